This is an optimization exercise on Yosys and OpenROAD, whose aim is small area, not a production implementation.
In this exercise RTL edits were held to simulation tests only and were not proved equivalent to the original.
Runs are listed by start time; runs that overlapped did not see each other's results, and the first one shown may already differ from the original design.
Not every run is shown, and edits may drop behaviour that the tests do not exercise.
Power figures rest on the tool's default switching activity, not on a simulated workload.

==> flow/design.v <==
package core_pkg;
    localparam int XLEN       = 32;
    localparam int NUM_REGS   = 16;
    localparam int REG_AW     = 4;
    localparam int DMEM_WORDS = 16;
    localparam int DMEM_AW    = 4;
    localparam int COND_MSB     = 31;
    localparam int COND_LSB     = 28;
    localparam int TYPE_MSB     = 27;
    localparam int TYPE_LSB     = 26;
    localparam int IMM_FLAG_BIT = 25;
    localparam int OPC_MSB      = 24;
    localparam int OPC_LSB      = 21;
    localparam int LOAD_BIT     = 20;
    localparam int RN_LSB       = 16;
    localparam int RD_LSB       = 12;
    localparam int RM_LSB       = 0;
    localparam int IMM8_WIDTH   = 8;
    localparam int OFFSET_WIDTH = 24;    
    localparam logic [1:0] TYPE_DATA       = 2'b00;
    localparam logic [1:0] TYPE_LOAD_STORE = 2'b01;
    localparam logic [1:0] TYPE_BRANCH     = 2'b10;
    localparam logic [3:0] OPC_AND  = 4'b0000;
    localparam logic [3:0] OPC_ANDS = 4'b0001;
    localparam logic [3:0] OPC_SUB  = 4'b0010;
    localparam logic [3:0] OPC_SUBS = 4'b0011;
    localparam logic [3:0] OPC_ADD  = 4'b0100;
    localparam logic [3:0] OPC_LSL  = 4'b1101;
    localparam logic [1:0] STATUS_UPDATE = 2'b11;    
    localparam logic [3:0] COND_NE = 4'b0001;
    localparam logic [3:0] COND_LE = 4'b1101;    
    localparam logic [3:0] COND_AL = 4'b1110;
    typedef enum logic [1:0] {
        ALU_AND = 2'b00,
        ALU_ADD = 2'b01,
        ALU_SUB = 2'b10,
        ALU_LSL = 2'b11
    } alu_op_t;
endpackage
`timescale 1ns/1ps
import core_pkg::*;
module control_unit (
    input  logic [XLEN-1:0] instruction,
    output logic            reg_write_enable,
    output logic            mem_write_enable,
    output logic            mem_to_reg_select,
    output logic            alu_source_select,    
    output logic [1:0]      status_bits,
    output core_pkg::alu_op_t         alu_operation,
    output logic            pc_source_select      
);
    logic [1:0] op_type;
    logic [3:0] opcode;
    logic       imm_flag;
    logic       load_bit;
    assign op_type  = instruction[TYPE_MSB:TYPE_LSB];
    assign opcode   = instruction[OPC_MSB:OPC_LSB];
    assign imm_flag = instruction[IMM_FLAG_BIT];
    assign load_bit = instruction[LOAD_BIT];
    always_comb begin
        reg_write_enable  = 1'b0;
        mem_write_enable  = 1'b0;
        mem_to_reg_select = 1'b0;
        alu_source_select = 1'b0;
        status_bits       = 2'b00;
        alu_operation     = ALU_ADD;
        pc_source_select  = 1'b0;
        case (op_type)
            TYPE_DATA: begin
                reg_write_enable  = 1'b1;
                alu_source_select = imm_flag;
                case (opcode)
                    OPC_AND:  alu_operation = ALU_AND;
                    OPC_ANDS: begin
                        alu_operation = ALU_AND;
                        status_bits   = STATUS_UPDATE;
                    end
                    OPC_SUB:  alu_operation = ALU_SUB;
                    OPC_SUBS: begin
                        alu_operation = ALU_SUB;
                        status_bits   = STATUS_UPDATE;
                    end
                    OPC_ADD:  alu_operation = ALU_ADD;
                    OPC_LSL:  alu_operation = ALU_LSL;
                    default:  alu_operation = ALU_ADD;    
                endcase
            end
            TYPE_LOAD_STORE: begin
                alu_source_select = 1'b1;    
                alu_operation     = ALU_ADD;
                if (load_bit) begin
                    reg_write_enable  = 1'b1;    
                    mem_to_reg_select = 1'b1;
                end else begin
                    mem_write_enable = 1'b1;     
                end
            end
            TYPE_BRANCH: pc_source_select = 1'b1;
            default: ;    
        endcase
        if (instruction == '0) begin
            reg_write_enable  = 1'b0;
            mem_write_enable  = 1'b0;
            mem_to_reg_select = 1'b0;
            alu_source_select = 1'b0;
            status_bits       = 2'b00;
            alu_operation     = ALU_ADD;
            pc_source_select  = 1'b0;
        end
    end
endmodule
`timescale 1ns/1ps
import core_pkg::*;
module reg_file (
    input  logic              clk,
    input  logic              rst_n,
    input  logic [REG_AW-1:0] rd_addr_a,
    input  logic [REG_AW-1:0] rd_addr_b,
    input  logic              wr_enable,
    input  logic [REG_AW-1:0] wr_addr,
    input  logic [XLEN-1:0]   wr_data,
    output logic [XLEN-1:0]   rd_data_a,
    output logic [XLEN-1:0]   rd_data_b
);
    logic [XLEN-1:0] regs [NUM_REGS];
    always_ff @(posedge clk) begin
        if (!rst_n) begin
            for (int i = 0; i < NUM_REGS; i++) begin
                regs[i] <= '0;
            end
        end else if (wr_enable) begin
            regs[wr_addr] <= wr_data;
        end
    end
    assign rd_data_a = (wr_enable && wr_addr == rd_addr_a) ? wr_data : regs[rd_addr_a];
    assign rd_data_b = (wr_enable && wr_addr == rd_addr_b) ? wr_data : regs[rd_addr_b];
endmodule
`timescale 1ns/1ps
import core_pkg::*;
module decode_stage (
    input  logic                     clk,
    input  logic                     rst_n,
    input  logic                     instr_valid,
    input  logic [XLEN-1:0]          instruction,
    input  logic [XLEN-1:0]          rd_data_a,
    input  logic [XLEN-1:0]          rd_data_b,
    output logic [REG_AW-1:0]        rd_addr_a,
    output logic [REG_AW-1:0]        rd_addr_b,
    output logic                     d_valid,
    output logic                     d_reg_write,
    output logic                     d_mem_write,
    output logic                     d_mem_to_reg,
    output logic [1:0]               d_status,
    output core_pkg::alu_op_t                  d_alu_op,
    output logic                     d_branch,
    output logic [XLEN-1:0]          d_op_a,
    output logic [XLEN-1:0]          d_op_b,
    output logic [XLEN-1:0]          d_store_data,
    output logic [REG_AW-1:0]        d_rd,
    output logic [COND_MSB-COND_LSB:0] d_cond,
    output logic [OFFSET_WIDTH-1:0]  d_offset
);
    logic              reg_write_enable;
    logic              mem_write_enable;
    logic              mem_to_reg_select;
    logic              alu_source_select;
    logic [1:0]        status_bits;
    core_pkg::alu_op_t           alu_operation;
    logic              pc_source_select;
    logic [REG_AW-1:0] rd_field;
    logic [XLEN-1:0]   imm_ext;
    control_unit control_unit_i (
        .instruction       (instruction),
        .reg_write_enable  (reg_write_enable),
        .mem_write_enable  (mem_write_enable),
        .mem_to_reg_select (mem_to_reg_select),
        .alu_source_select (alu_source_select),
        .status_bits       (status_bits),
        .alu_operation     (alu_operation),
        .pc_source_select  (pc_source_select)
    );
    assign rd_field  = instruction[RD_LSB +: REG_AW];
    assign rd_addr_a = instruction[RN_LSB +: REG_AW];
    assign rd_addr_b = mem_write_enable ? rd_field : instruction[RM_LSB +: REG_AW];    
    assign imm_ext   = {{(XLEN-IMM8_WIDTH){1'b0}}, instruction[IMM8_WIDTH-1:0]};
    always_ff @(posedge clk) begin
        if (!rst_n) begin
            d_valid      <= 1'b0;
            d_reg_write  <= 1'b0;
            d_mem_write  <= 1'b0;
            d_mem_to_reg <= 1'b0;
            d_status     <= 2'b00;
            d_alu_op     <= ALU_ADD;
            d_branch     <= 1'b0;
        end else begin
            d_valid      <= instr_valid && (instruction != '0);    
            d_reg_write  <= reg_write_enable;
            d_mem_write  <= mem_write_enable;
            d_mem_to_reg <= mem_to_reg_select;
            d_status     <= status_bits;
            d_alu_op     <= alu_operation;
            d_branch     <= pc_source_select;
        end
    end
    always_ff @(posedge clk) begin
        d_op_a       <= rd_data_a;
        d_op_b       <= alu_source_select ? imm_ext : rd_data_b;
        d_store_data <= rd_data_b;
        d_rd         <= rd_field;
        d_cond       <= instruction[COND_MSB:COND_LSB];
        d_offset     <= instruction[OFFSET_WIDTH-1:0];
    end
endmodule
`timescale 1ns/1ps
import core_pkg::*;
module execute_stage (
    input  logic                       clk,
    input  logic                       rst_n,
    input  logic                       d_valid,
    input  logic                       d_reg_write,
    input  logic                       d_mem_write,
    input  logic                       d_mem_to_reg,
    input  logic [1:0]                 d_status,
    input  core_pkg::alu_op_t                    d_alu_op,
    input  logic                       d_branch,
    input  logic [XLEN-1:0]            d_op_a,
    input  logic [XLEN-1:0]            d_op_b,
    input  logic [XLEN-1:0]            d_store_data,
    input  logic [REG_AW-1:0]          d_rd,
    input  logic [COND_MSB-COND_LSB:0] d_cond,
    input  logic [OFFSET_WIDTH-1:0]    d_offset,
    output logic                       e_valid,
    output logic [XLEN-1:0]            e_result,
    output logic [XLEN-1:0]            e_store_data,
    output logic [REG_AW-1:0]          e_rd,
    output logic                       e_reg_write,
    output logic                       e_mem_write,
    output logic                       e_mem_to_reg,
    output logic                       branch_taken,
    output logic [OFFSET_WIDTH-1:0]    branch_offset,
    output logic                       flag_n,
    output logic                       flag_z
);
    logic [XLEN-1:0] alu_result;
    logic            cond_pass;
    always_comb begin
        case (d_alu_op)
            ALU_AND: alu_result = d_op_a & d_op_b;
            ALU_SUB: alu_result = d_op_a - d_op_b;
            ALU_LSL: alu_result = d_op_a << d_op_b[$clog2(XLEN)-1:0];    
            default: alu_result = d_op_a + d_op_b;
        endcase
    end
    always_comb begin
        case (d_cond)
            COND_NE: cond_pass = !flag_z;
            COND_LE: cond_pass = flag_z || flag_n;
            COND_AL: cond_pass = 1'b1;
            default: cond_pass = 1'b0;
        endcase
    end
    always_ff @(posedge clk) begin
        if (!rst_n) begin
            e_valid      <= 1'b0;
            e_reg_write  <= 1'b0;
            e_mem_write  <= 1'b0;
            e_mem_to_reg <= 1'b0;
            branch_taken <= 1'b0;
            flag_n       <= 1'b0;
            flag_z       <= 1'b0;
        end else begin
            e_valid      <= d_valid;
            e_reg_write  <= d_valid && d_reg_write;
            e_mem_write  <= d_valid && d_mem_write;
            e_mem_to_reg <= d_mem_to_reg;
            branch_taken <= d_valid && d_branch && cond_pass;    
            if (d_valid && d_status == STATUS_UPDATE) begin
                flag_n <= alu_result[XLEN-1];
                flag_z <= (alu_result == '0);
            end
        end
    end
    always_ff @(posedge clk) begin
        e_result      <= alu_result;
        e_store_data  <= d_store_data;
        e_rd          <= d_rd;
        branch_offset <= d_offset;
    end
endmodule
`timescale 1ns/1ps
import core_pkg::*;
module memory_stage (
    input  logic              clk,
    input  logic              rst_n,
    input  logic              e_valid,
    input  logic [XLEN-1:0]   e_result,
    input  logic [XLEN-1:0]   e_store_data,
    input  logic [REG_AW-1:0] e_rd,
    input  logic              e_reg_write,
    input  logic              e_mem_write,
    input  logic              e_mem_to_reg,
    output logic              wb_valid,
    output logic [REG_AW-1:0] wb_reg,
    output logic [XLEN-1:0]   wb_data
);
    logic [XLEN-1:0]    dmem [DMEM_WORDS];
    logic [DMEM_AW-1:0] word_idx;
    logic [1:0]         byte_sel;
    logic [XLEN-1:0]    rd_word;
    logic [7:0]         load_byte;
    logic               st_valid;    
    logic [DMEM_AW-1:0] st_idx;
    logic [XLEN-1:0]    st_data;
    assign word_idx  = e_result[DMEM_AW+1:2];
    assign byte_sel  = e_result[1:0];
    assign rd_word   = dmem[word_idx];
    assign load_byte = rd_word[{byte_sel, 3'b000} +: 8];    
    always_ff @(posedge clk) begin
        if (!rst_n) begin
            wb_valid <= 1'b0;
            st_valid <= 1'b0;
            for (int i = 0; i < DMEM_WORDS; i++) begin
                dmem[i] <= '0;
            end
        end else begin
            wb_valid <= e_valid && e_reg_write;
            st_valid <= e_valid && e_mem_write;
            if (st_valid) begin
                dmem[st_idx] <= st_data;    
            end
        end
    end
    always_ff @(posedge clk) begin
        wb_reg  <= e_rd;
        wb_data <= e_mem_to_reg ? {{(XLEN-8){1'b0}}, load_byte} : e_result;
        st_idx  <= word_idx;
        st_data <= e_store_data;
    end
endmodule
`timescale 1ns/1ps
import core_pkg::*;
module core_top (
    input  logic                    clk,
    input  logic                    rst_n,
    input  logic                    instr_valid,
    input  logic [XLEN-1:0]         instruction,
    output logic                    wb_valid,
    output logic [REG_AW-1:0]       wb_reg,
    output logic [XLEN-1:0]         wb_data,
    output logic                    branch_taken,
    output logic [OFFSET_WIDTH-1:0] branch_offset,
    output logic                    flag_n,
    output logic                    flag_z
);
    logic [REG_AW-1:0]          rd_addr_a;
    logic [REG_AW-1:0]          rd_addr_b;
    logic [XLEN-1:0]            rd_data_a;
    logic [XLEN-1:0]            rd_data_b;
    logic                       d_valid;
    logic                       d_reg_write;
    logic                       d_mem_write;
    logic                       d_mem_to_reg;
    logic [1:0]                 d_status;
    core_pkg::alu_op_t                    d_alu_op;
    logic                       d_branch;
    logic [XLEN-1:0]            d_op_a;
    logic [XLEN-1:0]            d_op_b;
    logic [XLEN-1:0]            d_store_data;
    logic [REG_AW-1:0]          d_rd;
    logic [COND_MSB-COND_LSB:0] d_cond;
    logic [OFFSET_WIDTH-1:0]    d_offset;
    logic                       e_valid;
    logic [XLEN-1:0]            e_result;
    logic [XLEN-1:0]            e_store_data;
    logic [REG_AW-1:0]          e_rd;
    logic                       e_reg_write;
    logic                       e_mem_write;
    logic                       e_mem_to_reg;
    decode_stage decode_stage_i (
        .clk          (clk),
        .rst_n        (rst_n),
        .instr_valid  (instr_valid),
        .instruction  (instruction),
        .rd_data_a    (rd_data_a),
        .rd_data_b    (rd_data_b),
        .rd_addr_a    (rd_addr_a),
        .rd_addr_b    (rd_addr_b),
        .d_valid      (d_valid),
        .d_reg_write  (d_reg_write),
        .d_mem_write  (d_mem_write),
        .d_mem_to_reg (d_mem_to_reg),
        .d_status     (d_status),
        .d_alu_op     (d_alu_op),
        .d_branch     (d_branch),
        .d_op_a       (d_op_a),
        .d_op_b       (d_op_b),
        .d_store_data (d_store_data),
        .d_rd         (d_rd),
        .d_cond       (d_cond),
        .d_offset     (d_offset)
    );
    execute_stage execute_stage_i (
        .clk           (clk),
        .rst_n         (rst_n),
        .d_valid       (d_valid),
        .d_reg_write   (d_reg_write),
        .d_mem_write   (d_mem_write),
        .d_mem_to_reg  (d_mem_to_reg),
        .d_status      (d_status),
        .d_alu_op      (d_alu_op),
        .d_branch      (d_branch),
        .d_op_a        (d_op_a),
        .d_op_b        (d_op_b),
        .d_store_data  (d_store_data),
        .d_rd          (d_rd),
        .d_cond        (d_cond),
        .d_offset      (d_offset),
        .e_valid       (e_valid),
        .e_result      (e_result),
        .e_store_data  (e_store_data),
        .e_rd          (e_rd),
        .e_reg_write   (e_reg_write),
        .e_mem_write   (e_mem_write),
        .e_mem_to_reg  (e_mem_to_reg),
        .branch_taken  (branch_taken),
        .branch_offset (branch_offset),
        .flag_n        (flag_n),
        .flag_z        (flag_z)
    );
    memory_stage memory_stage_i (
        .clk          (clk),
        .rst_n        (rst_n),
        .e_valid      (e_valid),
        .e_result     (e_result),
        .e_store_data (e_store_data),
        .e_rd         (e_rd),
        .e_reg_write  (e_reg_write),
        .e_mem_write  (e_mem_write),
        .e_mem_to_reg (e_mem_to_reg),
        .wb_valid     (wb_valid),
        .wb_reg       (wb_reg),
        .wb_data      (wb_data)
    );
    reg_file reg_file_i (
        .clk       (clk),
        .rst_n     (rst_n),
        .rd_addr_a (rd_addr_a),
        .rd_addr_b (rd_addr_b),
        .wr_enable (wb_valid),
        .wr_addr   (wb_reg),
        .wr_data   (wb_data),
        .rd_data_a (rd_data_a),
        .rd_data_b (rd_data_b)
    );
endmodule
==> flow/run.sh <==
#!/bin/bash
# synth_recipe.tcl (not shown) runs the flow's synth.tcl, then flattens the netlist and writes it again
# the make line also repeats each setting of config.mk as NAME=value (left out here)
make -C /OpenROAD-flow-scripts/flow DESIGN_CONFIG=/design/flow/config.mk WORK_HOME=/design/flow/orfs CLKGATE_MAP_FILE= SYNTH_SCRIPT=/design/flow/synth_recipe.tcl finish
==> flow/config.mk <==
export PLATFORM = sky130hd
export DESIGN_NAME = core_top
export DESIGN_NICKNAME = core_top
export VERILOG_FILES = /design/flow/design.v
export SDC_FILE = /design/flow/constraint.sdc
export NUM_CORES = 4
export LEC_CHECK = 0
export CAP_MARGIN = 20
export CORE_MARGIN = 2
export CORE_UTILIZATION = 40
export SLEW_MARGIN = 20
==> flow/constraint.sdc <==
create_clock -name core_clock -period 5.5 [get_ports {clk}]
set_input_delay 1.1000 -clock core_clock [delete_from_list [all_inputs] [get_ports {clk}]]
set_output_delay 1.1000 -clock core_clock [all_outputs]
set_load 0.01 [all_outputs]
==> summary.md, run 1 <==
| Metric | Value |
|---|---|
| Dpl ws | 282 ps |
| Routed Antenna Nets | 0 |
| FF-to-FF Start | decode_stage_i.d_op_b[6]$_DFF_P_ |
| CP Cell Sequence | or4_4 -> nor4_4 -> nand2_1 -> nor3_2 -> nand2b_1 -> nor3_1 -> buf_4 -> a21oi_1 -> xnor2_1 -> ha_2 -> nand4_1 -> or3_1 -> a211oi_2 -> nor3_1 -> or3_4 -> a31o_1 -> o31a_1 -> or4_1 -> o31ai_2 |
| Netlist cell types | 77 |
| # placed instances | 6165 |
| Max-slew headroom | 17.8% |
| Pwr dens | 383 nW/um^2 |
| CP Max Fanout | 5 |
| Syn_area_per_cell | 14.8 um^2 |
| Synth area leaders | edfxtp_1 49%, mux4_2 17%, and2_1 11%, dfxtp_1 9.7%, mux2_2 1.6% |
| Origin of the worst setup path | decode_stage_i.d_op_b[6]$_DFF_P_ |
| Site Rows | 144 |
| CTS tree | built |
| Final net count | 4340 |
| Clock skew | 34.5 ps |
| Initial antenna violation count | 11 |
| Buf/Inv on CP | 1 |
| Adder-cell share of the synthesized area | 0.777% |
| Cell Area, Placed | 66400 um^2 |
| Main synth FF type | edfxtp_1 |
| Die footprint | 158000 um^2 |
| First-pass GRT wire length | 277 mm |
| Xor-xnor portion of the synthesized cell area | 0.888% |
| Synth cell count leaders | 1089 x and2_1, 1024 x edfxtp_1, 473 x mux4_2 |
| Ys async rst share | 0% |
| Non-filler cells, final | 6431 |
| Die W | 398 um |
| DR top layer | met5 |
| Post-Syn Area | 62100 um^2 |
| Hpwl dp | 118 mm |
| CP endpoint kind | register |
| Vias in the first global route | 38100 |
| Worst-path clk slew | 60 ps |
| Pwr Total | 27.2 mW |
| Period minus WS final | 5240 ps |
| Simple-gate share of the synthesized area | 14.1% |
| Drt wl/cell | 29.8 um |
| CTS root buf | clkbuf_16 |
| DR vias/cell | 5.81 |
| Chip height | 398 um |
| DR DRC count | 0 |
| Hold crit path type | register to register |
| GRT Overall Usage | 24.3% |
| RSZ-0062 raised after global routing | no |
| Share of cells above drive strength 1 | 23.6% |
| Slowest cell on the critical path | or4_4 |
| GP Congestion | 0.927 |
| Crit path to | execute_stage_i.flag_z$_SDFFE_PN0P_ |
| Core ar. | 154000 um^2 |
| Post-Layout Inst Area | 71000 um^2 |
| Insertion delay to the later sink of the worst-skew pair | 770 ps |
| Reg2Reg Setup Slack | 260 ps |
| Peak supply drop | 269 uV |
| Sequential cell area | 36800 um^2 |
| Mux share of post-synthesis cell area | 19.2% |
| CTS HTree Levels | 4 |
| Total gr overflow | 0 |
| Register bit total from synthesis | 1325 |
| Setup-failing EPs final | 0 |
| Reg2reg end | execute_stage_i.flag_z$_SDFFE_PN0P_ |
| Largest net degree at the start of global routing | 71 |
| Final hold viol count | 0 |
| Max Cap Viol | 0 |
| Multi-input logic area | 24400 um^2 |
| Vias | 37300 |
| Met1 WL | 77.6 mm |
| Area share of the largest cell type after synthesis | 49.5% |
| 1st-iter DRT viols | 4059 |
| Top delay family on crit path | simple AND/OR/NAND/NOR gates |
| Met2 Routed Length | 91.3 mm |
| Setup total negative slack | 0 ps |
| # port buffers | 98 |
| Crit path kind | register to register |
| CP required | 6180 ps |
| Setup crit start kind | register |
| Seq/Total Area, Yosys | 59.2% |
| Fillers | 13400 |
| Fin crit share | 95.4% |
| Largest regs | memory_stage_i.dmem: 512 flops, reg_file_i.regs: 512 flops |
| Outcome | timing/DRC/antenna clean |
| Synth-to-Final Area Change | 14.3% |
| Detailed route wirelength on metal3 | 14.8 mm |
| Post-Synthesis Net Count | 4279 |
| CTS Hold Bufs | 0 |
| Synth area leader | edfxtp_1 |
| Number of warnings issued by yosys | 5 |
| Clk sinks | 1325 |
| Largest family of logic cells by synthesized area | multiplexers |
| Most used cell, CP | nor3_1 |
| Max incr delay on CP | 580 ps |
| Leakage Power | 25.6 nW |
| Routed WL | 191 mm |
| Max Slew Vio Count | 0 |
| Number of enable flip-flop cells after synthesis | 1024 |
| First-pass detailed-route iteration total | 5 |
| Count leader, synth | and2_1 |
| Top achievable clock speed | 191 MHz |
| CP Depth | 19 |
| Worst-case clock buffer depth | 3 |
| Compound-cell area share of the yosys netlist | 3.50% |
| Reg2reg path depth | 19 |
| Critical Path AT | 5920 ps |
| CTS Buf Count | 142 |
| Worst-Margin Slew | 1230 ps |
| Mapped Cells | 4206 |
| Starting Density | 40.3% |
| I/O Pins | 99 |
| Worst Setup Slack, final | 255 ps |
-- cell usage in the layout, fill, tap and decap left out, drive strengths merged, types with 14 or more instances in the layout --
cell / n
and2: 1089
o21ai: 64
a211oi: 50
a21o: 14
nor4: 15
nand2: 152
buf: 166
edfxtp: 1024
xnor2: 55
nand2b: 21
a31oi: 62
nor2: 81
clkbuf: 217
nor2b: 38
nor3: 25
mux2: 88
dfxtp: 301
mux2i: 29
mux4: 473
nand3: 17
inv: 29
a21oi: 77
clkinv: 34
clkdlybuf4s50: 93
ha: 37
-- power breakdown --
group / leakage, nW / total (mW) / internal (mW) / switching [mW]
clock: 2.24 / 9.43 / 5.45 / 3.98
combinational: 10.2 / 5.38 / 2.55 / 2.83
sequential: 13.1 / 12.4 / 11.4 / 0.991
-- metrics by stage --
stage | hold slack [ps] | utilization [%]
global placement | 310 | 43.0
detailed placement | 312 | 43.0
global route | 316 | 46.0
CTS | 315 | 46.0
finish | 319 | 46.0
floorplan | 310 | -
-- cell type report --
type,count,share of cell area (%)
Clock buffer,217,5.96
Sequential cell,1325,51.8
Multi-Input combinational cell,2513,34.4
Tap cell,2044,3.60
Timing Repair Buffer,259,3.59
Inverter,26,0.137
Antenna cell,4,0.0141
Clock inverter,43,0.485
-- worst min path at each step --
| stage | to | cells after the start | from |
|---|---|---|---|
| 3_5_place_dp | execute_stage_i.branch_offset[6]$_DFF_P_ | 0 | decode_stage_i.d_offset[6]$_DFF_P_ |
| 2_1_floorplan | execute_stage_i.branch_offset[0]$_DFF_P_ | 0 | decode_stage_i.d_offset[0]$_DFF_P_ |
| 5_1_grt | execute_stage_i.branch_offset[14]$_DFF_P_ | 0 | decode_stage_i.d_rd[2]$_DFF_P_ |
| 3_3_place_gp | execute_stage_i.branch_offset[11]$_DFF_P_ | 0 | decode_stage_i.d_offset[11]$_DFF_P_ |
| 4_1_cts | execute_stage_i.branch_offset[14]$_DFF_P_ | 0 | decode_stage_i.d_rd[2]$_DFF_P_ |
| 6_report | execute_stage_i.branch_offset[14]$_DFF_P_ | 0 | decode_stage_i.d_rd[2]$_DFF_P_ |
-- layer usage --
layer  global-route usage, %  vias up
met1                    32.3    19400
met2                    39.2     1704
met3                    5.06      381
li1                        -    15900
met4                    9.18        6
met5                       0        -
-- cells by family (layout without fill, tap and decap cells) --
group | after synthesis | in the layout
AO/OA/AOI/OAI | 335 | 335
XOR/XNOR | 63 | 63
adder cells (fa/ha/maj) | 38 | 38
buffers and inverters | 368 | 545
flip-flops | 1325 | 1325
multiplexers | 590 | 590
other | 0 | 4
AND/OR/NAND/NOR | 1487 | 1487
-- timing repair --
item / in CTS / in global routing
setup endpoints to repair: 0 / 1
setup buffers: 0 / 2
endpoints found under the hold margin: 0 / 0
resized for setup: 0 / 6
==> run 2, diff against run 1 <==
==> flow/design.v (replaced) <==
package core_pkg;
    localparam int XLEN       = 32;
    localparam int NUM_REGS   = 16;
    localparam int REG_AW     = 4;
    localparam int DMEM_WORDS = 16;
    localparam int DMEM_AW    = 4;
    localparam int COND_MSB     = 31;
    localparam int COND_LSB     = 28;
    localparam int TYPE_MSB     = 27;
    localparam int TYPE_LSB     = 26;
    localparam int IMM_FLAG_BIT = 25;
    localparam int OPC_MSB      = 24;
    localparam int OPC_LSB      = 21;
    localparam int LOAD_BIT     = 20;
    localparam int RN_LSB       = 16;
    localparam int RD_LSB       = 12;
    localparam int RM_LSB       = 0;
    localparam int IMM8_WIDTH   = 8;
    localparam int OFFSET_WIDTH = 24;    
    localparam logic [1:0] TYPE_DATA       = 2'b00;
    localparam logic [1:0] TYPE_LOAD_STORE = 2'b01;
    localparam logic [1:0] TYPE_BRANCH     = 2'b10;
    localparam logic [3:0] OPC_AND  = 4'b0000;
    localparam logic [3:0] OPC_ANDS = 4'b0001;
    localparam logic [3:0] OPC_SUB  = 4'b0010;
    localparam logic [3:0] OPC_SUBS = 4'b0011;
    localparam logic [3:0] OPC_ADD  = 4'b0100;
    localparam logic [3:0] OPC_LSL  = 4'b1101;
    localparam logic [1:0] STATUS_UPDATE = 2'b11;    
    localparam logic [3:0] COND_NE = 4'b0001;
    localparam logic [3:0] COND_LE = 4'b1101;    
    localparam logic [3:0] COND_AL = 4'b1110;
    typedef enum logic [1:0] {
        ALU_AND = 2'b00,
        ALU_ADD = 2'b01,
        ALU_SUB = 2'b10,
        ALU_LSL = 2'b11
    } alu_op_t;
endpackage
`timescale 1ns/1ps
import core_pkg::*;
module reg_file (
    input  logic              clk,
    input  logic              rst_n,
    input  logic [REG_AW-1:0] rd_addr_a,
    input  logic [REG_AW-1:0] rd_addr_b,
    input  logic              wr_enable,
    input  logic [REG_AW-1:0] wr_addr,
    input  logic [XLEN-1:0]   wr_data,      
    output logic [XLEN-1:0]   rd_data_a,
    output logic [XLEN-1:0]   rd_data_b
);
    logic [XLEN-1:0] regs [NUM_REGS];
    for (genvar i = 0; i < NUM_REGS; i++) begin : g_row
        always_ff @(posedge clk) begin
            if (!rst_n || (wr_enable && wr_addr == REG_AW'(i)))
                regs[i] <= wr_data;
        end
    end
    always_comb begin
        rd_data_a = '0;
        rd_data_b = '0;
        for (int i = 0; i < NUM_REGS; i++) begin
            rd_data_a = rd_data_a | (regs[i] & {XLEN{rd_addr_a == REG_AW'(i)}});
            rd_data_b = rd_data_b | (regs[i] & {XLEN{rd_addr_b == REG_AW'(i)}});
        end
    end
endmodule
`timescale 1ns/1ps
import core_pkg::*;
module memory_stage (
    input  logic               clk,
    input  logic               rst_n,
    input  logic               wr_enable,
    input  logic [DMEM_AW-1:0] wr_addr,
    input  logic [XLEN-1:0]    wr_data,     
    input  logic [DMEM_AW+1:0] rd_addr,     
    output logic [7:0]         rd_byte
);
    logic [XLEN-1:0] dmem [DMEM_WORDS];
    for (genvar i = 0; i < DMEM_WORDS; i++) begin : g_word
        always_ff @(posedge clk) begin
            if (!rst_n || (wr_enable && wr_addr == DMEM_AW'(i)))
                dmem[i] <= wr_data;
        end
    end
    always_comb begin
        rd_byte = '0;
        for (int i = 0; i < DMEM_WORDS; i++) begin
            for (int j = 0; j < 4; j++) begin
                rd_byte = rd_byte | (dmem[i][8*j +: 8] & {8{rd_addr == (DMEM_AW+2)'(4*i + j)}});
            end
        end
    end
endmodule
`timescale 1ns/1ps
import core_pkg::*;
module core_top (
    input  logic                    clk,
    input  logic                    rst_n,
    input  logic                    instr_valid,
    input  logic [XLEN-1:0]         instruction,
    output logic                    wb_valid,
    output logic [REG_AW-1:0]       wb_reg,
    output logic [XLEN-1:0]         wb_data,
    output logic                    branch_taken,
    output logic [OFFSET_WIDTH-1:0] branch_offset,
    output logic                    flag_n,
    output logic                    flag_z
);
    logic [1:0]        op_type;
    logic [3:0]        opcode;
    logic [3:0]        cond;
    logic [REG_AW-1:0] f_rn, f_rd, f_rm;
    logic [7:0]        f_imm;
    logic              live, is_dp, is_ls, is_br;
    logic              n_wr, n_ld, n_st, n_s;
    logic [1:0]        n_op;
    logic [1:0]        n_br;
    assign op_type = instruction[TYPE_MSB:TYPE_LSB];
    assign opcode  = instruction[OPC_MSB:OPC_LSB];
    assign cond    = instruction[COND_MSB:COND_LSB];
    assign f_rn    = instruction[RN_LSB +: REG_AW];
    assign f_rd    = instruction[RD_LSB +: REG_AW];
    assign f_rm    = instruction[RM_LSB +: REG_AW];
    assign f_imm   = instruction[IMM8_WIDTH-1:0];
    assign live    = instr_valid && (instruction != '0);
    assign is_dp   = op_type == TYPE_DATA;
    assign is_ls   = op_type == TYPE_LOAD_STORE;
    assign is_br   = op_type == TYPE_BRANCH;
    always_comb begin
        n_wr = live && (is_dp || (is_ls && instruction[LOAD_BIT]));
        n_ld = live && is_ls &&  instruction[LOAD_BIT];
        n_st = live && is_ls && !instruction[LOAD_BIT];
        n_s  = live && is_dp && (opcode == OPC_ANDS || opcode == OPC_SUBS);
        case (opcode)
            OPC_AND, OPC_ANDS: n_op = ALU_AND;
            OPC_SUB, OPC_SUBS: n_op = ALU_SUB;
            OPC_LSL:           n_op = ALU_LSL;
            default:           n_op = ALU_ADD;
        endcase
        n_br = 2'b00;
        if (live && is_br) begin
            case (cond)
                COND_NE: n_br = 2'b01;
                COND_LE: n_br = 2'b10;
                COND_AL: n_br = 2'b11;
                default: n_br = 2'b00;
            endcase
        end
    end
    logic [XLEN-1:0]  port_a, port_b;
    logic [DMEM_AW+1:0] ls_addr;    
    logic              e_wr, e_st;
    logic [REG_AW-1:0] e_rd;        
    logic [XLEN-1:0]   e_data;      
    logic [XLEN-1:0]   e_wdata;
    assign e_wdata = e_data & {XLEN{rst_n}};
    reg_file reg_file_i (
        .clk       (clk),
        .rst_n     (rst_n),
        .rd_addr_a (f_rn),
        .rd_addr_b (is_ls ? f_rd : f_rm),    
        .wr_enable (e_wr),
        .wr_addr   (e_rd),
        .wr_data   (e_wdata),
        .rd_data_a (port_a),
        .rd_data_b (port_b)
    );
    assign ls_addr = port_a[DMEM_AW+1:0] + f_imm[DMEM_AW+1:0];
    logic              i_wr, i_ld, i_st, i_s;
    logic [1:0]        i_op;
    logic [1:0]        i_br;
    logic [REG_AW-1:0] i_rd;        
    logic [XLEN-1:0]   i_a;         
    logic [XLEN-1:0]   i_b;         
    always_ff @(posedge clk) begin
        if (!rst_n) begin
            i_wr <= 1'b0;
            i_ld <= 1'b0;
            i_st <= 1'b0;
            i_s  <= 1'b0;
            i_br <= 2'b00;
        end else begin
            i_wr <= n_wr;
            i_ld <= n_ld;
            i_st <= n_st;
            i_s  <= n_s;
            i_br <= n_br;
        end
    end
    always_ff @(posedge clk) begin
        i_op <= n_op;
        i_rd <= (is_ls && !instruction[LOAD_BIT]) ? ls_addr[DMEM_AW+1:2] : f_rd;
        i_a  <= is_ls ? {port_a[XLEN-1:DMEM_AW+2], ls_addr} : port_a;
        if (is_br)
            i_b <= {{(XLEN-OFFSET_WIDTH){1'b0}}, instruction[OFFSET_WIDTH-1:0]};
        else if ((is_dp && instruction[IMM_FLAG_BIT]) || (is_ls && instruction[LOAD_BIT]))
            i_b <= {{(XLEN-IMM8_WIDTH){1'b0}}, f_imm};
        else
            i_b <= port_b;
    end
    logic [XLEN-1:0] alu;
    logic            cond_pass;
    logic [7:0]      ld_byte;
    always_comb begin
        case (i_op)
            ALU_AND: alu = i_a & i_b;
            ALU_SUB: alu = i_a - i_b;
            ALU_LSL: alu = i_a << i_b[4:0];
            default: alu = i_a + i_b;
        endcase
    end
    always_comb begin
        case (i_br)
            2'b01:   cond_pass = !flag_z;
            2'b10:   cond_pass = flag_z || flag_n;
            2'b11:   cond_pass = 1'b1;
            default: cond_pass = 1'b0;
        endcase
    end
    memory_stage memory_stage_i (
        .clk       (clk),
        .rst_n     (rst_n),
        .wr_enable (e_st),
        .wr_addr   (e_rd),
        .wr_data   (e_wdata),
        .rd_addr   (i_a[DMEM_AW+1:0]),
        .rd_byte   (ld_byte)
    );
    always_ff @(posedge clk) begin
        if (!rst_n) begin
            e_wr         <= 1'b0;
            e_st         <= 1'b0;
            branch_taken <= 1'b0;
            flag_n       <= 1'b0;
            flag_z       <= 1'b0;
        end else begin
            e_wr         <= i_wr;
            e_st         <= i_st;
            branch_taken <= cond_pass;
            if (i_s) begin
                flag_n <= alu[XLEN-1];
                flag_z <= (alu == '0);
            end
        end
    end
    always_ff @(posedge clk) begin
        e_rd <= i_rd;
        if (i_ld)
            e_data <= {{(XLEN-8){1'b0}}, ld_byte};
        else if (i_st || i_br != 2'b00)
            e_data <= i_b;
        else
            e_data <= alu;
    end
    assign branch_offset = e_data[OFFSET_WIDTH-1:0];
    always_ff @(posedge clk) begin
        if (!rst_n) wb_valid <= 1'b0;
        else        wb_valid <= e_wr;
    end
    always_ff @(posedge clk) begin
        wb_reg  <= e_rd;
        wb_data <= e_data;
    end
endmodule
==> run 2 against run 1 <==
Compared with the run above: critical path depth fell by 1; setup slack improved by 110 ps; non-clock buffer count is 71 higher; via count increased by 0.68%; critical path type unchanged; synthesized cell count shrank 18%; clock skew grew 14 ps; core utilization increased by 1.3 points.
==> summary.md, run 2 <==
| Metric | Value |
|---|---|
| Crit path kind | register to register |
| Sequential power share | 49.5% |
| Ys async rst share | 0% |
| CTS tree | built |
| 1st-iter DRT viols | 7342 |
| Pwr dens | 450 nW/um^2 |
| FF-to-FF Start | i_b[10]$_DFF_P_ |
| Max Cap Viol | 0 |
| Routed Antenna Nets | 0 |
| Mapped Cells | 3448 |
| Worst Setup Slack, final | 366 ps |
| Final net count | 3775 |
| Main synth FF type | edfxtp_1 |
| Hold Path End | e_rd[1]$_DFF_P_ |
| Commonest non-fill, non-tap cell in the layout | edfxtp_1 |
| CTS root buf | clkbuf_16 |
| Post-CTS Setup Inserts | 0 |
| DR DRC count | 0 |
| Part of the power in combinational logic | 19.4% |
| Vias | 37600 |
| Starting Density | 40.4% |
| Register bit total from synthesis | 1178 |
| Setup-failing EPs final | 0 |
| Clock share of power | 31.2% |
| Hold crit path type | register to register |
| Met2 Routed Length | 85.5 mm |
| DR vias/cell | 6.91 |
| Largest net degree at the start of global routing | 39 |
| CP required | 6190 ps |
| Reg2reg path depth | 18 |
| First-pass detailed-route iteration total | 6 |
| CTS resizes | 0 |
| Synth cell count leaders | 1024 x edfxtp_1, 301 x a22oi_1, 231 x a221oi_1 |
| Leakage Power | 19.9 nW |
| Netlist cell types | 80 |
| RSZ-0062 raised after global routing | no |
| DR top layer | met5 |
| Routed WL | 204 mm |
| Setup crit start kind | register |
| Largest regs | memory_stage_i.dmem: 512 flops, reg_file_i.regs: 512 flops |
| Die footprint | 126000 um^2 |
| I/O Pins | 99 |
| Setup total negative slack | 0 ps |
| Core ar. | 122000 um^2 |
| Post-Syn Area | 49200 um^2 |
| Synth area leader | edfxtp_1 |
| Hold Path Cell Cnt | 0 |
| Max-slew headroom | 14.3% |
| GRT Overall Usage | 31.7% |
| Worst-case clock buffer depth | 3 |
| GP Congestion | 1.00 |
| Number of enable flip-flop cells after synthesis | 1024 |
| Origin of the worst setup path | i_b[10]$_DFF_P_ |
| Peak supply drop | 281 uV |
| CTS Hold Bufs | 0 |
| Die W | 355 um |
| Clk sinks | 1178 |
| Seq/Total Area, Yosys | 68.8% |
| Fillers | 10500 |
| Chip height | 355 um |
| Period minus WS final | 5130 ps |
| Fin crit share | 93.3% |
| Share of cells above drive strength 1 | 15.6% |
| Synth-to-Final Area Change | 17.4% |
| Site Rows | 128 |
| # port buffers | 98 |
| Max Slew Vio Count | 0 |
| Pwr Total | 26.0 mW |
| Count leader, synth | edfxtp_1 |
| Worst-Margin Slew | 1280 ps |
| Switch share | 30.6% |
| Non-filler cells, final | 5439 |
| Most frequent cells in the layout | 1024 x edfxtp_1, 301 x a22oi_1, 231 x a221oi_1 |
| Initial antenna violation count | 14 |
| Post-Layout Inst Area | 57800 um^2 |
| Reg2reg end | flag_z$_SDFFE_PN0P_ |
| Drt wl/cell | 37.5 um |
| Area share of the largest cell type after synthesis | 62.5% |
| Clock skew | 48.2 ps |
| Outcome | timing/DRC/antenna clean |
| Number of warnings issued by yosys | 5 |
| CP endpoint kind | register |
| Synth area leaders | edfxtp_1 63%, dfxtp_1 6.3%, a22oi_1 4.6%, a221oi_1 4.1%, a22o_1 4.0% |
| Hold_sp | i_rd[1]$_DFF_P_ |
| Internal | 18.0 mW |
| Reg2Reg Setup Slack | 370 ps |
| Critical Path AT | 5820 ps |
| Insertion delay to the later sink of the worst-skew pair | 780 ps |
| Vias in the first global route | 34900 |
| Fin util | 47.4% |
| Met1 WL | 76.4 mm |
| Dpl ws | 490 ps |
| Net Switching | 7.94 mW |
| Final hold slack | 335 ps |
| Final hold viol count | 0 |
| Top achievable clock speed | 195 MHz |
| CTS HTree Levels | 3 |
| Worst-path clk slew | 70 ps |
| # placed instances | 5199 |
| CP Max Fanout | 6 |
| Syn_area_per_cell | 14.3 um^2 |
| CTS Buf Count | 120 |
| First-pass GRT wire length | 280 mm |
| Hpwl dp | 130 mm |
| Cell Area, Placed | 53800 um^2 |
| Post-Synthesis Net Count | 3527 |
| Detailed route wirelength on metal3 | 32.1 mm |
| Total gr overflow | 0 |
run 2: changes by cell type in the layout (fill, tap and decap cells not counted), sizes merged, moves of 31 or more:
cell	previous run	this run
nand4	10	101
clkbuf	217	176
buf	166	233
a211oi	50	19
a221oi	1	231
dfxtp	301	154
nor2	81	207
nand3	17	57
and2	1089	43
a22o	1	225
o21ai	64	103
a22oi	7	301
mux2	88	16
mux4	473	20
run 2: layout make-up:
| cell class | instances | area [um^2] | share of cell area, % |
|---|---|---|---|
| flip-flops and latches | 1178 | 33800 | 58.6 |
| multi-input cells | 2038 | 15100 | 26.1 |
| clock buffers | 176 | 3430 | 5.93 |
| repair buffers | 330 | 2770 | 4.80 |
| well taps | 1625 | 2030 | 3.52 |
| clock inverters | 52 | 458 | 0.793 |
| inverters | 28 | 105 | 0.182 |
| diodes | 12 | 30.0 | 0.0520 |
run 2: worst max path at each step:
stage	endpoint	slack (ps)	cells after the start
after detailed placement	i_b[8]$_DFF_P_	490	12
after global placement	i_b[8]$_DFF_P_	450	12
after floorplan	flag_z$_SDFFE_PN0P_	710	22
final	flag_z$_SDFFE_PN0P_	370	18
after global routing	flag_z$_SDFFE_PN0P_	100	18
after CTS	flag_z$_SDFFE_PN0P_	440	18
run 2: power groups by stage:
stage | Sequential (mW) | Combinational [mW] | Clock [mW]
2_1_floorplan | 12.5 | 2.64 | 0
3_3_place_gp | 13.0 | 4.86 | 0
3_5_place_dp | 13.0 | 4.85 | 0
4_1_cts | 12.8 | 4.87 | 8.14
5_1_grt | 13.0 | 5.24 | 8.47
6_report | 12.9 | 5.03 | 8.09
run 2: kinds of logic after synthesis:
logic type | share of synthesized area, %
flip-flops | 68.8
AO/OA/AOI/OAI | 17.6
AND/OR/NAND/NOR | 7.29
buffers and inverters | 1.99
multiplexers | 2.20
XOR/XNOR | 0.962
adder cells (fa/ha/maj) | 1.15
run 2: worst max-delay path: stages (launching register included):
cell       delay [ps]
dfxtp_1           350
or4_1             590
nor4_1            470
nand2_1           200
nor2_1            400
a21oi_1           150
xnor2_1           140
ha_1              390
a21o_1            220
a31o_2            270
nor3_1            150
o211ai_1          170
and2_1            200
xor2_1            170
a2111oi_2         370
nand4_1           190
nor4b_1           360
nand3_1           120
o21ai_1           140
run 2: per-layer routing:
layer	up-vias	track usage, %
met5	-	0
met4	12	13.3
met3	630	11.1
met2	3526	45.5
met1	18700	43.5
li1	14800	-
==> run 3, diff against run 2 <==
--- a/flow/design.v
+++ b/flow/design.v
@@ -44,2 +44,3 @@
     input  logic              rst_n,
+    input  logic              rd_en_a,      
     input  logic [REG_AW-1:0] rd_addr_a,
@@ -63,3 +64,3 @@
         for (int i = 0; i < NUM_REGS; i++) begin
-            rd_data_a = rd_data_a | (regs[i] & {XLEN{rd_addr_a == REG_AW'(i)}});
+            rd_data_a = rd_data_a | (regs[i] & {XLEN{rd_en_a && rd_addr_a == REG_AW'(i)}});
             rd_data_b = rd_data_b | (regs[i] & {XLEN{rd_addr_b == REG_AW'(i)}});
@@ -117,3 +118,2 @@
     logic              n_wr, n_ld, n_st, n_s;
-    logic [1:0]        n_op;
     logic [1:0]        n_br;
@@ -135,8 +135,2 @@
         n_s  = live && is_dp && (opcode == OPC_ANDS || opcode == OPC_SUBS);
-        case (opcode)
-            OPC_AND, OPC_ANDS: n_op = ALU_AND;
-            OPC_SUB, OPC_SUBS: n_op = ALU_SUB;
-            OPC_LSL:           n_op = ALU_LSL;
-            default:           n_op = ALU_ADD;
-        endcase
         n_br = 2'b00;
@@ -151,4 +145,5 @@
     end
-    logic [XLEN-1:0]  port_a, port_b;
+    logic [XLEN-1:0]    port_a, port_b, op2;
     logic [DMEM_AW+1:0] ls_addr;    
+    logic               n_st_f, use_imm, n_and, n_sub;
     logic              e_wr, e_st;
@@ -158,2 +153,3 @@
     assign e_wdata = e_data & {XLEN{rst_n}};
+    assign n_st_f  = is_ls && !instruction[LOAD_BIT];
     reg_file reg_file_i (
@@ -161,4 +157,5 @@
         .rst_n     (rst_n),
-        .rd_addr_a (f_rn),
-        .rd_addr_b (is_ls ? f_rd : f_rm),    
+        .rd_en_a   (!is_br),
+        .rd_addr_a (n_st_f ? f_rd : f_rn),
+        .rd_addr_b (n_st_f ? f_rn : f_rm),
         .wr_enable (e_wr),
@@ -169,5 +166,10 @@
     );
-    assign ls_addr = port_a[DMEM_AW+1:0] + f_imm[DMEM_AW+1:0];
-    logic              i_wr, i_ld, i_st, i_s;
-    logic [1:0]        i_op;
+    assign ls_addr = (n_st_f ? port_b[DMEM_AW+1:0] : port_a[DMEM_AW+1:0]) + f_imm[DMEM_AW+1:0];
+    assign use_imm = is_br || (is_dp && instruction[IMM_FLAG_BIT]);
+    assign op2     = use_imm ? (is_br ? {{(XLEN-OFFSET_WIDTH){1'b0}}, instruction[OFFSET_WIDTH-1:0]}
+                                      : {{(XLEN-IMM8_WIDTH){1'b0}}, f_imm})
+                             : port_b;
+    assign n_and   = is_dp && (opcode == OPC_AND || opcode == OPC_ANDS);
+    assign n_sub   = is_dp && (opcode == OPC_SUB || opcode == OPC_SUBS);
+    logic              i_wr, i_ld, i_st, i_s, i_lsl, i_cin;
     logic [1:0]        i_br;
@@ -175,3 +177,3 @@
     logic [XLEN-1:0]   i_a;         
-    logic [XLEN-1:0]   i_b;         
+    logic [XLEN-1:0]   i_b;
     always_ff @(posedge clk) begin
@@ -192,23 +194,21 @@
     always_ff @(posedge clk) begin
-        i_op <= n_op;
-        i_rd <= (is_ls && !instruction[LOAD_BIT]) ? ls_addr[DMEM_AW+1:2] : f_rd;
-        i_a  <= is_ls ? {port_a[XLEN-1:DMEM_AW+2], ls_addr} : port_a;
-        if (is_br)
-            i_b <= {{(XLEN-OFFSET_WIDTH){1'b0}}, instruction[OFFSET_WIDTH-1:0]};
-        else if ((is_dp && instruction[IMM_FLAG_BIT]) || (is_ls && instruction[LOAD_BIT]))
-            i_b <= {{(XLEN-IMM8_WIDTH){1'b0}}, f_imm};
+        i_lsl <= is_dp && opcode == OPC_LSL;
+        i_cin <= n_sub;
+        i_rd  <= n_st_f ? ls_addr[DMEM_AW+1:2] : f_rd;
+        if (n_and)
+            i_a <= port_a & op2;
+        else if (is_ls && instruction[LOAD_BIT])
+            i_a <= {port_a[XLEN-1:DMEM_AW+2], ls_addr};
         else
-            i_b <= port_b;
-    end
-    logic [XLEN-1:0] alu;
+            i_a <= port_a;
+        if (n_and || n_st_f)
+            i_b <= '0;
+        else
+            i_b <= op2 ^ {XLEN{n_sub}};
+    end
+    logic [XLEN-1:0] alu, sum;
     logic            cond_pass;
     logic [7:0]      ld_byte;
-    always_comb begin
-        case (i_op)
-            ALU_AND: alu = i_a & i_b;
-            ALU_SUB: alu = i_a - i_b;
-            ALU_LSL: alu = i_a << i_b[4:0];
-            default: alu = i_a + i_b;
-        endcase
-    end
+    assign sum = i_a + i_b + XLEN'(i_cin);
+    assign alu = i_lsl ? (i_a << i_b[4:0]) : sum;
     always_comb begin
@@ -249,8 +249,3 @@
         e_rd <= i_rd;
-        if (i_ld)
-            e_data <= {{(XLEN-8){1'b0}}, ld_byte};
-        else if (i_st || i_br != 2'b00)
-            e_data <= i_b;
-        else
-            e_data <= alu;
+        e_data <= i_ld ? {{(XLEN-8){1'b0}}, ld_byte} : alu;
     end
==> run 3 against run 2 <==
Compared with the run above: setup slack improved by 370 ps; worst hold slack improved by 26 ps; synthesized cell count rose by 3.2%; clock power rose by 2.8%; maximum frequency rose by 7.8%; critical path type is now input pin to register; core utilization rose by 0.50 points; via count rose by 2.3%; final cell count rose by 3.9%; power rose by 4.6%; count of clock-buffer cells in the layout fell by 21.
==> summary.md, run 3 <==
| Metric | Value |
|---|---|
| Outcome | timing/DRC/antenna clean |
| Max incr delay on CP | 530 ps |
| Post-Syn Area | 50100 um^2 |
| Routed Antenna Nets | 0 |
| Total gr overflow | 0 |
| Worst-path clk slew | 70 ps |
| # placed instances | 5422 |
| Seq/Total Area, Yosys | 67.6% |
| Buf/Inv on CP | 3 |
| Setup-failing EPs final | 0 |
| Die W | 358 um |
| Chip height | 358 um |
| CTS Buf Count | 117 |
| Clock skew | 83.4 ps |
| Hold crit path type | register to register |
| Max Slew Vio Count | 0 |
| Most frequent cells in the layout | 1024 x edfxtp_1, 340 x buf_4, 326 x a22oi_1 |
| Insertion delay to the later sink of the worst-skew pair | 790 ps |
| Setup total negative slack | 0 ps |
| Initial antenna violation count | 12 |
| CTS resizes | 0 |
| Syn_area_per_cell | 14.1 um^2 |
| First-pass detailed-route iteration total | 10 |
| Die footprint | 128000 um^2 |
| Worst-case clock buffer depth | 3 |
| Synth-to-Final Area Change | 18.6% |
| Worst-Margin Slew | 1280 ps |
| CTS HTree Levels | 3 |
| Share of cells above drive strength 1 | 17.9% |
| Leakage Power | 20.7 nW |
| Hpwl dp | 138 mm |
| I/O Pins | 99 |
| Dpl ws | -57.5 ps |
| Mapped Cells | 3559 |
| Count leader, synth | edfxtp_1 |
| Synth cell count leaders | 1024 x edfxtp_1, 326 x a22oi_1, 229 x nor2_1 |
| RSZ-0062 raised after global routing | no |
| Commonest non-fill, non-tap cell in the layout | edfxtp_1 |
| Fin crit share | 86.6% |
| CP Cell Sequence | clkdlybuf4s50_1 -> buf_4 -> a22o_1 -> a22oi_1 -> buf_4 -> nor2b_1 -> and3_1 -> a222oi_1 -> nand3_1 -> or3_1 -> nor2_1 -> a21oi_1 -> ha_1 -> fa_1 -> a21o_1 -> a21oi_1 -> xnor2_1 -> nor2_1 -> a221oi_1 |
| Register bit total from synthesis | 1178 |
| Sequential cell area | 33800 um^2 |
| Period minus WS final | 4760 ps |
| Critical Path AT | 5450 ps |
| Number of enable flip-flop cells after synthesis | 1024 |
| Site Rows | 129 |
| Setup crit start kind | input pin |
| Max Cap Viol | 0 |
| CTS tree | built |
| Top achievable clock speed | 210 MHz |
| Top delay family on crit path | compound AO/OA/AOI/OAI gates |
| Final hold slack | 361 ps |
| Vias | 38500 |
| Final hold viol count | 0 |
| Final net count | 3978 |
| Max-slew headroom | 14.8% |
| First-pass GRT wire length | 294 mm |
| Peak supply drop | 303 uV |
| Pwr dens | 458 nW/um^2 |
| Clk sinks | 1178 |
| Ys async rst share | 0% |
| Non-filler cells, final | 5650 |
| Synth area leader | edfxtp_1 |
| # port buffers | 98 |
| GP Congestion | 1.01 |
| Routed WL | 215 mm |
| Post-CTS Setup Inserts | 0 |
| 1st-iter DRT viols | 7723 |
| DR DRC count | 0 |
| Core ar. | 124000 um^2 |
| Netlist cell types | 98 |
| CTS Hold Bufs | 0 |
| Crit path kind | input pin to register |
| CTS root buf | clkbuf_16 |
| GRT Overall Usage | 33.1% |
| Largest net degree at the start of global routing | 48 |
| Slowest cell on the critical path | clkdlybuf4s50_1 |
| CP endpoint kind | register |
| Main synth FF type | edfxtp_1 |
| Largest regs | memory_stage_i.dmem: 512 flops, reg_file_i.regs: 512 flops |
| CP required | 6190 ps |
| Synth area leaders | edfxtp_1 61%, dfxtp_1 6.2%, a22oi_1 4.9%, a221oi_1 2.6%, a22o_1 2.2% |
| CP Max Fanout | 10 |
| Fillers | 10800 |
| Multi-input logic area | 15600 um^2 |
| Drt wl/cell | 38.0 um |
| Number of warnings issued by yosys | 5 |
| DR vias/cell | 6.81 |
| Starting Density | 40.4% |
| Area share of the largest cell type after synthesis | 61.4% |
| Vias in the first global route | 35800 |
| Worst Setup Slack, final | 737 ps |
| Post-Synthesis Net Count | 3633 |
==> run 3: metrics by stage <==
| stage | cell area [um^2] | utilization [%] | power, mW |
|---|---|---|---|
| 6_report | 59400 | 47.9 | 27.2 |
| 5_1_grt | 59400 | 47.9 | 27.9 |
| 4_1_cts | 59300 | 47.9 | 27.0 |
| 3_5_place_dp | 55300 | 44.6 | 18.8 |
| 3_3_place_gp | 55300 | 44.6 | 18.8 |
| 2_1_floorplan | 50100 | - | 15.7 |
==> run 3: final cells by class <==
type | count | area share, %
flip-flops and latches | 1178 | 57.0
clock inverters | 67 | 1.37
diodes | 6 | 0.0253
repair buffers | 448 | 6.31
clock buffers | 155 | 5.41
multi-input cells | 2133 | 26.3
well taps | 1637 | 3.45
inverters | 26 | 0.164
==> run 3: final timing paths <==
check,start,endpoint,slack [ps],depth (start not counted)
worst max-delay path,instruction[27],i_a[4]$_DFF_P_,740,19
worst min-delay path,e_data[30]$_SDFF_PP0_,wb_data[30]$_DFF_P_,360,0
worst max register to register,i_a[0]$_DFF_P_,flag_z$_SDFFE_PN0P_,900,14
worst min register to register,e_data[30]$_SDFF_PP0_,wb_data[30]$_DFF_P_,360,0
==> run 3: kinds of logic after synthesis <==
group | Yosys count | share of synthesized area [%]
flops | 1178 | 67.6
compound gates | 1096 | 16.4
simple gates | 825 | 8.23
buf+inv | 248 | 2.45
mux | 117 | 3.33
xor+xnor | 56 | 0.980
fa+ha+maj | 39 | 1.02
==> run 3: layer usage <==
layer,share of wire (%),wire length (um),GRT usage [%],vias to the layer above
met4,6.1,13000,16.1,14
li1,-,-,-,15200
met5,0.044,94,0,-
met3,15,32200,11.2,714
met2,42,90500,47.9,3643
met1,37,79000,44.5,18900
==> run 3: power breakdown <==
group	leakage, nW	internal [mW]	switching, mW	total (mW)
sequential	11.7	12.1	1.09	13.1
combinational	7.00	1.91	3.80	5.71
clock	1.92	4.64	3.68	8.32
total	20.7	18.6	8.58	27.2
==> run 4, diff against run 3 <==
==> flow/flow/run.sh (new file) <==
#!/bin/bash
# Own layout flow: the standard ORFS flow with
#  - the standard synthesis script, except that ABC maps for area
#    (flow/abc_area.script) and adders use Yosys's default carry lookahead
#    instead of the Kogge-Stone map; flip-flops are mapped exactly as in the
#    standard synthesis (dfflibmap runs before ABC and ABC never sees them);
#  - smaller port buffers and a clock tree without dummy loads.
# Every tool's output goes to a log file in this folder (and ORFS's own logs
# under orfs/logs).
set -euo pipefail
W=$PWD
F=$W/flow

# Synthesis script: synth_recipe.tcl with ABC and synth wrapped.
{
  cat <<TCL
proc abc {args} {
  set i [lsearch -exact \$args -script]
  if {\$i >= 0} { set args [lreplace \$args [expr {\$i+1}] [expr {\$i+1}] $F/abc_area.script] }
  puts "own flow abc: \$args"
  yosys abc {*}\$args
}
proc synth {args} {
  set i [lsearch -glob \$args *lcu_kogge_stone.v]
  if {\$i > 0} { set args [lreplace \$args [expr {\$i-1}] \$i] }
  puts "own flow synth: \$args"
  yosys synth -nofsm -noshare {*}\$args
}
TCL
  tail -n +2 $W/synth_recipe.tcl
} > $W/own_synth.tcl

CTS="-sink_clustering_enable -repair_clock_nets -dont_use_dummy_load"
if [[ -f $F/cts_args ]]; then CTS=$(cat $F/cts_args); fi
EXTRA=()
if [[ -f $F/extra_vars ]]; then mapfile -t EXTRA < $F/extra_vars; fi

make -C "$FLOW_HOME" DESIGN_CONFIG=$W/config.mk WORK_HOME=$W/orfs CLKGATE_MAP_FILE= \
  SYNTH_SCRIPT=$W/own_synth.tcl \
  "BUFFER_PORTS_ARGS=-buffer_cell sky130_fd_sc_hd__buf_1" \
  "CTS_ARGS=$CTS" "${EXTRA[@]}" \
  finish > $W/make_finish.log 2>&1

R=$W/orfs/results/$FLOW_PLATFORM/core_top/base
: # left out here: write the final layout as DEF
==> flow/flow/abc_area.script (new file) <==
&get -n
&st
&dch
&nf -a
&st
&syn2
&dch
&nf -a
&st
&dch -f
&nf -a
&put
topo
dnsize -c
==> flow/flow/cts_args (new file) <==
-sink_clustering_enable -repair_clock_nets -dont_use_dummy_load -sink_clustering_size 22 -sink_clustering_max_diameter 100 -buf_list sky130_fd_sc_hd__clkbuf_16
==> flow/standard.sh (new file) <==
#!/bin/bash
# synth_recipe.tcl (not shown) runs the flow's synth.tcl, then flattens the netlist and writes it again
# the make line also repeats each setting of config.mk as NAME=value (left out here)
make -C /OpenROAD-flow-scripts/flow DESIGN_CONFIG=/design/flow/config.mk WORK_HOME=/design/flow/orfs CLKGATE_MAP_FILE= SYNTH_SCRIPT=/design/flow/synth_recipe.tcl "${@:-finish}"
--- a/flow/config.mk
+++ b/flow/config.mk
@@ -9,3 +9,3 @@
 export CORE_MARGIN = 2
-export CORE_UTILIZATION = 40
+export CORE_UTILIZATION = 30
 export SLEW_MARGIN = 20
removed: flow/run.sh
==> run 4 against run 3 <==
Compared with the run above: setup slack got worse by 480 ps; core utilization is 13 points lower; sequential cell count unchanged; power decreased by 17%; maximum frequency decreased by 9.1%; still clean on timing, DRC and antenna; via count down 10%; sequential power is essentially flat; die area grew 23%; largest cell class unchanged; clock skew increased by 7.2 ps; synthesized cell count down 15%; largest power group unchanged; final cell count down 2.8%.
==> summary.md, run 4 <==
| Metric | Value |
|---|---|
| I/O Pins | 99 |
| Initial antenna violation count | 15 |
| Netlist cell types | 54 |
| Post-Layout Inst Area | 53700 um^2 |
| Worst Setup Slack, final | 262 ps |
| Fin util | 34.9% |
| Site Rows | 144 |
| Register bit total from synthesis | 1178 |
| Synth area leader | edfxtp_1 |
| CP endpoint kind | register |
| # placed instances | 5416 |
| Internal | 15.5 mW |
| 1st-iter DRT viols | 8300 |
| DR DRC count | 0 |
| Dpl ws | -161 ps |
| Drt wl/cell | 35.5 um |
| Peak supply drop | 252 uV |
| Max incr delay on CP | 370 ps |
| Most used cell, CP | a21o_1 |
| Slowest cell on the critical path | fa_2 |
| Max-slew headroom | 15.5% |
| Largest net degree at the start of global routing | 43 |
| Routed WL | 195 mm |
| Share of cells above drive strength 1 | 13.5% |
| Crit path kind | register to register |
| DR vias/cell | 6.28 |
| Setup-failing EPs final | 0 |
| Largest regs | memory_stage_i.dmem: 512 flops, reg_file_i.regs: 512 flops |
| Ys async rst share | 0% |
| Final hold viol count | 0 |
| Max Cap Viol | 0 |
| Post-Syn Area | 46300 um^2 |
| Worst-case clock buffer depth | 3 |
| Count leader, synth | edfxtp_1 |
| Net Switching | 7.12 mW |
| Insertion delay to the later sink of the worst-skew pair | 710 ps |
| GP Congestion | 0.960 |
| Fin crit share | 95.2% |
| Critical Path AT | 5810 ps |
| Number of warnings issued by yosys | 5 |
| Number of enable flip-flop cells after synthesis | 1024 |
| Core ar. | 154000 um^2 |
| CTS root buf | clkbuf_16 |
| Top achievable clock speed | 191 MHz |
| Cell Area, Placed | 51900 um^2 |
| Worst-Margin Slew | 1260 ps |
| CP required | 6070 ps |
| First-pass detailed-route iteration total | 13 |
| Clk sinks | 1178 |
| Post-Synthesis Net Count | 3110 |
| Part of the power in combinational logic | 20.4% |
| GRT Overall Usage | 23.9% |
| Main synth FF type | edfxtp_1 |
| Clock share of power | 22.1% |
| Total gr overflow | 0 |
| CTS HTree Levels | 3 |
| Setup crit start kind | register |
| Pwr Total | 22.6 mW |
| Vias | 34500 |
| Max Slew Vio Count | 0 |
| Most frequent cells in the layout | 1024 x edfxtp_1, 285 x a222oi_1, 279 x buf_4 |
| Synth-to-Final Area Change | 15.9% |
| Fillers | 14600 |
| Switch share | 31.5% |
| Leakage Power | 18.3 nW |
| RSZ-0062 raised after global routing | yes |
| Chip height | 397 um |
| Sequential power share | 57.5% |
| Commonest non-fill, non-tap cell in the layout | edfxtp_1 |
| Final net count | 3535 |
| Die W | 397 um |
| First-pass GRT wire length | 264 mm |
| Synth area leaders | edfxtp_1 66%, dfxtp_1 6.7%, a222oi_1 6.2%, a22oi_1 2.5%, nor2_1 2.2% |
| # port buffers | 98 |
| Mapped Cells | 3023 |
| Hold crit path type | register to register |
| Vias in the first global route | 32700 |
| CTS tree | built |
| Die footprint | 158000 um^2 |
| Pwr dens | 422 nW/um^2 |
| Non-filler cells, final | 5493 |
| Seq/Total Area, Yosys | 73.0% |
| Period minus WS final | 5240 ps |
| Synth cell count leaders | 1024 x edfxtp_1, 285 x a222oi_1, 270 x nor2_1 |
| Area share of the largest cell type after synthesis | 66.4% |
| Outcome | timing/DRC/antenna clean |
| Clock skew | 90.6 ps |
| Syn_area_per_cell | 15.3 um^2 |
| Starting Density | 30.1% |
| Worst-path clk slew | 90 ps |
| Routed Antenna Nets | 0 |
| CTS Buf Count | 67 |
| Hpwl dp | 122 mm |
| CP Max Fanout | 3 |
[run 4: cell count changes in the layout (fill, tap and decap cells not counted), sizes merged, moves of 41 or more]
cell           delta
clkdlybuf4s50    -97
a21oi            -72
a22oi           -172
a221oi           -69
a222oi          +236
nor2             +41
a22o             -61
clkbuf           -87
[run 4: worst paths after layout]
check                                      endpoint  slack (ps)  depth (start not counted)                  start
worst max-delay path            flag_z$_SDFFE_PN0P_         260                         30      i_b[0]$_SDFF_PP0_
worst min-delay path            wb_data[29]$_DFF_P_         290                          0  e_data[29]$_SDFF_PP0_
worst max register to register  flag_z$_SDFFE_PN0P_         260                         30      i_b[0]$_SDFF_PP0_
worst min register to register  wb_data[29]$_DFF_P_         290                          0  e_data[29]$_SDFF_PP0_
[run 4: cell families after synthesis]
| group | after synthesis | share of synthesized area [%] |
|---|---|---|
| multiplexers | 52 | 1.17 |
| buffers and inverters | 42 | 0.535 |
| adder cells (fa/ha/maj) | 52 | 1.73 |
| AND/OR/NAND/NOR | 787 | 7.65 |
| flip-flops | 1178 | 73.0 |
| XOR/XNOR | 51 | 0.964 |
| AO/OA/AOI/OAI | 861 | 14.9 |
[run 4: critical path, delay by kind of cell (launching register included)]
kind / cells / cell delay [ps]
buffers and inverters: 1 / 80
AOI/OAI and AO/OA: 20 / 3140
DFF: 1 / 360
adders and majority gates: 3 / 790
and+or+nand+nor: 5 / 660
xor gates and xnor gates: 1 / 140
[run 4: area by class of cell]
cell class | instances | area (um^2) | share of cell area (%)
Multi-Input combinational cell | 1803 | 13000 | 24.2
Timing Repair Buffer | 380 | 2530 | 4.71
Tap cell | 2044 | 2560 | 4.77
Inverter | 18 | 72.6 | 0.135
Antenna cell | 3 | 7.51 | 0.0140
Sequential cell | 1178 | 33800 | 63.1
Clock buffer | 67 | 1680 | 3.12
[run 4: routing by layer]
layer / global-route usage (%) / up-vias / wire, um
met2: 35.3 / 3307 / 83400
met3: 8.19 / 573 / 30600
met4: 10.3 / 2 / 9200
li1: - / 13500 / -
met1: 31.7 / 17100 / 71600
met5: 0 / - / 13
[run 4: metrics by stage]
stage | setup TNS (ps) | hold WS [ps]
after floorplan | 0 | 310
after global placement | -188 | 312
after detailed placement | -208 | 318
after CTS | 0 | 312
after global routing | -144 | 322
final | 0 | 292
[run 4: power by group through the flow]
stage                     sequential (mW)  combinational (mW)  clock, mW
after floorplan                      12.9                2.12          0
after detailed placement             13.2                4.41          0
after CTS                            13.0                4.44       5.04
after global routing                 13.2                4.81       5.33
final                                13.0                4.62       5.00
after global placement               13.2                4.41          0
[run 4: timing repair]
item / CTS / global route
endpoints found under the setup margin: 1 / 5
gates resized for setup: 8 / 12
pin swaps: 6 / 28
gates cloned: 0 / 0
hold buffers: 0 / 0
setup buffers: 1 / 6
==> run 5, diff against run 4 <==
--- a/flow/config.mk
+++ b/flow/config.mk
@@ -7,5 +7,5 @@
 export LEC_CHECK = 0
-export CAP_MARGIN = 20
+export CAP_MARGIN = 5
 export CORE_MARGIN = 2
 export CORE_UTILIZATION = 30
-export SLEW_MARGIN = 20
+export SLEW_MARGIN = 5
==> run 5 against run 4 <==
Compared with the run above: still clean on timing, DRC and antenna; sequential share of layout area stayed put; via count did not move; register-to-register slack is essentially flat.
==> summary.md, run 5 <==
| Metric | Value |
|---|---|
| DR DRC count | 0 |
| Pwr Total | 22.6 mW |
| Starting Density | 30.1% |
| Drt wl/cell | 35.5 um |
| Net Switching | 7.12 mW |
| Final hold viol count | 0 |
| Post-Syn Area | 46300 um^2 |
| Origin of the worst setup path | i_b[0]$_SDFF_PP0_ |
| Sequential cell area | 33800 um^2 |
| Post-Synthesis Net Count | 3110 |
| Internal | 15.5 mW |
| Worst-Margin Slew | 1260 ps |
| Clock skew | 90.6 ps |
| Vias in the first global route | 32700 |
| Synth-to-Final Area Change | 15.9% |
| Mapped Cells | 3023 |
| Reg2reg end | flag_z$_SDFFE_PN0P_ |
| CTS root buf | clkbuf_16 |
| Pwr dens | 422 nW/um^2 |
| Fillers | 14600 |
| Site Rows | 144 |
| Non-filler cells, final | 5493 |
| Setup crit start kind | register |
| DR vias/cell | 6.28 |
| Netlist cell types | 54 |
| Share of cells above drive strength 1 | 13.5% |
| Count leader, synth | edfxtp_1 |
| Syn_area_per_cell | 15.3 um^2 |
| Ys async rst share | 0% |
| Synth area leaders | edfxtp_1 66%, dfxtp_1 6.7%, a222oi_1 6.2%, a22oi_1 2.5%, nor2_1 2.2% |
| Reg2Reg Setup Slack | 260 ps |
| Synth area leader | edfxtp_1 |
| Hpwl dp | 122 mm |
| Peak supply drop | 252 uV |
| Largest regs | memory_stage_i.dmem: 512 flops, reg_file_i.regs: 512 flops |
| Most frequent cells in the layout | 1024 x edfxtp_1, 285 x a222oi_1, 279 x buf_4 |
| Leakage Power | 18.3 nW |
| Chip height | 397 um |
| Multi-input logic area | 13000 um^2 |
| Period minus WS final | 5240 ps |
| Core ar. | 154000 um^2 |
| Initial antenna violation count | 15 |
| First-pass detailed-route iteration total | 13 |
| Main synth FF type | edfxtp_1 |
| Clk sinks | 1178 |
| Commonest non-fill, non-tap cell in the layout | edfxtp_1 |
| Hold crit path type | register to register |
| CTS Hold Bufs | 0 |
| Number of enable flip-flop cells after synthesis | 1024 |
| Max Slew Vio Count | 0 |
| # placed instances | 5416 |
| Slowest cell on the critical path | fa_2 |
| Max Cap Viol | 0 |
| Synth cell count leaders | 1024 x edfxtp_1, 285 x a222oi_1, 270 x nor2_1 |
| 1st-iter DRT viols | 8300 |
| CTS HTree Levels | 3 |
| Sequential power share | 57.5% |
| Seq/Total Area, Yosys | 73.0% |
| Crit path to | flag_z$_SDFFE_PN0P_ |
| Routed WL | 195 mm |
| Fin util | 34.9% |
| Crit path kind | register to register |
| GRT Overall Usage | 23.9% |
| # port buffers | 98 |
| Final net count | 3535 |
| Max incr delay on CP | 370 ps |
| Vias | 34500 |
| CTS tree | built |
| Max-slew headroom | 15.5% |
| Setup-failing EPs final | 0 |
| Part of the power in combinational logic | 20.4% |
| FF-to-FF Start | i_b[0]$_SDFF_PP0_ |
| CP endpoint kind | register |
| First-pass GRT wire length | 264 mm |
| Die W | 397 um |
| Switch share | 31.5% |
| CP required | 6070 ps |
| Largest net degree at the start of global routing | 43 |
| Critical Path AT | 5810 ps |
| Worst-case clock buffer depth | 3 |
| Number of warnings issued by yosys | 5 |
| GP Congestion | 0.960 |
| CTS Buf Count | 67 |
| Most used cell, CP | a21o_1 |
| Register bit total from synthesis | 1178 |
| Reg2reg path depth | 30 |
| Area share of the largest cell type after synthesis | 66.4% |
| Die footprint | 158000 um^2 |
| Routed Antenna Nets | 0 |
| Outcome | timing/DRC/antenna clean |
| CP Max Fanout | 3 |
| Insertion delay to the later sink of the worst-skew pair | 710 ps |
| Top achievable clock speed | 191 MHz |
| RSZ-0062 raised after global routing | yes |
| Worst-path clk slew | 90 ps |
| Clock share of power | 22.1% |
| I/O Pins | 99 |
| Total gr overflow | 0 |
| Fin crit share | 95.2% |
-- run 5: cell counts after synthesis --
Identical to the previous run, type by type.
-- run 5: power groups by stage --
stage | logic (mW) | registers (mW) | clock network [mW]
final | 4.62 | 13.0 | 5.00
after global placement | 4.41 | 13.2 | 0
after global routing | 4.81 | 13.2 | 5.33
after detailed placement | 4.41 | 13.2 | 0
after floorplan | 2.12 | 12.9 | 0
after CTS | 4.44 | 13.0 | 5.04
-- run 5: cell type report --
class	instances	area share, %
diodes	3	0.0140
clock buffers	67	3.12
inverters	18	0.135
multi-input cells	1803	24.2
well taps	2044	4.77
flip-flops and latches	1178	63.1
repair buffers	380	4.71
-- run 5: how the worst min path moves through the flow --
stage               depth (start not counted)  slack [ps]                  end                  start
global route                                0         320  wb_data[29]$_DFF_P_  e_data[29]$_SDFF_PP0_
global placement                            0         310      e_rd[1]$_DFF_P_        i_rd[1]$_DFF_P_
CTS                                         0         310  wb_data[29]$_DFF_P_  e_data[29]$_SDFF_PP0_
finish                                      0         290  wb_data[29]$_DFF_P_  e_data[29]$_SDFF_PP0_
detailed placement                          0         320      e_rd[2]$_DFF_P_        i_rd[2]$_DFF_P_
floorplan                                   0         310      e_rd[0]$_DFF_P_        i_rd[0]$_DFF_P_
-- run 5: repair_timing --
action,4_1_cts,5_1_grt
resized for setup,8,12
pin swaps,6,28
endpoints found under the setup margin,1,5
setup buffers,1,6
-- run 5: cell families (layout without fill, tap and decap cells) --
kind of cell | Yosys count | after routing | synth area share, %
flops | 1178 | 1178 | 73.0
buf+inv | 42 | 465 | 0.535
xor+xnor | 51 | 51 | 0.964
fa+ha+maj | 52 | 52 | 1.73
other cells | 0 | 3 | 0
mux | 52 | 52 | 1.17
simple gates | 787 | 787 | 7.65
compound gates | 861 | 861 | 14.9
-- run 5: critical path: cells and delay by family, from the launching register on --
kind                       cells  cell delay [ps]
AOI/OAI and AO/OA             20             3140
adders and majority gates      3              790
and+or+nand+nor                5              660
DFF                            1              360
xor gates and xnor gates       1              140
buffers and inverters          1               80
-- run 5: through the flow --
stage               cell area [um^2]  setup TNS (ps)  hold slack, ps  setup WS, ps
finish                         53700               0             292           262
global route                   53700            -144             322          -144
CTS                            53600               0             312          34.4
detailed placement             51900            -208             318          -161
global placement               51900            -188             312          -188
floorplan                      46400               0             310           124
-- run 5: layer usage --
| layer | GRT usage, % | vias up | part of all wire, % |
|---|---|---|---|
| met4 | 10.3 | 2 | 4.7 |
| li1 | - | 13500 | - |
| met3 | 8.19 | 573 | 16 |
| met1 | 31.7 | 17100 | 37 |
| met5 | 0 | - | 0.0067 |
| met2 | 35.3 | 3307 | 43 |
==> run 6, diff against run 5 <==
==> flow/flow/cts_args (replaced) <==
-sink_clustering_enable -repair_clock_nets -dont_use_dummy_load -sink_clustering_size 26 -sink_clustering_max_diameter 100 -buf_list sky130_fd_sc_hd__clkbuf_16
--- a/flow/config.mk
+++ b/flow/config.mk
@@ -7,5 +7,5 @@
 export LEC_CHECK = 0
-export CAP_MARGIN = 5
+export CAP_MARGIN = 20
 export CORE_MARGIN = 2
 export CORE_UTILIZATION = 30
-export SLEW_MARGIN = 5
+export SLEW_MARGIN = 20
==> run 6 against run 5 <==
Compared with the run above: clock skew up 57 ps; maximum frequency decreased by 0.29%; core utilization fell by 0.23 points; non-clock buffer count unchanged; final area down 0.65%; combinational power hardly changed; final cell count fell by 0.24%; setup slack got worse by 15 ps; critical endpoint unchanged.
==> summary.md, run 6 <==
| Metric | Value |
|---|---|
| Syn_area_per_cell | 15.3 um^2 |
| Die footprint | 158000 um^2 |
| Fin crit share | 95.5% |
| Number of enable flip-flop cells after synthesis | 1024 |
| # placed instances | 5416 |
| GRT Overall Usage | 23.7% |
| Final hold slack | 298 ps |
| Drt wl/cell | 35.5 um |
| Crit path kind | register to register |
| Period minus WS final | 5250 ps |
| GP Congestion | 0.960 |
| Max incr delay on CP | 370 ps |
| Pwr Total | 22.1 mW |
| Routed WL | 194 mm |
| Largest net degree at the start of global routing | 43 |
| CTS tree | built |
| Post-Synthesis Net Count | 3110 |
| # port buffers | 98 |
| I/O Pins | 99 |
| Seq/Total Area, Yosys | 73.0% |
| Synth area leaders | edfxtp_1 66%, dfxtp_1 6.7%, a222oi_1 6.2%, a22oi_1 2.5%, nor2_1 2.2% |
| Critical Path AT | 5850 ps |
| Insertion delay to the later sink of the worst-skew pair | 740 ps |
| Non-filler cells, final | 5480 |
| Clock skew | 148 ps |
| Top delay family on crit path | compound AO/OA/AOI/OAI gates |
| Max Cap Viol | 0 |
| Number of warnings issued by yosys | 5 |
| Synth cell count leaders | 1024 x edfxtp_1, 285 x a222oi_1, 270 x nor2_1 |
| Setup-failing EPs final | 0 |
| Die W | 397 um |
| Most frequent cells in the layout | 1024 x edfxtp_1, 285 x a222oi_1, 279 x buf_4 |
| CTS root buf | clkbuf_16 |
| Buf/Inv on CP | 1 |
| First-pass detailed-route iteration total | 13 |
| Outcome | timing/DRC/antenna clean |
| Netlist cell types | 54 |
| Dpl ws | -161 ps |
| First-pass GRT wire length | 263 mm |
| Initial antenna violation count | 16 |
| Slowest cell on the critical path | fa_2 |
| RSZ-0062 raised after global routing | yes |
| Main synth FF type | edfxtp_1 |
| DR vias/cell | 6.29 |
| Routed Antenna Nets | 0 |
| Post-Syn Area | 46300 um^2 |
| Peak supply drop | 285 uV |
| Final net count | 3521 |
| DR DRC count | 0 |
| Mapped Cells | 3023 |
| Register bit total from synthesis | 1178 |
| CP required | 6100 ps |
| Leakage Power | 18.2 nW |
| Fin util | 34.7% |
| Hpwl dp | 122 mm |
| Chip height | 397 um |
| 1st-iter DRT viols | 8126 |
| Vias | 34500 |
| Max Slew Vio Count | 0 |
| Worst-case clock buffer depth | 3 |
| Worst-path clk slew | 100 ps |
| CP endpoint kind | register |
| Core ar. | 154000 um^2 |
| Synth-to-Final Area Change | 15.1% |
| CTS Buf Count | 53 |
| Commonest non-fill, non-tap cell in the layout | edfxtp_1 |
| Final hold viol count | 0 |
| Top achievable clock speed | 190 MHz |
| Total gr overflow | 0 |
| Worst Setup Slack, final | 247 ps |
| Site Rows | 144 |
| Share of cells above drive strength 1 | 13.2% |
| Area share of the largest cell type after synthesis | 66.4% |
| Largest regs | memory_stage_i.dmem: 512 flops, reg_file_i.regs: 512 flops |
| Starting Density | 30.1% |
| Synth area leader | edfxtp_1 |
| CTS HTree Levels | 2 |
| Hold crit path type | register to register |
| Worst-Margin Slew | 1220 ps |
| Ys async rst share | 0% |
| CP Max Fanout | 3 |
| Most used cell, CP | a21o_1 |
| Pwr dens | 414 nW/um^2 |
| Clk sinks | 1178 |
| Max-slew headroom | 18.2% |
| Vias in the first global route | 32500 |
| Setup crit start kind | register |
| Count leader, synth | edfxtp_1 |
run 6: final cells by class:
cell class	instances	area, um^2
Fill cell	14700	100000
Sequential cell	1178	33800
Multi-Input combinational cell	1803	13000
Tap cell	2044	2560
Timing Repair Buffer	380	2530
Clock buffer	53	1330
Inverter	18	72.6
Antenna cell	4	10.0
run 6: routing by layer:
metal / vias up / global-route usage (%) / routed length [um]
met2: 3396 / 35.2 / 82900
met1: 17000 / 31.6 / 70500
met4: 2 / 9.65 / 9700
met5: - / 0 / 12
met3: 611 / 8.14 / 31400
li1: 13500 / - / -
run 6: cell families (layout without fill, tap and decap cells):
group	Yosys count	count (layout)	share of synthesized area, %
other	0	4	0
xor gates and xnor gates	51	51	0.964
muxes	52	52	1.17
AOI/OAI and AO/OA	861	861	14.9
buffers and inverters	42	451	0.535
and+or+nand+nor	787	787	7.65
adders and majority gates	52	52	1.73
DFF	1178	1178	73.0
run 6: final timing paths:
kind	end	slack (ps)	from	depth (start not counted)
min	wb_data[6]$_DFF_P_	300	e_data[6]$_DFF_P_	0
max	flag_z$_SDFFE_PN0P_	250	i_b[0]$_SDFF_PP0_	30
min reg2reg	wb_data[6]$_DFF_P_	300	e_data[6]$_DFF_P_	0
max reg2reg	flag_z$_SDFFE_PN0P_	250	i_b[0]$_SDFF_PP0_	30
run 6: power by group:
part	leakage [nW]	switching, mW	internal (mW)
Clock	0.653	2.72	1.72
Combinational	5.76	3.33	1.29
Sequential	11.8	0.965	12.0
run 6: per-stage QoR:
step / setup TNS (ps) / area [um^2]
after floorplan: 0 / 46400
after global placement: -188 / 51900
after detailed placement: -208 / 51900
after CTS: 0 / 53200
after global routing: -161 / 53300
final: 0 / 53300
run 6: repair_timing:
action,4_1_cts,5_1_grt
hold buffers,0,0
setup buffers,1,6
endpoints found under the setup margin,1,5
gates resized for setup,7,13
cloned,0,0
pin swaps,5,29
==> run 7, diff against run 6 <==
==> flow/flow/cts_args (replaced) <==
-sink_clustering_enable -repair_clock_nets -dont_use_dummy_load -sink_clustering_size 28 -sink_clustering_max_diameter 100 -buf_list sky130_fd_sc_hd__clkbuf_16
==> run 7 against run 6 <==
Compared with the run above: non-clock buffer count shrank 2; final area about the same; sequential share of layout area hardly changed; die area stayed put; synthesized area did not move; count of clock-buffer cells in the layout is 1 lower; clock skew increased by 6.9 ps; still clean on timing, DRC and antenna; sequential cell count stayed put.
==> summary.md, run 7 <==
| Metric | Value |
|---|---|
| Vias in the first global route | 32400 |
| GP Congestion | 0.960 |
| I/O Pins | 99 |
| Register bit total from synthesis | 1178 |
| Ys async rst share | 0% |
| # port buffers | 98 |
| Number of enable flip-flop cells after synthesis | 1024 |
| Hpwl dp | 122 mm |
| Most used cell, CP | a21o_1 |
| 1st-iter DRT viols | 8279 |
| Crit path kind | register to register |
| Fillers | 14700 |
| Syn_area_per_cell | 15.3 um^2 |
| Synth area leader | edfxtp_1 |
| Synth cell count leaders | 1024 x edfxtp_1, 285 x a222oi_1, 270 x nor2_1 |
| Slowest cell on the critical path | fa_1 |
| Insertion delay to the later sink of the worst-skew pair | 740 ps |
| CTS HTree Levels | 2 |
| Mapped Cells | 3023 |
| Area share of the largest cell type after synthesis | 66.4% |
| Leakage Power | 18.1 nW |
| Starting Density | 30.1% |
| Period minus WS final | 5190 ps |
| Max Slew Vio Count | 0 |
| CP Max Fanout | 3 |
| CTS tree | built |
| Outcome | timing/DRC/antenna clean |
| CTS Buf Count | 52 |
| Final hold viol count | 0 |
| Post-Synthesis Net Count | 3110 |
| CTS Hold Bufs | 0 |
| Routed Antenna Nets | 0 |
| Buf/Inv on CP | 1 |
| Clock skew | 154 ps |
| Die W | 397 um |
| First-pass detailed-route iteration total | 14 |
| Drt wl/cell | 35.5 um |
| Peak supply drop | 224 uV |
| CP required | 6180 ps |
| Largest regs | memory_stage_i.dmem: 512 flops, reg_file_i.regs: 512 flops |
| Pwr Total | 22.0 mW |
| Most frequent cells in the layout | 1024 x edfxtp_1, 285 x a222oi_1, 277 x buf_4 |
| DR vias/cell | 6.27 |
| Top delay family on crit path | compound AO/OA/AOI/OAI gates |
| Max incr delay on CP | 420 ps |
| Final net count | 3518 |
| Number of warnings issued by yosys | 5 |
| Post-Syn Area | 46300 um^2 |
| Setup-failing EPs final | 0 |
| Max-slew headroom | 16.4% |
| Initial antenna violation count | 14 |
| Top achievable clock speed | 193 MHz |
| Core ar. | 154000 um^2 |
| First-pass GRT wire length | 263 mm |
| CP endpoint kind | register |
| Critical Path AT | 5870 ps |
| Pwr dens | 413 nW/um^2 |
| Largest net degree at the start of global routing | 43 |
| Chip height | 397 um |
| Clk sinks | 1178 |
| DR DRC count | 0 |
| Netlist cell types | 54 |
| Vias | 34300 |
| Fin util | 34.7% |
| Max Cap Viol | 0 |
| Site Rows | 144 |
| Share of cells above drive strength 1 | 13.1% |
| CTS root buf | clkbuf_16 |
| Routed WL | 194 mm |
| Die footprint | 158000 um^2 |
| Commonest non-fill, non-tap cell in the layout | edfxtp_1 |
| Synth-to-Final Area Change | 15.0% |
| Main synth FF type | edfxtp_1 |
| Worst-Margin Slew | 1250 ps |
| Worst-path clk slew | 110 ps |
| Worst-case clock buffer depth | 3 |
| Count leader, synth | edfxtp_1 |
| Hold crit path type | register to register |
| Fin crit share | 94.4% |
| Setup crit start kind | register |
| GRT Overall Usage | 23.7% |
| Seq/Total Area, Yosys | 73.0% |
| Synth area leaders | edfxtp_1 66%, dfxtp_1 6.7%, a222oi_1 6.2%, a22oi_1 2.5%, nor2_1 2.2% |
| Total gr overflow | 0 |
[run 7: kinds of logic after synthesis]
family / count (synthesis) / share of synthesized area (%)
AO/OA/AOI/OAI: 861 / 14.9
XOR/XNOR: 51 / 0.964
adder cells (fa/ha/maj): 52 / 1.73
buffers and inverters: 42 / 0.535
flip-flops: 1178 / 73.0
multiplexers: 52 / 1.17
AND/OR/NAND/NOR: 787 / 7.65
[run 7: stage by stage]
stage	hold slack [ps]	setup TNS, ps	setup WS, ps	instances	area [um^2]
after CTS	321	0	24.1	5468	53200
after global routing	313	-66.9	-66.9	5474	53300
final	313	0	311	5478	53300
after global placement	312	-188	-188	5416	51900
after detailed placement	318	-208	-161	5416	51900
after floorplan	310	0	124	3023	46400
[run 7: cell type report]
| class | count | area, um^2 | area share [%] |
|---|---|---|---|
| Clock buffer | 52 | 1300 | 2.44 |
| Antenna cell | 5 | 12.5 | 0.0235 |
| Timing Repair Buffer | 378 | 2510 | 4.71 |
| Tap cell | 2044 | 2560 | 4.80 |
| Sequential cell | 1178 | 33800 | 63.5 |
| Multi-Input combinational cell | 1803 | 13000 | 24.4 |
| Inverter | 18 | 68.8 | 0.129 |
[run 7: power breakdown]
group	internal (mW)	leakage, nW	switching (mW)
Combinational	1.28	5.75	3.33
Sequential	12.0	11.8	0.961
Clock	1.69	0.641	2.71
Total	15.0	18.1	7.01
[run 7: what timing repair did]
action	4_1_cts	5_1_grt
setup buffers	0	5
resized for setup	4	15
pin swaps	1	17
gates cloned	0	0
endpoints found under the setup margin	1	5
[run 7: final timing paths]
| path | startpoint | end | slack (ps) | depth (start not counted) |
|---|---|---|---|---|
| worst max-delay path | i_a[0]$_DFF_P_ | flag_z$_SDFFE_PN0P_ | 310 | 26 |
| worst min-delay path | e_data[28]$_SDFF_PP0_ | wb_data[28]$_DFF_P_ | 310 | 0 |
| worst max register to register | i_a[0]$_DFF_P_ | flag_z$_SDFFE_PN0P_ | 310 | 26 |
| worst min register to register | e_data[28]$_SDFF_PP0_ | wb_data[28]$_DFF_P_ | 310 | 0 |
[run 7: layer usage]
metal / routed length (um) / track usage, %
met1: 71700 / 31.8
met2: 83100 / 35.3
met3: 30400 / 7.86
met4: 9080 / 9.21
met5: 14 / 0
==> run 8, diff against run 7 <==
==> flow/flow/cts_args (replaced) <==
-sink_clustering_enable -repair_clock_nets -dont_use_dummy_load -sink_clustering_size 26 -sink_clustering_max_diameter 100 -buf_list sky130_fd_sc_hd__clkbuf_16
--- a/flow/config.mk
+++ b/flow/config.mk
@@ -9,3 +9,3 @@
 export CORE_MARGIN = 2
-export CORE_UTILIZATION = 30
+export CORE_UTILIZATION = 40
 export SLEW_MARGIN = 20
==> run 8 against run 7 <==
Compared with the run above: still clean on timing, DRC and antenna; power is 0.74% lower; sequential power hardly changed; clock skew is 110 ps lower; count of clock-buffer cells in the layout is 1 higher; critical endpoint unchanged; largest power group unchanged.
==> summary.md, run 8 <==
| Metric | Value |
|---|---|
| Hold Path Cell Cnt | 0 |
| Most frequent cells in the layout | 1024 x edfxtp_1, 285 x a222oi_1, 256 x buf_4 |
| GP Congestion | 0.997 |
| Fillers | 9964 |
| Worst-path clk slew | 100 ps |
| Cell Area, Placed | 51100 um^2 |
| Period minus WS final | 5200 ps |
| Fin crit share | 94.5% |
| Number of warnings issued by yosys | 5 |
| Critical Path AT | 5820 ps |
| First-pass GRT wire length | 258 mm |
| RSZ-0062 raised after global routing | yes |
| Die W | 344 um |
| Core ar. | 115000 um^2 |
| DR DRC count | 0 |
| Slowest cell on the critical path | fa_2 |
| Setup crit start kind | register |
| Synth-to-Final Area Change | 13.3% |
| Post-Syn Area | 46300 um^2 |
| Largest net degree at the start of global routing | 42 |
| Register bit total from synthesis | 1178 |
| Initial antenna violation count | 10 |
| Count leader, synth | edfxtp_1 |
| Fin util | 45.8% |
| Synth area leader | edfxtp_1 |
| Leakage Power | 18.1 nW |
| Synth area leaders | edfxtp_1 66%, dfxtp_1 6.7%, a222oi_1 6.2%, a22oi_1 2.5%, nor2_1 2.2% |
| Drt wl/cell | 38.3 um |
| Peak supply drop | 294 uV |
| Worst-case clock buffer depth | 3 |
| Non-filler cells, final | 4924 |
| Chip height | 344 um |
| Max incr delay on CP | 370 ps |
| Final net count | 3498 |
| Most used cell, CP | a21o_1 |
| I/O Pins | 99 |
| Routed Antenna Nets | 0 |
| Setup-failing EPs final | 0 |
| Main synth FF type | edfxtp_1 |
| Ys async rst share | 0% |
| Total gr overflow | 0 |
| CP required | 6120 ps |
| Area share of the largest cell type after synthesis | 66.4% |
| Post-Layout Inst Area | 52500 um^2 |
| Clk sinks | 1178 |
| Post-Synthesis Net Count | 3110 |
| Clock skew | 48.4 ps |
| Seq/Total Area, Yosys | 73.0% |
| GRT Overall Usage | 31.3% |
| Syn_area_per_cell | 15.3 um^2 |
| Number of enable flip-flop cells after synthesis | 1024 |
| CTS tree | built |
| CTS Hold Bufs | 0 |
| Pwr dens | 416 nW/um^2 |
| Hold_sp | i_rd[0]$_DFF_P_ |
| Hpwl dp | 116 mm |
| Origin of the worst setup path | i_b[0]$_SDFF_PP0_ |
| Insertion delay to the later sink of the worst-skew pair | 700 ps |
| CP endpoint kind | register |
| # port buffers | 98 |
| Vias | 34200 |
| FF-to-FF Start | i_b[0]$_SDFF_PP0_ |
| Setup total negative slack | 0 ps |
| Top achievable clock speed | 192 MHz |
| Site Rows | 124 |
| Reg2reg path depth | 30 |
| 1st-iter DRT viols | 8690 |
| CTS HTree Levels | 2 |
| Worst-Margin Slew | 1210 ps |
| Crit path kind | register to register |
| CTS Buf Count | 53 |
| Max Cap Viol | 0 |
| Share of cells above drive strength 1 | 12.6% |
| Largest regs | memory_stage_i.dmem: 512 flops, reg_file_i.regs: 512 flops |
| Max Slew Vio Count | 0 |
| First-pass detailed-route iteration total | 14 |
| Routed WL | 189 mm |
| # placed instances | 4865 |
| Hold crit path type | register to register |
| Outcome | timing/DRC/antenna clean |
| Die footprint | 119000 um^2 |
| Max-slew headroom | 18.9% |
| Final hold viol count | 0 |
| CP Max Fanout | 3 |
| CTS root buf | clkbuf_16 |
| DR vias/cell | 6.94 |
| Synth cell count leaders | 1024 x edfxtp_1, 285 x a222oi_1, 270 x nor2_1 |
| Mapped Cells | 3023 |
| Starting Density | 40.4% |
| Netlist cell types | 54 |
| Vias in the first global route | 32400 |
| Commonest non-fill, non-tap cell in the layout | edfxtp_1 |
==> run 8: worst paths after layout <==
check,slack [ps],endpoint
worst max register to register,300,flag_z$_SDFFE_PN0P_
worst min-delay path,340,e_rd[0]$_DFF_P_
worst min register to register,340,e_rd[0]$_DFF_P_
worst max-delay path,300,flag_z$_SDFFE_PN0P_
==> run 8: metrics by stage <==
step	setup WS (ps)	total power [mW]	hold slack, ps
after floorplan	124	15.0	310
after CTS	22.1	21.7	345
after global placement	-185	17.4	318
after detailed placement	-250	17.4	315
final	300	21.9	344
after global routing	-98.5	22.5	353
==> run 8: layer usage <==
layer | routed length [um] | global-route usage, % | vias to the layer above
li1 | - | - | 13500
met1 | 68100 | 43.1 | 16600
met2 | 79300 | 45.9 | 3416
met3 | 30900 | 9.34 | 666
met4 | 10200 | 13.4 | 8
met5 | 56 | 0 | -
==> run 8: area by class of cell <==
class	count	area (um^2)	area share, %
Sequential cell	1178	33800	64.5
Multi-Input combinational cell	1803	13000	24.7
Timing Repair Buffer	357	2350	4.48
Tap cell	1512	1890	3.60
Clock buffer	53	1330	2.53
Inverter	18	71.3	0.136
Antenna cell	3	7.51	0.0143
==> run 8: where the power goes <==
group | leakage (nW) | total (mW) | internal, mW | switching [mW]
clock | 0.653 | 4.41 | 1.72 | 2.69
combinational | 5.64 | 4.46 | 1.28 | 3.18
sequential | 11.8 | 13.0 | 12.0 | 0.952
total | 18.1 | 21.9 | 15.0 | 6.83
==> run 8: cell families (layout without fill, tap and decap cells) <==
family | count (synthesis) | in the layout | synth area share, %
AOI/OAI and AO/OA | 861 | 861 | 14.9
buffers and inverters | 42 | 428 | 0.535
muxes | 52 | 52 | 1.17
other | 0 | 3 | 0
and+or+nand+nor | 787 | 787 | 7.65
xor gates and xnor gates | 51 | 51 | 0.964
adders and majority gates | 52 | 52 | 1.73
DFF | 1178 | 1178 | 73.0
==> run 8: repair_timing <==
item | CTS | global route
setup endpoints to repair | 3 | 4
pin swaps | 4 | 30
endpoints found under the hold margin | 0 | 0
gates resized for setup | 9 | 15
setup buffers | 0 | 3
==> run 8: critical path: cells and delay by family (launching register included) <==
family,cells,cell delay (ps)
AOI/OAI and AO/OA,20,3150
xor gates and xnor gates,1,140
adders and majority gates,3,780
buffers and inverters,1,50
DFF,1,360
and+or+nand+nor,5,660
==> run 9, diff against run 8 <==
==> flow/flow/abc_area.script (replaced) <==
&get -n
&st
&dch
&nf -a
&st
&syn2
&dch
&nf -a
&st
&dch -f
&nf -a
&st
&dch -f
&nf -a
&put
topo
dnsize -c
--- a/flow/config.mk
+++ b/flow/config.mk
@@ -9,3 +9,3 @@
 export CORE_MARGIN = 2
-export CORE_UTILIZATION = 40
+export CORE_UTILIZATION = 30
 export SLEW_MARGIN = 20
==> run 9 against run 8 <==
Compared with the run above: via count decreased by 0.47%; still clean; power increased by 0.60%; sequential share of layout area decreased by 0.61 points; sequential power about the same; synthesized cell count decreased by 0.23%; final cell count increased by 10%.
==> summary.md, run 9 <==
| Metric | Value |
|---|---|
| Peak supply drop | 279 uV |
| Compound-cell area share of the yosys netlist | 14.8% |
| Critical Path AT | 6010 ps |
| Commonest non-fill, non-tap cell in the layout | edfxtp_1 |
| Worst-Margin Slew | 1240 ps |
| Setup crit start kind | register |
| Routed WL | 188 mm |
| Core ar. | 154000 um^2 |
| Hpwl dp | 111 mm |
| Dpl ws | -420 ps |
| Final hold slack | 335 ps |
| Post-Syn Area | 46200 um^2 |
| Seq/Total Area, Yosys | 73.2% |
| Hold crit path type | register to register |
| Max-slew headroom | 17.5% |
| Count leader, synth | edfxtp_1 |
| Total gr overflow | 0 |
| Cell Area, Placed | 51400 um^2 |
| Largest regs | memory_stage_i.dmem: 512 flops, reg_file_i.regs: 512 flops |
| Area share of the largest cell type after synthesis | 66.5% |
| CP required | 6140 ps |
| CTS Hold Bufs | 0 |
| Simple-gate share of the synthesized area | 7.69% |
| Vias in the first global route | 32100 |
| DR DRC count | 0 |
| Most Crowded Layer GR | met2 |
| Max Slew Vio Count | 0 |
| Starting Density | 30.1% |
| Routed Antenna Nets | 0 |
| Vias | 34000 |
| Multi-input logic area | 12900 um^2 |
| GRT Overall Usage | 23.0% |
| Largest family of logic cells by synthesized area | compound AO/OA/AOI/OAI gates |
| Ys async rst share | 0% |
| Clk sinks | 1178 |
| I/O Pins | 99 |
| Fin util | 34.5% |
| Number of warnings issued by yosys | 5 |
| Setup total negative slack | 0 ps |
| Pwr dens | 415 nW/um^2 |
| Mux share of post-synthesis cell area | 1.11% |
| 1st-iter DRT viols | 8120 |
| CP endpoint kind | register |
| CTS Buf Count | 58 |
| Adder-cell share of the synthesized area | 1.73% |
| Insertion delay to the later sink of the worst-skew pair | 750 ps |
| Largest net degree at the start of global routing | 55 |
| RSZ-0062 raised after global routing | yes |
| Crit path kind | register to register |
| CTS root buf | clkbuf_16 |
| Synth-to-Final Area Change | 14.6% |
| Netlist cell types | 49 |
| Mapped Cells | 3016 |
| First-pass GRT wire length | 256 mm |
| Final hold viol count | 0 |
| Post-Synthesis Net Count | 3103 |
| Post-Layout Inst Area | 53000 um^2 |
| Main synth FF type | edfxtp_1 |
| Worst-path clk slew | 100 ps |
| Sequential cell area | 33800 um^2 |
| Period minus WS final | 5370 ps |
| CTS tree | built |
| First-pass detailed-route iteration total | 13 |
| Xor-xnor portion of the synthesized cell area | 0.947% |
| Drt wl/cell | 34.6 um |
| Most used cell, CP | a21o_1 |
| Chip height | 397 um |
| CP Max Fanout | 3 |
| Die W | 397 um |
| GR Util met1 | 30.0% |
| Register bit total from synthesis | 1178 |
| Fillers | 14700 |
| Worst Setup Slack, final | 135 ps |
| Clock skew | 95.5 ps |
| Setup-failing EPs final | 0 |
| Synth area leaders | edfxtp_1 67%, dfxtp_1 6.7%, a222oi_1 6.1%, a22oi_1 3.1%, nor2_1 2.0% |
| GR met3 Demand/Resource | 6.37% |
| Top achievable clock speed | 186 MHz |
| Share of cells above drive strength 1 | 12.3% |
| Max incr delay on CP | 410 ps |
| Max Cap Viol | 0 |
| Syn_area_per_cell | 15.3 um^2 |
| DR vias/cell | 6.27 |
| Most frequent cells in the layout | 1024 x edfxtp_1, 283 x a222oi_1, 243 x nand2_1 |
| Fin crit share | 97.6% |
| Die footprint | 157000 um^2 |
| Site Rows | 144 |
| M2 GR Usage | 34.5% |
| Final net count | 3471 |
| Synth area leader | edfxtp_1 |
| # port buffers | 98 |
| Synth cell count leaders | 1024 x edfxtp_1, 283 x a222oi_1, 248 x nor2_1 |
| Number of enable flip-flop cells after synthesis | 1024 |
| Leakage Power | 17.8 nW |
| Worst-case clock buffer depth | 3 |
| GP Congestion | 0.954 |
| Outcome | timing/DRC/antenna clean |
| Initial antenna violation count | 4 |
| Slowest cell on the critical path | fa_1 |
| CTS HTree Levels | 2 |
-- run 9: cell count changes after synthesis, moves of 4 or more --
cell / before / now
a22oi_1: 155 / 191
nand2_1: 250 / 243
a21oi_1: 102 / 107
nand3_1: 66 / 70
o21ai_0: 85 / 92
a22o_1: 64 / 39
a221oi_1: 80 / 55
nand4_1: 71 / 94
and3_1: 5 / 9
o22a_1: 9 / 14
a31oi_1: 1 / 7
nor2_1: 270 / 248
-- run 9: power by group --
| part | switching, mW | internal, mW | total, mW |
|---|---|---|---|
| clock network | 2.76 | 1.87 | 4.62 |
| registers | 0.943 | 12.0 | 13.0 |
| logic | 3.17 | 1.23 | 4.40 |
-- run 9: cell type report --
class | count | share of cell area (%)
Multi-Input combinational cell | 1795 | 24.3
Inverter | 19 | 0.144
Clock buffer | 58 | 2.74
Antenna cell | 3 | 0.0142
Timing Repair Buffer | 332 | 4.06
Tap cell | 2044 | 4.83
Sequential cell | 1178 | 63.9
-- run 9: cell families (layout without fill, tap and decap cells) --
logic type / after synthesis / in the layout
muxes: 49 / 49
and+or+nand+nor: 779 / 779
other: 0 / 3
buffers and inverters: 43 / 409
adders and majority gates: 52 / 52
xor gates and xnor gates: 50 / 50
DFF: 1178 / 1178
AOI/OAI and AO/OA: 865 / 865
-- run 9: critical path, delay by kind of cell, from the launching register on --
kind | cells | cell delay, ps
compound gates | 19 | 2830
fa+ha+maj | 3 | 1180
flops | 1 | 370
simple gates | 6 | 840
buf+inv | 1 | 90
-- run 9: metrics by stage --
step | total power, mW | instances
after floorplan | 14.9 | 3016
after global placement | 17.3 | 5363
after detailed placement | 17.3 | 5363
after CTS | 21.8 | 5422
after global routing | 22.6 | 5426
final | 22.0 | 5429
-- run 9: routing by layer --
layer | share of wire, % | vias up
met5 | 0.019 | -
met3 | 14 | 686
met4 | 6.9 | 6
li1 | - | 13400
met1 | 36 | 16800
met2 | 43 | 3129
-- run 9: repair_timing --
action | CTS | global route
setup buffers | 1 | 4
hold endpoints to repair | 0 | 0
cloned | 0 | 0
pin swaps | 6 | 24
endpoints found under the setup margin | 4 | 5
resized for setup | 9 | 8
-- run 9: path summary, 6_finish.rpt --
kind | startpoint | to | slack [ps] | cells after the start
worst min register to register | i_rd[1]$_DFF_P_ | e_rd[1]$_DFF_P_ | 340 | 0
worst max register to register | i_b[0]$_SDFF_PP0_ | flag_z$_SDFFE_PN0P_ | 130 | 29
worst max-delay path | i_b[0]$_SDFF_PP0_ | flag_z$_SDFFE_PN0P_ | 130 | 29
worst min-delay path | i_rd[1]$_DFF_P_ | e_rd[1]$_DFF_P_ | 340 | 0
==> run 10, diff against run 9 <==
--- a/flow/config.mk
+++ b/flow/config.mk
@@ -9,3 +9,3 @@
 export CORE_MARGIN = 2
-export CORE_UTILIZATION = 30
+export CORE_UTILIZATION = 40
 export SLEW_MARGIN = 20
==> run 10 against run 9 <==
Compared with the run above: critical path depth is 3 higher; synthesized area stayed put; clock skew is 13 ps lower; highest routed layer unchanged; synthesized cell count stayed put; die area is 25% lower; count of clock-buffer cells in the layout is 3 lower; first-iteration DRC count is 9.3% higher; sequential share of layout area is 0.64 points higher; sequential power hardly changed; core utilization is 11 points higher; critical path type unchanged.
==> summary.md, run 10 <==
| Metric | Value |
|---|---|
| Post-Syn Area | 46200 um^2 |
| # placed instances | 4850 |
| Insertion delay to the later sink of the worst-skew pair | 730 ps |
| Final net count | 3495 |
| First-pass GRT wire length | 253 mm |
| Core ar. | 115000 um^2 |
| Main synth FF type | edfxtp_1 |
| Post-Synthesis Net Count | 3103 |
| Vias in the first global route | 31800 |
| Die footprint | 118000 um^2 |
| Routed WL | 186 mm |
| # port buffers | 98 |
| Largest regs | memory_stage_i.dmem: 512 flops, reg_file_i.regs: 512 flops |
| Max Slew Vio Count | 0 |
| CP Max Fanout | 2 |
| Clk sinks | 1178 |
| CTS Buf Count | 55 |
| Slowest cell on the critical path | fa_1 |
| Number of warnings issued by yosys | 5 |
| RSZ-0062 raised after global routing | no |
| Non-filler cells, final | 4921 |
| Setup-failing EPs final | 0 |
| Count leader, synth | edfxtp_1 |
| Synth area leaders | edfxtp_1 67%, dfxtp_1 6.7%, a222oi_1 6.1%, a22oi_1 3.1%, nor2_1 2.0% |
| Leakage Power | 17.9 nW |
| Vias | 34100 |
| Syn_area_per_cell | 15.3 um^2 |
| First-pass detailed-route iteration total | 14 |
| Most frequent cells in the layout | 1024 x edfxtp_1, 283 x a222oi_1, 260 x buf_4 |
| Worst-path clk slew | 110 ps |
| Synth cell count leaders | 1024 x edfxtp_1, 283 x a222oi_1, 248 x nor2_1 |
| DR vias/cell | 6.94 |
| Seq/Total Area, Yosys | 73.2% |
| Largest net degree at the start of global routing | 55 |
| Max incr delay on CP | 410 ps |
| Routed Antenna Nets | 0 |
| Outcome | timing/DRC/antenna clean |
| GP Congestion | 0.975 |
| Fin util | 45.8% |
| Pwr dens | 417 nW/um^2 |
| Peak supply drop | 264 uV |
| Critical Path AT | 5790 ps |
| 1st-iter DRT viols | 8879 |
| Clock skew | 82.6 ps |
| GRT Overall Usage | 30.7% |
| Drt wl/cell | 37.7 um |
| Crit path kind | register to register |
| Worst-Margin Slew | 1200 ps |
| Number of enable flip-flop cells after synthesis | 1024 |
| Initial antenna violation count | 13 |
| CP endpoint kind | register |
| Die W | 344 um |
| Hold crit path type | register to register |
| Site Rows | 124 |
| Worst-case clock buffer depth | 3 |
| Starting Density | 40.4% |
| Register bit total from synthesis | 1178 |
| Post-Layout Inst Area | 52500 um^2 |
| Max Cap Viol | 0 |
| CTS tree | built |
| Synth area leader | edfxtp_1 |
| Chip height | 344 um |
| DR DRC count | 0 |
| Fin crit share | 94.6% |
| CP required | 6080 ps |
| Final hold viol count | 0 |
| Setup crit start kind | register |
| CTS Hold Bufs | 0 |
| Share of cells above drive strength 1 | 13.0% |
| Cell Area, Placed | 50900 um^2 |
| I/O Pins | 99 |
| Area share of the largest cell type after synthesis | 66.5% |
| Period minus WS final | 5210 ps |
| Commonest non-fill, non-tap cell in the layout | edfxtp_1 |
| Hpwl dp | 112 mm |
| CTS HTree Levels | 2 |
| CTS root buf | clkbuf_16 |
| Synth-to-Final Area Change | 13.5% |
| Ys async rst share | 0% |
| Top achievable clock speed | 192 MHz |
| Netlist cell types | 49 |
| Most used cell, CP | buf_4 |
| Total gr overflow | 0 |
| Max-slew headroom | 19.9% |
| Mapped Cells | 3016 |
[run 10: repair_timing]
| action | in CTS | in global routing |
|---|---|---|
| setup buffers | 12 | 1 |
| pin swaps | 6 | 8 |
| endpoints found under the setup margin | 4 | 6 |
| gates resized for setup | 7 | 15 |
[run 10: logic make-up (layout without fill, tap and decap cells)]
group	count (synthesis)	in the layout	share of synthesized area, %
AO/OA/AOI/OAI	865	865	14.8
XOR/XNOR	50	50	0.947
adder cells (fa/ha/maj)	52	52	1.73
buffers and inverters	43	433	0.544
flip-flops	1178	1178	73.2
multiplexers	49	49	1.11
other	0	3	0
AND/OR/NAND/NOR	779	779	7.69
[run 10: critical path, delay by kind of cell (launching register included)]
| family | cells | cell delay [ps] |
|---|---|---|
| and+or+nand+nor | 3 | 250 |
| DFF | 1 | 320 |
| adders and majority gates | 3 | 1170 |
| AOI/OAI and AO/OA | 18 | 2550 |
| buffers and inverters | 8 | 790 |
[run 10: power breakdown]
| group | internal [mW] | switching (mW) | total (mW) |
|---|---|---|---|
| Clock | 1.78 | 2.73 | 4.51 |
| Sequential | 12.0 | 0.939 | 13.0 |
| Combinational | 1.26 | 3.15 | 4.41 |
| Total | 15.1 | 6.82 | 21.9 |
[run 10: layout make-up]
class / count / area [um^2]
Sequential cell: 1178 / 33800
Timing Repair Buffer: 359 / 2340
Inverter: 19 / 72.6
Antenna cell: 3 / 7.51
Tap cell: 1512 / 1890
Fill cell: 10000 / 62000
Clock buffer: 55 / 1380
Multi-Input combinational cell: 1795 / 12900
[run 10: worst paths after layout]
kind	start	endpoint	slack [ps]	cells past startpoint
hold / removal	i_rd[1]$_DFF_P_	e_rd[1]$_DFF_P_	350	0
hold reg to reg	i_rd[1]$_DFF_P_	e_rd[1]$_DFF_P_	350	0
setup reg to reg	i_cin$_DFF_P_	e_data[28]$_SDFF_PP0_	290	32
setup / recovery	i_cin$_DFF_P_	e_data[28]$_SDFF_PP0_	290	32
[run 10: routing by layer]
| metal | up-vias | part of all wire (%) | GRT usage (%) |
|---|---|---|---|
| li1 | 13400 | - | - |
| met1 | 16700 | 37 | 42.1 |
| met2 | 3329 | 43 | 45.1 |
| met3 | 633 | 15 | 8.93 |
| met4 | 10 | 5.6 | 14.1 |
| met5 | - | 0.036 | 0 |
[run 10: through the flow]
stage | TNS [ps] | hold WS (ps) | setup WS, ps | total power, mW
2_1_floorplan | 0 | 310 | 49.8 | 14.9
3_3_place_gp | -223 | 312 | -223 | 17.2
3_5_place_dp | -358 | 325 | -248 | 17.3
6_report | 0 | 350 | 294 | 21.9
5_1_grt | 0 | 351 | 3.82 | 22.5
4_1_cts | 0 | 350 | 37.2 | 21.7
==> run 11, diff against run 10 <==
--- a/flow/config.mk
+++ b/flow/config.mk
@@ -10,2 +10,3 @@
 export CORE_UTILIZATION = 40
+export PLACE_DENSITY = 0.75
 export SLEW_MARGIN = 20
==> run 11 against run 10 <==
Compared with the run above: still clean on timing, DRC and antenna; power is 0.55% lower; synthesized area unchanged; critical path depth decreased by 2; largest cell class unchanged.
==> summary.md, run 11 <==
| Metric | Value |
|---|---|
| Outcome | timing/DRC/antenna clean |
| Hold crit path type | register to register |
| Crit path kind | register to register |
| Routed WL | 182 mm |
| Site Rows | 124 |
| Clock share of power | 19.8% |
| Mapped Cells | 3016 |
| Synth area leader | edfxtp_1 |
| Insertion delay to the later sink of the worst-skew pair | 710 ps |
| Switch share | 31.2% |
| Leakage Power | 18.0 nW |
| Number of enable flip-flop cells after synthesis | 1024 |
| DR vias/cell | 7.09 |
| Pwr Total | 21.8 mW |
| Synth cell count leaders | 1024 x edfxtp_1, 283 x a222oi_1, 248 x nor2_1 |
| First-pass GRT wire length | 250 mm |
| CTS tree | built |
| Synth-to-Final Area Change | 13.3% |
| Final hold viol count | 0 |
| Dpl ws | -292 ps |
| Net Switching | 6.79 mW |
| Worst-Margin Slew | 1250 ps |
| # port buffers | 98 |
| Period minus WS final | 5380 ps |
| Number of warnings issued by yosys | 5 |
| Fin crit share | 97.8% |
| Max-slew headroom | 16.6% |
| Most frequent cells in the layout | 1024 x edfxtp_1, 283 x a222oi_1, 266 x buf_4 |
| Cell Area, Placed | 50900 um^2 |
| Non-filler cells, final | 4929 |
| Worst-case clock buffer depth | 3 |
| Total gr overflow | 0 |
| Setup total negative slack | 0 ps |
| Clock skew | 112 ps |
| Max Cap Viol | 0 |
| First-pass detailed-route iteration total | 13 |
| Seq/Total Area, Yosys | 73.2% |
| I/O Pins | 99 |
| Main synth FF type | edfxtp_1 |
| CTS root buf | clkbuf_16 |
| Die W | 344 um |
| Final hold slack | 292 ps |
| Largest regs | memory_stage_i.dmem: 512 flops, reg_file_i.regs: 512 flops |
| Setup crit start kind | register |
| Clk sinks | 1178 |
| Commonest non-fill, non-tap cell in the layout | edfxtp_1 |
| 1st-iter DRT viols | 9686 |
| Register bit total from synthesis | 1178 |
| Routed Antenna Nets | 0 |
| Chip height | 344 um |
| Critical Path AT | 5980 ps |
| CTS Buf Count | 52 |
| RSZ-0062 raised after global routing | yes |
| Netlist cell types | 49 |
| Vias | 35000 |
| Internal | 15.0 mW |
| Part of the power in combinational logic | 20.4% |
| Largest net degree at the start of global routing | 55 |
| Post-Layout Inst Area | 52400 um^2 |
| Top achievable clock speed | 186 MHz |
| Worst Setup Slack, final | 119 ps |
| Setup-failing EPs final | 0 |
| Most used cell, CP | a21o_1 |
| Fin util | 45.7% |
| Post-Syn Area | 46200 um^2 |
| Sequential power share | 59.8% |
| Post-Synthesis Net Count | 3103 |
| Max Slew Vio Count | 0 |
| DR DRC count | 0 |
| Vias in the first global route | 33000 |
| CP endpoint kind | register |
| Initial antenna violation count | 3 |
| Peak supply drop | 226 uV |
| Drt wl/cell | 36.9 um |
| Ys async rst share | 0% |
| Slowest cell on the critical path | dfxtp_4 |
| Worst-path clk slew | 100 ps |
| Hpwl dp | 110 mm |
| Die footprint | 118000 um^2 |
| GRT Overall Usage | 29.8% |
| Max incr delay on CP | 360 ps |
| GP Congestion | 0.980 |
| CP Max Fanout | 3 |
| CTS HTree Levels | 2 |
| # placed instances | 4860 |
| Syn_area_per_cell | 15.3 um^2 |
| CP required | 6100 ps |
| Count leader, synth | edfxtp_1 |
| Share of cells above drive strength 1 | 12.3% |
| Starting Density | 40.4% |
| Final net count | 3499 |
| Synth area leaders | edfxtp_1 67%, dfxtp_1 6.7%, a222oi_1 6.1%, a22oi_1 3.1%, nor2_1 2.0% |
| CTS Hold Bufs | 0 |
| Pwr dens | 416 nW/um^2 |
| Area share of the largest cell type after synthesis | 66.5% |
| Core ar. | 115000 um^2 |
[run 11: cell counts after synthesis]
Identical to the previous run, type by type.
[run 11: final timing paths]
path                                           start             endpoint  slack [ps]  depth (start not counted)
worst min-delay path            e_data[9]$_SDFF_PP0_   wb_data[9]$_DFF_P_         290                          0
worst max-delay path               i_b[0]$_SDFF_PP0_  flag_z$_SDFFE_PN0P_         120                         30
worst max register to register     i_b[0]$_SDFF_PP0_  flag_z$_SDFFE_PN0P_         120                         30
worst min register to register  e_data[9]$_SDFF_PP0_   wb_data[9]$_DFF_P_         290                          0
[run 11: area by class of cell]
| class | instances | area, um^2 |
|---|---|---|
| sequential | 1178 | 33800 |
| clock buffer | 52 | 1300 |
| multi-input combinational | 1795 | 12800 |
| fill | 9810 | 62100 |
| inverter | 19 | 72.6 |
| antenna | 7 | 17.5 |
| tap | 1512 | 1890 |
| timing repair buffer | 366 | 2410 |
[run 11: critical path, delay by kind of cell, from the launching register on]
kind	cells	cell delay [ps]
xor gates and xnor gates	1	150
buffers and inverters	2	200
and+or+nand+nor	4	420
DFF	1	360
adders and majority gates	3	780
AOI/OAI and AO/OA	20	3410
[run 11: logic make-up after synthesis]
group | Yosys count | share of synthesized area, %
flip-flops | 1178 | 73.2
AO/OA/AOI/OAI | 865 | 14.8
AND/OR/NAND/NOR | 779 | 7.69
adder cells (fa/ha/maj) | 52 | 1.73
XOR/XNOR | 50 | 0.947
multiplexers | 49 | 1.11
buffers and inverters | 43 | 0.544
[run 11: power groups by stage]
stage               logic (mW)  registers [mW]  clock network [mW]
finish                    4.43            13.0                4.32
global route              4.58            13.1                4.56
CTS                       4.20            13.0                4.28
detailed placement        4.14            13.1                   0
global placement          4.10            13.1                   0
floorplan                 2.06            12.9                   0
[run 11: metal layers]
layer | wire length (um) | up-vias | part of all wire (%) | global-route usage, %
met5 | 95 | - | 0.052 | 0.401
met4 | 14700 | 6 | 8.1 | 17.1
met3 | 33800 | 983 | 19 | 11.4
met2 | 75500 | 3989 | 42 | 43.7
met1 | 57700 | 16500 | 32 | 37.7
li1 | - | 13500 | - | -
[run 11: what timing repair did]
action                     4_1_cts  5_1_grt
setup buffers                    6        3
setup endpoints to repair        4        5
gates resized for setup          5       18
pin swaps                        3       23

[what the ideal ports hide]
No port has a modelled driver above. Below, the same layouts with a new extraction and two added sets of constraints. Step 1: set_driving_cell puts a clkbuf_16 on clk and a buf_2 on each other input, an assumption about the parent block. Step 2 adds t to the input delays and takes it off the output delays; t is the mean of the earliest and latest rising clock arrival at the registers after step 1. Input paths then give back, and output paths get back, about the clock's delay inside the block. a / b / c = ideal ports / drivers / drivers and shift; a / b = the first two.
run | t, ns | setup slack, ns | worst setup path at the end | clock arrival spread, ns | cell pins on the clock port's net
run 1 | 0.841 | 0.255 / 0.255 / 0.255 | register to register | 0.037 / 0.037 | 1
run 2 | 0.827 | 0.366 / 0.366 / 0.286 | input to register | 0.049 / 0.049 | 1
run 3 | 0.822 | 0.737 / 0.787 / -0.035 | input to register | 0.095 / 0.096 | 1
run 4 | 0.727 | 0.262 / 0.262 / -0.210 | input to register | 0.128 / 0.128 | 1
run 5 | 0.727 | 0.262 / 0.262 / -0.210 | input to register | 0.128 / 0.128 | 1
run 6 | 0.746 | 0.247 / 0.247 / -0.242 | input to register | 0.150 / 0.150 | 1
run 7 | 0.740 | 0.311 / 0.311 / -0.124 | input to register | 0.156 / 0.156 | 1
run 8 | 0.754 | 0.300 / 0.300 / -0.038 | input to register | 0.063 / 0.063 | 1
run 9 | 0.771 | 0.135 / 0.135 / 0.012 | input to register | 0.133 / 0.133 | 1
run 10 | 0.758 | 0.294 / 0.294 / 0.096 | input to register | 0.096 / 0.096 | 1
run 11 | 0.722 | 0.119 / 0.119 / -0.451 | input to register | 0.117 / 0.117 | 1
Met with ideal ports but missed after step 2: setup timing in 7 of these runs. For run 3, which loses most, drivers alone change the setup slack by +0.050 ns; drivers and shift together by -0.772 ns.
